What follows belongs to an exercise in optimizing a design on an open flow for small area, a short achievable clock period and few clock cycles; a production flow would make more cautious choices.
In this exercise RTL edits were held to simulation tests only and were not proved equivalent to the original.
Order is by start time. A run may have started before the one above it ended, and the first run may already hold edits.
The series may have gaps, and a smaller design here may also do less where the tests do not look.
Power and IR drop assume default switching activity. No driver is modelled on the clock port, so clocking that relies on it looks cheaper here than on a real chip.

**design.v**
```verilog
package coreabc_ram_pkg;
  typedef enum logic {
    ST_CLEAR = 1'b0,
    ST_READY = 1'b1
  } state_e;
  function automatic int clog2(input int v);
    int r;
    r = 0;
    while ((1 << r) < v) r = r + 1;
    clog2 = r;
  endfunction
  function automatic bit param_ok(input int dw, input int aw, input int depth);
    param_ok = (dw > 0) && (dw % 8 == 0) && (depth >= 1) && (clog2(depth) <= aw);
  endfunction
endpackage
module coreabc_ram_param_array
#(
  parameter int DWIDTH   = 16,
  parameter int AWIDTH   = 8,
  parameter int DEPTH    = 256,
  parameter int RDW_MODE = 0
) (
  input  logic                clk,
  input  logic                rst_n,
  input  logic                we,
  input  logic [AWIDTH-1:0]   waddr,
  input  logic [DWIDTH/8-1:0] wbe,
  input  logic [DWIDTH-1:0]   wd,
  input  logic                re,
  input  logic                rclr,
  input  logic [AWIDTH-1:0]   raddr,
  output logic [DWIDTH-1:0]   rd
);
  localparam int NBE = DWIDTH / 8;
  logic [DWIDTH-1:0] mem [DEPTH];
  logic [DWIDTH-1:0] rdata;
  always_ff @(posedge clk) begin
    if (we)
      for (int i = 0; i < NBE; i++)
        if (wbe[i]) mem[waddr][8*i +: 8] <= wd[8*i +: 8];
  end
  always_comb begin
    rdata = mem[raddr];
    if (RDW_MODE != 0 && we && waddr == raddr)
      for (int i = 0; i < NBE; i++)
        if (wbe[i]) rdata[8*i +: 8] = wd[8*i +: 8];
  end
  always_ff @(posedge clk or negedge rst_n) begin
    if (!rst_n)  rd <= '0;
    else if (re) rd <= rclr ? '0 : rdata;
  end
endmodule
module coreabc_ram_param
#(
  parameter int DWIDTH         = 16,
  parameter int AWIDTH         = 8,
  parameter int DEPTH          = 256,
  parameter int RDW_MODE       = 0,
  parameter int OUT_REG        = 0,
  parameter int CLEAR_ON_RESET = 1
) (
  input  logic               RWCLK,
  input  logic               RESETN,
  input  logic               WEN,
  input  logic               REN,
  input  logic [AWIDTH-1:0]  WADDR,
  input  logic [AWIDTH-1:0]  RADDR,
  input  logic [DWIDTH-1:0]  WD,
  input  logic [DWIDTH/8-1:0] WBE,
  output logic [DWIDTH-1:0]  RD,
  output logic               RVALID,
  output logic               BUSY
);
  localparam int               NBE    = DWIDTH / 8;
  localparam int               STAGES = (OUT_REG != 0) ? 1 : 0;
  localparam logic [AWIDTH:0]  LAST   = (AWIDTH+1)'(DEPTH - 1);
  if (!coreabc_ram_pkg::param_ok(DWIDTH, AWIDTH, DEPTH)) begin : g_bad_params
    $error("coreabc_ram_param: illegal DWIDTH/AWIDTH/DEPTH combination");
  end
  coreabc_ram_pkg::state_e state;
  logic              busy;
  logic [AWIDTH:0]   clr_cnt;
  logic              wa_ok, ra_ok, wr_acc, rd_acc;
  logic              arr_we;
  logic [AWIDTH-1:0] arr_waddr;
  logic [DWIDTH-1:0] arr_wd, arr_rd;
  logic [NBE-1:0]    arr_wbe;
  logic [STAGES:0]   vld_pipe;
  if (DEPTH == (1 << AWIDTH)) begin : g_full
    assign wa_ok = 1'b1;
    assign ra_ok = 1'b1;
  end else begin : g_part
    assign wa_ok = ({1'b0, WADDR} < LAST + 1'b1);
    assign ra_ok = ({1'b0, RADDR} < LAST + 1'b1);
  end
  always_ff @(posedge RWCLK or negedge RESETN) begin
    if (!RESETN) begin
      state   <= (CLEAR_ON_RESET != 0) ? coreabc_ram_pkg::ST_CLEAR : coreabc_ram_pkg::ST_READY;
      busy    <= (CLEAR_ON_RESET != 0);
      clr_cnt <= '0;
    end else if (state == coreabc_ram_pkg::ST_CLEAR) begin
      clr_cnt <= clr_cnt + 1'b1;
      if (clr_cnt == LAST) begin
        state <= coreabc_ram_pkg::ST_READY;
        busy  <= 1'b0;
      end
    end
  end
  assign wr_acc    = !busy && WEN && wa_ok;
  assign rd_acc    = !busy && REN;
  assign arr_we    = busy || wr_acc;
  assign arr_waddr = busy ? clr_cnt[AWIDTH-1:0] : WADDR;
  assign arr_wd    = busy ? '0 : WD;
  assign arr_wbe   = busy ? '1 : WBE;
  coreabc_ram_param_array #(
    .DWIDTH(DWIDTH), .AWIDTH(AWIDTH), .DEPTH(DEPTH), .RDW_MODE(RDW_MODE)
  ) u_array (
    .clk  (RWCLK),
    .rst_n(RESETN),
    .we   (arr_we),
    .waddr(arr_waddr),
    .wbe  (arr_wbe),
    .wd   (arr_wd),
    .re   (rd_acc),
    .rclr (!ra_ok),
    .raddr(RADDR),
    .rd   (arr_rd)
  );
  always_ff @(posedge RWCLK or negedge RESETN) begin
    if (!RESETN) vld_pipe <= '0;
    else begin
      vld_pipe[0] <= rd_acc;
      for (int i = 1; i <= STAGES; i++) vld_pipe[i] <= vld_pipe[i-1];
    end
  end
  if (OUT_REG != 0) begin : g_oreg
    logic [DWIDTH-1:0] rd_q;
    always_ff @(posedge RWCLK or negedge RESETN) begin
      if (!RESETN)          rd_q <= '0;
      else if (vld_pipe[0]) rd_q <= arr_rd;
    end
    assign RD = rd_q;
  end else begin : g_noreg
    assign RD = arr_rd;
  end
  assign RVALID = vld_pipe[STAGES];
  assign BUSY   = busy;
endmodule
module coreabc_ram_top (
  input  logic        RWCLK,
  input  logic        RESETN,
  input  logic        WEN,
  input  logic        REN,
  input  logic [7:0]  WADDR,
  input  logic [7:0]  RADDR,
  input  logic [15:0] WD,
  input  logic [1:0]  WBE,
  output logic [15:0] RD,
  output logic        RVALID,
  output logic        BUSY
);
  coreabc_ram_param #(
    .DWIDTH(16), .AWIDTH(8), .DEPTH(200),
    .RDW_MODE(1), .OUT_REG(0), .CLEAR_ON_RESET(1)
  ) u_ram (
    .RWCLK (RWCLK),
    .RESETN(RESETN),
    .WEN   (WEN),
    .REN   (REN),
    .WADDR (WADDR),
    .RADDR (RADDR),
    .WD    (WD),
    .WBE   (WBE),
    .RD    (RD),
    .RVALID(RVALID),
    .BUSY  (BUSY)
  );
endmodule
```
**constraint.sdc**
```tcl
create_clock -name core_clock -period 4.6 [get_ports {RWCLK}]
set_input_delay 0.9200 -clock core_clock [delete_from_list [all_inputs] [get_ports {RWCLK}]]
set_output_delay 0.9200 -clock core_clock [all_outputs]
set_load 0.01 [all_outputs]
```
**config.mk**
```make
export PLATFORM = sky130hd
export DESIGN_NAME = coreabc_ram_top
export DESIGN_NICKNAME = coreabc_ram_top
export VERILOG_FILES = /design/flow/design.v
export SDC_FILE = /design/flow/constraint.sdc
export NUM_CORES = 4
export LEC_CHECK = 0
export CAP_MARGIN = 20
export CORE_MARGIN = 2
export CORE_UTILIZATION = 40
export SLEW_MARGIN = 20
```
**run.sh**
```bash
#!/bin/bash
# synth_recipe.tcl (not shown) runs the flow's synth.tcl, then flattens the netlist and writes it again
# the make line also repeats each setting of config.mk as NAME=value (left out here)
make -C /OpenROAD-flow-scripts/flow DESIGN_CONFIG=/design/flow/config.mk WORK_HOME=/design/flow/orfs CLKGATE_MAP_FILE= SYNTH_SCRIPT=/design/flow/synth_recipe.tcl finish
```
==> results of run 1 <==
-- flip-flops by register name, indices dropped and copies added, names as in the netlist --
signal	count
u_ram.busy	1
u_ram.clr_cnt	9
u_ram.state	1
u_ram.u_array.mem	3200
u_ram.u_array.rd	16
u_ram.vld_pipe	1
-- worst max-delay path by stage --
stage | from | to | slack (ns)
after floorplan | WD[14] | u_ram.u_array.mem[0][14] | -2.34
after global placement | WADDR[5] | u_ram.u_array.mem[86][8] | 0.06
after detailed placement | WADDR[5] | u_ram.u_array.mem[86][8] | 0.20
after CTS | u_ram.busy | u_ram.u_array.mem[86][9] | 0.56
after global routing | u_ram.busy | u_ram.u_array.mem[67][9] | 0.46
final | u_ram.busy | u_ram.u_array.mem[86][9] | 0.61
-- power by group --
group	switching, µW	internal, µW
Clock	11000	14800
Sequential	45.6	32300
Combinational	2270	1200
Total	13400	48300
-- logic make-up (layout without fill, tap and decap cells) --
group	Yosys count	in the layout
and+or+nand+nor	811	811
AOI/OAI and AO/OA	656	656
other	0	8
muxes	1018	1018
adders and majority gates	1	1
DFF	3228	3228
xor gates and xnor gates	16	16
buffers and inverters	401	1502
-- cell type report --
cell class,instances,area [µm²]
clock buffer,397,8500
antenna,8,20.0
tap,4160,5200
multi-input combinational,2502,27500
sequential,3228,96800
fill,26100,168000
timing repair buffer,910,8190
inverter,14,60.1
clock inverter,181,1680
-- layout by cell type (no fill, tap or decap), types with 20 or more instances in the layout --
master / netlist / final
sky130_fd_sc_hd__nand2_1: 187 / 170
sky130_fd_sc_hd__nand2b_1: 28 / 25
sky130_fd_sc_hd__clkdlybuf4s50_1: 0 / 47
sky130_fd_sc_hd__a22oi_1: 105 / 105
sky130_fd_sc_hd__clkbuf_16: 0 / 328
sky130_fd_sc_hd__a221oi_1: 86 / 86
sky130_fd_sc_hd__mux4_1: 75 / 75
sky130_fd_sc_hd__a21oi_1: 124 / 124
sky130_fd_sc_hd__a31oi_1: 33 / 32
sky130_fd_sc_hd__nor3_1: 38 / 37
sky130_fd_sc_hd__o221ai_1: 21 / 21
sky130_fd_sc_hd__buf_12: 18 / 94
sky130_fd_sc_hd__o22ai_1: 31 / 31
sky130_fd_sc_hd__dfrtp_1: 27 / 27
sky130_fd_sc_hd__a221o_1: 25 / 25
sky130_fd_sc_hd__o31ai_1: 33 / 33
sky130_fd_sc_hd__bufinv_16: 0 / 29
sky130_fd_sc_hd__a211oi_1: 21 / 20
sky130_fd_sc_hd__edfxtp_1: 3200 / 3200
sky130_fd_sc_hd__buf_4: 17 / 760
sky130_fd_sc_hd__mux2i_1: 335 / 335
sky130_fd_sc_hd__clkinv_2: 0 / 49
sky130_fd_sc_hd__nor2_1: 441 / 438
sky130_fd_sc_hd__nand3_1: 28 / 28
sky130_fd_sc_hd__mux4_2: 597 / 597
sky130_fd_sc_hd__clkbuf_1: 149 / 66
sky130_fd_sc_hd__clkinv_1: 1 / 68
sky130_fd_sc_hd__o21ai_0: 78 / 76
-- per-layer routing --
metal | up-vias | part of all wire (%) | global-route usage, %
met2 | 3442 | 48 | 35.5
met4 | 8 | 3.6 | 7.55
met1 | 35700 | 40 | 30.7
li1 | 27300 | - | -
met3 | 580 | 8.5 | 4.14
met5 | - | 0.012 | 0
-- through the flow --
step	worst slack [ns]	total power [µW]	area [µm²]	hold WS, ns
5_1_grt	0.460	63200	148000	0.207
3_5_place_dp	0.196	36500	138000	0.473
4_1_cts	0.563	62000	148000	0.163
3_3_place_gp	0.0587	36400	138000	0.472
2_1_floorplan	-2.34	34900	127000	0.446
6_report	0.610	61700	148000	0.190
==> notes.md, run 1 <==
* Result of the run: timing/DRC/antenna clean
* Number of enable-type register cells in the synthesized netlist at about 3,200
* Core outline area at 315,000 µm²
* Launching element type of the critical path: flip-flop
* Basic-gate share of the synthesized area counting and, or, nand and nor cells at 2.73%
* Total number of yosys warnings at 2
* Top FF cell, synth: sky130_fd_sc_hd__edfxtp_1
* Share of post-route cells with drive strength above 1 at around 28%
* # clock sinks at between 3,000 and 4,000
* Number of hold buffers added after cts at 0
* Top fanout value on the critical path at 31
* Clk pin slew, worst setup/hold paths at 0.06 ns
* Aggregate global-route resource usage at between 20% and 30%
* Worst voltage drop across the vdd grid at 0.349 mV
* Total Nets Final at roughly 7,000
* Main combinational cell family by area after synthesis: multiplexers
* Standard-cell rows at between 200 and 250
* Congestion Overflow GR at 0
* Number of violations reported at the end of detailed-routing iteration 0 at 9,104
* Period utilization at 86.7%
* Number of H-tree branching levels at 5
* Main area contributors after synthesis: sky130_fd_sc_hd__edfxtp_1 (76%), sky130_fd_sc_hd__mux4_2 (11%), sky130_fd_sc_hd__mux2i_1 (2.6%)
* Total Neg Setup Slack at 0 ns
* Cell mode on critical path: sky130_fd_sc_hd__buf_4
* Remaining design rule violation count at 0
* Clock buffer count from CTS at around 320
* Cells after synthesis at slightly above 6,000
* Share of synthesized area spent on multiplexers at 14.9%
* Gate family responsible for the most delay along the worst path: simple AND/OR/NAND/NOR gates
* Overall routed net length at about 360 mm
* Post-synthesis adder-cell area fraction at less than 1%
* Max Fclk at about 250 MHz
* Cell taking the most area after synthesis: sky130_fd_sc_hd__edfxtp_1
* Reg2reg start: u_ram.busy
* Buffer type at the clock tree root: sky130_fd_sc_hd__clkbuf_16
* Xor and xnor fraction of the mapped netlist area at less than 1%
* Element type at the critical path end: flip-flop
* Clk_skew at between 0.03 and 0.04 ns
* Worst-case register-to-register setup slack at 0.61 ns
* Number of maximum-capacitance constraint violations at 0
* Power per unit of standard cell area at approximately 420 nW/µm²
* Min-Delay Path Class: in -> async
* Normalized max-slew margin at 19.0%
* Max-slew violations at 0
* Yosys top cell area share at approximately three quarters
* Floorplan die area at approximately 320,000 µm²
* Buf/Inv on CP at 4
* Total via count in the routed design at between 60,000 and 70,000
* Wire length of the first global-routing pass at 512 mm
* Setup repair after global routing missed its margin: false
* Most frequent cells after synthesis: sky130_fd_sc_hd__edfxtp_1 (3,200), sky130_fd_sc_hd__mux4_2 (597), sky130_fd_sc_hd__nor2_1 (441)
* Boundary Pins at 56
* Remaining antenna violation count at 0
* Via-to-Cell Ratio at slightly below 6
* Vertical extent of the die at roughly 570 µm
* Clock Path Buffers at 4
* First-pass DRT Iterations at 6
* Final cell utilization of the core at 46.9%
* Shortest period the worst path allows at between 3 and 4 ns
* Routability-driven placement congestion ratio at 0.898
* Pin count of the biggest net entering global routing at about 110
* Initial standard-cell utilization of the core at 40.3%
* Combined area of all synthesized cells at ~130,000 µm²
* Synth-to-layout area growth at 16.4%
* Initial antenna violation count at 10
* Clock tree from TritonCTS: done
* Average wire per standard cell at between 30 and 40 µm
* Number of setup violations in the final report at 0
* Crit path max-delay cell type: sky130_fd_sc_hd__dfstp_2
* Clock latency reported for the late side of the worst-skew pair at between 0.8 and 0.9 ns
* Count of cell types in the netlist at 86
* Reg2reg path depth at 9
* Via count of the first global-routing pass at 67,000
* Async set-reset flop share out of synthesis at 0.867%
* Die span in x at around 570 µm
* Number of standard cells in the final layout excluding fillers at ~11,000
* Critical Setup Path Class: reg -> reg
* Leakage power at slightly below 0.05 µW
* Post-cts resize count at 0
* IO buf count at 55
* Compound-gate portion of the synthesized area at between 3 and 4%
* Placed wire-length estimate after detailed placement at between 200 and 250 mm
* Synthesized area per cell at ~21 µm²
* Number of register bits inferred by synthesis at 3,228
* Endpoint arrival time on the critical path at between 4 and 5 ns
* Most frequently used cell type in the post-synthesis netlist: sky130_fd_sc_hd__edfxtp_1
* Post-CTS Setup Inserts at 0
* Reg-to-reg critical path endpoint: u_ram.u_array.mem[86][9]
* Required time reported for the critical path endpoint at 5.17 ns
* Number of placed instances, taps included at around 11,000
* Sequential element share of the synthesized area at about three quarters
* Number of hold violations in the final report at 0
* Logic depth of the worst setup path including buffers at 9
* CP Cell Sequence: buf_4 > mux2i_1 > buf_4 > nand2b_1 > nor2_1 > buf_4 > nand2_1 > nor2_1 > buf_4
* CP max stage delay at 0.73 ns
* Tightest Pin Transition at roughly 1.2 ns
Testbench counts, summed over its fixed seeds: cycles 32,000.
==> run 2: changes to the inputs <==
==> design.v (replaced) <==
package coreabc_ram_pkg;
  typedef enum logic {
    ST_CLEAR = 1'b0,
    ST_READY = 1'b1
  } state_e;
  function automatic int clog2(input int v);
    int r;
    r = 0;
    while ((1 << r) < v) r = r + 1;
    clog2 = r;
  endfunction
  function automatic bit param_ok(input int dw, input int aw, input int depth);
    param_ok = (dw > 0) && (dw % 8 == 0) && (depth >= 1) && (clog2(depth) <= aw);
  endfunction
endpackage
module coreabc_ram_param_array (
  input  logic        clk,
  input  logic        clr,
  input  logic        we,
  input  logic [7:0]  waddr,
  input  logic [1:0]  wbe,
  input  logic [15:0] wd,
  input  logic [12:0] rhi,
  input  logic [15:0] rlo,
  output logic [15:0] rd
);
  localparam int DEPTH = 200;
  localparam int NGRP  = (DEPTH + 2) / 3;    
  logic [15:0] mem [DEPTH];
  logic [15:0] wdata;
  assign wdata = clr ? 16'h0000 : wd;
  for (genvar w = 0; w < DEPTH; w++) begin : g_word
    for (genvar l = 0; l < 2; l++) begin : g_lane
      logic en;
      assign en = clr || (we && wbe[l] && waddr == 8'(w));
      always_ff @(posedge clk)
        if (en) mem[w][8*l +: 8] <= wdata[8*l +: 8];
    end
  end
  logic [3*NGRP-1:0] rsel;
  logic [15:0]       mem_x [3*NGRP];
  for (genvar w = 0; w < 3*NGRP; w++) begin : g_rsel
    if (w < DEPTH) begin : g_in
      assign rsel[w]  = rhi[w / 16] && rlo[w % 16];
      assign mem_x[w] = mem[w];
    end else begin : g_out
      assign rsel[w]  = 1'b0;
      assign mem_x[w] = '0;
    end
  end
  for (genvar b = 0; b < 16; b++) begin : g_bit
    logic [NGRP-1:0] grp_n;
    for (genvar g = 0; g < NGRP; g++) begin : g_grp
      coreabc_ram_aoi3 u_aoi (
        .s  (rsel[3*g +: 3]),
        .d  ({mem_x[3*g+2][b], mem_x[3*g+1][b], mem_x[3*g][b]}),
        .y_n(grp_n[g])
      );
    end
    coreabc_ram_or67 u_or (.a_n(grp_n), .y(rd[b]));
  end
endmodule
module coreabc_ram_aoi3 (
  input  logic [2:0] s,
  input  logic [2:0] d,
  output logic       y_n
);
  assign y_n = ~((s[0] & d[0]) | (s[1] & d[1]) | (s[2] & d[2]));
endmodule
module coreabc_ram_or67 (
  input  logic [66:0] a_n,
  output logic        y
);
  logic [16:0] l1;
  logic [4:0]  l2_n;
  logic [1:0]  l3;
  for (genvar i = 0; i < 16; i++) begin : g_l1
    coreabc_ram_nand4 u (.a(a_n[4*i +: 4]), .y(l1[i]));
  end
  coreabc_ram_nand3 u_l1_16 (.a(a_n[66:64]), .y(l1[16]));
  coreabc_ram_nor4 u_l2_0 (.a(l1[3:0]),   .y(l2_n[0]));
  coreabc_ram_nor4 u_l2_1 (.a(l1[7:4]),   .y(l2_n[1]));
  coreabc_ram_nor3 u_l2_2 (.a(l1[10:8]),  .y(l2_n[2]));
  coreabc_ram_nor3 u_l2_3 (.a(l1[13:11]), .y(l2_n[3]));
  coreabc_ram_nor3 u_l2_4 (.a(l1[16:14]), .y(l2_n[4]));
  coreabc_ram_nand3 u_l3_0 (.a(l2_n[2:0]), .y(l3[0]));
  coreabc_ram_nand2 u_l3_1 (.a(l2_n[4:3]), .y(l3[1]));
  assign y = l3[0] | l3[1];
endmodule
module coreabc_ram_nand4 (input logic [3:0] a, output logic y);
  assign y = ~&a;
endmodule
module coreabc_ram_nand3 (input logic [2:0] a, output logic y);
  assign y = ~&a;
endmodule
module coreabc_ram_nand2 (input logic [1:0] a, output logic y);
  assign y = ~&a;
endmodule
module coreabc_ram_nor4 (input logic [3:0] a, output logic y);
  assign y = ~|a;
endmodule
module coreabc_ram_nor3 (input logic [2:0] a, output logic y);
  assign y = ~|a;
endmodule
module coreabc_ram_param (
  input  logic        RWCLK,
  input  logic        RESETN,
  input  logic        WEN,
  input  logic        REN,
  input  logic [7:0]  WADDR,
  input  logic [7:0]  RADDR,
  input  logic [15:0] WD,
  input  logic [1:0]  WBE,
  output logic [15:0] RD,
  output logic        RVALID,
  output logic        BUSY
);
  localparam int DEPTH = 200;
  logic        busy;
  logic [7:0]  clr_cnt;
  logic        rd_acc_q, rvalid_q;
  logic [12:0] rhi_q;    
  logic [15:0] rlo_q;    
  logic [15:0] arr_rd, rd_q;
  always_ff @(posedge RWCLK or negedge RESETN) begin
    if (!RESETN) begin
      busy    <= 1'b1;
      clr_cnt <= '0;
    end else if (busy) begin
      clr_cnt <= clr_cnt + 1'b1;
      if (clr_cnt == 8'(DEPTH - 1)) busy <= 1'b0;
    end
  end
  coreabc_ram_param_array u_array (
    .clk  (RWCLK),
    .clr  (busy),
    .we   (WEN),
    .waddr(WADDR),
    .wbe  (WBE),
    .wd   (WD),
    .rhi  (rhi_q),
    .rlo  (rlo_q),
    .rd   (arr_rd)
  );
  always_ff @(posedge RWCLK or negedge RESETN) begin
    if (!RESETN) begin
      rd_acc_q <= 1'b0;
      rvalid_q <= 1'b0;
    end else begin
      rd_acc_q <= REN && !busy;
      rvalid_q <= rd_acc_q;
    end
  end
  always_ff @(posedge RWCLK) begin
    for (int i = 0; i < 13; i++) rhi_q[i] <= (RADDR[7:4] == 4'(i));
    for (int i = 0; i < 16; i++) rlo_q[i] <= (RADDR[3:0] == 4'(i));
    rd_q <= arr_rd;
  end
  assign RD     = rd_q;
  assign RVALID = rvalid_q;
  assign BUSY   = busy;
endmodule
module coreabc_ram_top (
  input  logic        RWCLK,
  input  logic        RESETN,
  input  logic        WEN,
  input  logic        REN,
  input  logic [7:0]  WADDR,
  input  logic [7:0]  RADDR,
  input  logic [15:0] WD,
  input  logic [1:0]  WBE,
  output logic [15:0] RD,
  output logic        RVALID,
  output logic        BUSY
);
  coreabc_ram_param u_ram (
    .RWCLK (RWCLK),
    .RESETN(RESETN),
    .WEN   (WEN),
    .REN   (REN),
    .WADDR (WADDR),
    .RADDR (RADDR),
    .WD    (WD),
    .WBE   (WBE),
    .RD    (RD),
    .RVALID(RVALID),
    .BUSY  (BUSY)
  );
endmodule
--- a/config.mk
+++ b/config.mk
@@ -7,5 +7,7 @@
 export LEC_CHECK = 0
 export CAP_MARGIN = 20
 export CORE_MARGIN = 2
-export CORE_UTILIZATION = 40
+export CORE_UTILIZATION = 60
+export SETUP_SLACK_MARGIN = 2.2
 export SLEW_MARGIN = 20
+export SYNTH_HIERARCHICAL = 1
==> run 2 against run 1 <==
Net effect:
- still clean
- combinational power fell by 48%
- wire length up 1.6%
- first-iteration DRC count grew 81%
- worst hold slack gained 0.12 ns
- core utilization is 25 points higher
- clock power up 2%
- count of clock-buffer cells in the layout increased by 19
- power fell by 1.2%
- highest routed layer unchanged
==> notes.md, run 2 <==
* Number of hold violations in the final report at 0
* Synthesized area per cell at around 21 µm²
* Initial antenna violation count at 22
* Shortest period the worst path allows at 3.18 ns
* Via count of the first global-routing pass at approximately 66,000
* Clk pin slew, worst setup/hold paths at approximately 0.060 ns
* Top FF cell, synth: sky130_fd_sc_hd__edfxtp_1
* Most frequent cells after synthesis: sky130_fd_sc_hd__edfxtp_1 (3,200), sky130_fd_sc_hd__a222oi_1 (1,072), sky130_fd_sc_hd__o31ai_1 (323)
* Number of violations reported at the end of detailed-routing iteration 0 at ~16,000
* Via-to-Cell Ratio at between 7 and 8
* Clock latency reported for the late side of the worst-skew pair at between 0.9 and 1 ns
* Count of cell types in the netlist at between 40 and 50
* Number of register bits inferred by synthesis at around 3,300
* Number of H-tree branching levels at 5
* Core outline area at around 190,000 µm²
* Most frequently used cell type in the post-synthesis netlist: sky130_fd_sc_hd__edfxtp_1
* Clock buffer count from CTS at between 300 and 400
* Top fanout value on the critical path at 16
* Remaining antenna violation count at 0
* Main area contributors after synthesis: sky130_fd_sc_hd__edfxtp_1 (82%), sky130_fd_sc_hd__a222oi_1 (9.2%), sky130_fd_sc_hd__o31ai_1 (2.1%)
* Total number of yosys warnings at 10
* Number of enable-type register cells in the synthesized netlist at roughly 3,200
* Commonest non-fill, non-tap cell in the layout: sky130_fd_sc_hd__edfxtp_1
* Cells after synthesis at roughly 5,700
* Top flop regs: u_ram.u_array.mem (3200), u_ram.rd_q (16), u_ram.rlo_q (16)
* Setup repair after global routing missed its margin: true
* Final cell utilization of the core at 71.4%
* Number of maximum-capacitance constraint violations at 0
* Congestion Overflow GR at 0
* Average wire per standard cell at slightly below 40 µm
* Reg2reg start: u_ram.rhi_q[5]
* Endpoint arrival time on the critical path at roughly 4 ns
* Number of hold buffers added after cts at 0
* Reg-to-reg critical path endpoint: u_ram.rd_q[14]
* Required time reported for the critical path endpoint at around 5.4 ns
* Max FFs per register at 3,200
* Total Neg Setup Slack at 0 ns
* Clock Path Buffers at 4
* Standard-cell rows at between 150 and 200
* Max-slew violations at 0
* Buffer type at the clock tree root: sky130_fd_sc_hd__clkbuf_16
* Normalized max-slew margin at 24.4%
* Reg2reg path depth at 9
* Min-Delay Path Class: in -> async
* Number of setup violations in the final report at 0
* Async set-reset flop share out of synthesis at less than 1%
* Launching element type of the critical path: flip-flop
* Yosys top cell area share at between 80 and 90%
* First-pass DRT Iterations at 10
* Boundary Pins at between 50 and 60
* Worst-case register-to-register setup slack at roughly 1.4 ns
* IO buf count at 55
* Routability-driven placement congestion ratio at 0.928
* Remaining design rule violation count at 0
* Top register by number of flip-flops: u_ram.u_array.mem
* Worst voltage drop across the vdd grid at ~0.36 mV
* Combined area of all synthesized cells at roughly 120,000 µm²
* Critical Setup Path Class: reg -> reg
* Clk_skew at 0.0405 ns
* Leakage power at 0.0444 µW
* Share of post-route cells with drive strength above 1 at 23.5%
* Aggregate global-route resource usage at 36.8%
* Die span in x at 446 µm
* Cell taking the most area after synthesis: sky130_fd_sc_hd__edfxtp_1
* Sequential element share of the synthesized area at between 80% and 90%
* Most used cells in the layout excluding fill and tap cells: sky130_fd_sc_hd__edfxtp_1 (3,200), sky130_fd_sc_hd__a222oi_1 (1,072), sky130_fd_sc_hd__buf_4 (521), sky130_fd_sc_hd__clkbuf_16 (346), sky130_fd_sc_hd__o31ai_1 (279)
* Synth-to-layout area growth at 18.5%
* Overall routed net length at roughly 370 mm
* Wire length of the first global-routing pass at a little over 500 mm
* Total Nets Final at ~6,600
* Floorplan die area at approximately 200,000 µm²
* Max Fclk at between 300 and 400 MHz
* Vertical extent of the die at between 400 and 500 µm
* Initial standard-cell utilization of the core at about three fifths
* # clock sinks at roughly 3,300
* Placed wire-length estimate after detailed placement at about 230 mm
* Period utilization at 69.2%
* Clock tree from TritonCTS: done
* Result of the run: timing/DRC/antenna clean
* Element type at the critical path end: flip-flop
* Total via count in the routed design at 70,100
* Power per unit of standard cell area at around 440 nW/µm²
* Tightest Pin Transition at approximately 1.1 ns
* Pin count of the biggest net entering global routing at around 110
==> run 2: cell count changes in the layout (fill, tap and decap cells not counted), sizes merged, moves of 105 or more <==
cell / before / now
mux2i: 335 / 0
mux4: 672 / 0
nand2: 187 / 29
o31ai: 33 / 400
a21oi: 124 / 0
buf: 863 / 648
a222oi: 0 / 1072
and2: 7 / 206
nor2: 441 / 18
a22oi: 105 / 0
nand4: 4 / 259
==> run 2: worst max-delay path, stage by stage, from the launching register on <==
cell and delay (ns):
sky130_fd_sc_hd__dfxtp_4 0.41, sky130_fd_sc_hd__buf_12 0.17, sky130_fd_sc_hd__and2_4 0.23, sky130_fd_sc_hd__a222oi_1 0.59, sky130_fd_sc_hd__nand4_1 0.55, sky130_fd_sc_hd__nor4_2 0.30
sky130_fd_sc_hd__buf_4 0.26, sky130_fd_sc_hd__nand3_4 0.12, sky130_fd_sc_hd__buf_6 0.17, sky130_fd_sc_hd__or2_1 0.23
==> run 2: worst max path at each step <==
stage / startpoint / end / cells after the start
after floorplan: WD[0] / u_ram.u_array.mem[0][0] / 1
after global placement: WADDR[2] / u_ram.u_array.mem[115][2] / 5
after detailed placement: WADDR[2] / u_ram.u_array.mem[115][5] / 5
after CTS: u_ram.rlo_q[0] / u_ram.rd_q[12] / 7
after global routing: u_ram.rhi_q[2] / u_ram.rd_q[12] / 7
final: u_ram.rhi_q[5] / u_ram.rd_q[14] / 9
==> run 2: Yosys stat by module (local to each module, per instance), a selection <==
module	copies in the design	flip-flops and latches	cells
coreabc_ram_param_array	1	3200	4058
coreabc_ram_param	1	56	123
coreabc_ram_nor4	32	0	1
coreabc_ram_aoi3	1072	0	1
coreabc_ram_nor3	48	0	1
coreabc_ram_nand4	256	0	1
coreabc_ram_or67	16	0	1
coreabc_ram_nand3	32	0	1
coreabc_ram_nand2	16	0	1
==> run 2: power breakdown <==
| group | switching [µW] | leakage [µW] | internal, µW |
|---|---|---|---|
| Combinational | 1380 | 0.00995 | 421 |
| Clock | 10800 | 0.00519 | 15600 |
| Sequential | 104 | 0.0293 | 32600 |
| Total | 12300 | 0.0444 | 48600 |
==> run 2: logic make-up after synthesis <==
kind of cell	after synthesis	synth area share, %
simple gates	706	4.05
compound gates	1473	12.1
other cells	1	0.00320
mux	1	0.00961
buf+inv	208	0.786
xor+xnor	7	0.0523
flops	3256	83.0
fa+ha+maj	1	0.0107
==> run 2: per-stage QoR <==
stage	instance area, µm²	hold slack, ns	setup slack (ns)	instances	total power (µW)
after floorplan	117000	0.331	1.49	5684	33800
after global placement	125000	0.336	0.396	8589	34900
after detailed placement	125000	0.339	0.329	8589	34900
after CTS	138000	0.279	1.52	9258	61100
after global routing	139000	0.335	1.51	9312	62300
final	139000	0.309	1.42	9323	60900
==> run 2: cell type report <==
type	count	area [µm²]
diodes	24	60.1
clock buffers	416	8970
clock inverters	164	1590
fillers	11800	55500
inverters	2	23.8
multi-input cells	2233	21200
flip-flops and latches	3256	97400
well taps	2542	3180
repair buffers	686	6470
==> run 2: timing repair <==
item	CTS	global route
pin swaps	177	111
gates resized for setup	588	99
cloned	9	7
setup buffers	80	34
setup endpoints to repair	3291	733
==> run 2: routing by layer <==
layer | GRT usage, % | wire, µm | vias to the layer above
met3 | 7.74 | 46300 | 747
met2 | 55.4 | 170000 | 5509
met1 | 51.8 | 134000 | 35800
met4 | 18.0 | 18900 | 6
met5 | 0 | 47 | -
li1 | - | - | 28000
Testbench counts for the RTL of run 2, summed over its fixed seeds: cycles 32,008.
==> run 3: changes to the inputs <==
==> flow/run.sh (new file) <==
#!/bin/bash
set -euo pipefail
bash standard.sh \
  MATCH_CELL_FOOTPRINT=0 \
  "BUFFER_PORTS_ARGS=-buffer_cell sky130_fd_sc_hd__buf_4" \
  "CTS_ARGS=-sink_clustering_enable -repair_clock_nets -dont_use_dummy_load -sink_clustering_size 25 -sink_clustering_max_diameter 100" \
  finish > make_finish.log 2>&1
==> standard.sh (new file) <==
#!/bin/bash
# synth_recipe.tcl (not shown) runs the flow's synth.tcl, then flattens the netlist and writes it again
# the make line also repeats each setting of config.mk as NAME=value (left out here)
make -C /OpenROAD-flow-scripts/flow DESIGN_CONFIG=/design/flow/config.mk WORK_HOME=/design/flow/orfs CLKGATE_MAP_FILE= SYNTH_SCRIPT=/design/flow/synth_recipe.tcl "${@:-finish}"
removed: run.sh
==> run 3 against run 2 <==
Net effect:
- still clean on timing, DRC and antenna
- synthesized area unchanged
- non-clock buffer count down 21
- flip-flop and latch count unchanged
- cell area is 5.8% lower
- worst hold slack improved by 0.0035 ns
- worst setup slack worse by 0.15 ns
- via count decreased by 2.7%
- sequential share of layout area rose by 4.3 points
- fmax shrank 4.6%
- clock power decreased by 46%
- critical path type unchanged
==> notes.md, run 3 <==
* Result of the run: timing/DRC/antenna clean
* Synthesized area per cell at 20.7 µm²
* Gate family responsible for the most delay along the worst path: simple AND/OR/NAND/NOR gates
* CP max stage delay at approximately 0.80 ns
* Sequential element share of the synthesized area at about 83%
* Cells after synthesis at 5,653
* Via count of the first global-routing pass at between 60,000 and 70,000
* Initial standard-cell utilization of the core at between 60% and 70%
* Standard-cell rows at approximately 160
* Cell taking the most area after synthesis: sky130_fd_sc_hd__edfxtp_1
* Power per unit of standard cell area at 372 nW/µm²
* Crit path max-delay cell type: sky130_fd_sc_hd__nor4_4
* Shortest period the worst path allows at ~3.3 ns
* Min-Delay Path Class: in -> reg
* Clock buffer count from CTS at between 100 and 150
* Core outline area at approximately 200,000 µm²
* Number of setup violations in the final report at 0
* Setup repair after global routing missed its margin: true
* Floorplan die area at 199,000 µm²
* Number of register bits inferred by synthesis at approximately 3,300
* Most frequently used cell type in the post-synthesis netlist: sky130_fd_sc_hd__edfxtp_1
* Aggregate global-route resource usage at between 30% and 40%
* Endpoint arrival time on the critical path at roughly 4.1 ns
* Clk pin slew, worst setup/hold paths at roughly 0.10 ns
* Max-slew violations at 0
* Overall routed net length at 363 mm
* Critical Setup Path Class: reg -> reg
* Max FFs per register at around 3,200
* Async set-reset flop share out of synthesis at 0.338%
* Congestion Overflow GR at 0
* Combined area of all synthesized cells at 117,000 µm²
* Clock latency reported for the late side of the worst-skew pair at between 0.8 and 0.9 ns
* Number of hold violations in the final report at 0
* Clock tree from TritonCTS: done
* Placed wire-length estimate after detailed placement at between 200 and 250 mm
* Average wire per standard cell at 41.0 µm
* Number of H-tree branching levels at 4
* # clock sinks at 3,256
* Routability-driven placement congestion ratio at 0.921
* Top fanout value on the critical path at 9
* Element type at the critical path end: flip-flop
* First-pass DRT Iterations at 10
* Worst voltage drop across the vdd grid at between 0.4 and 0.5 mV
* Share of post-route cells with drive strength above 1 at about a fifth
* Number of enable-type register cells in the synthesized netlist at between 3,000 and 4,000
* Number of violations reported at the end of detailed-routing iteration 0 at approximately 16,000
* Number of maximum-capacitance constraint violations at 0
* Synth-to-layout area growth at 11.6%
* Max Fclk at roughly 300 MHz
* Vertical extent of the die at 446 µm
* Main area contributors after synthesis: sky130_fd_sc_hd__edfxtp_1 (82%), sky130_fd_sc_hd__a222oi_1 (9.2%), sky130_fd_sc_hd__o31ai_1 (2.1%)
* Launching element type of the critical path: flip-flop
* Placement Cell Area at 124,000 µm²
* Most used cells in the layout excluding fill and tap cells: sky130_fd_sc_hd__edfxtp_1 (3,200), sky130_fd_sc_hd__a222oi_1 (1,072), sky130_fd_sc_hd__buf_4 (586), sky130_fd_sc_hd__o31ai_1 (307), sky130_fd_sc_hd__nand4_1 (259)
* Commonest non-fill, non-tap cell in the layout: sky130_fd_sc_hd__edfxtp_1
* Boundary Pins at between 50 and 60
* Count of cell types in the netlist at 43
* Clk_skew at roughly 0.047 ns
* Total Nets Final at ~6,300
* Die span in x at 446 µm
* Total Neg Setup Slack at 0 ns
* Remaining design rule violation count at 0
* Initial antenna violation count at 24
* Wire length of the first global-routing pass at approximately 500 mm
* Tightest Pin Transition at between 1 and 1.5 ns
* Final hold slack at 0.312 ns
* Period utilization at between 70% and 80%
* Buffer type at the clock tree root: sky130_fd_sc_hd__clkbuf_16
* Yosys top cell area share at approximately 80%
* Remaining antenna violation count at 0
* Pin count of the biggest net entering global routing at 194
* Top register by number of flip-flops: u_ram.u_array.mem
* CP Cell Sequence: buf_12 > and2_4 > a222oi_1 > nand4_1 > nor4_4 > nand3_2 > or2_1
* Top flop regs: u_ram.u_array.mem (3200), u_ram.rd_q (16), u_ram.rlo_q (16)
* Top FF cell, synth: sky130_fd_sc_hd__edfxtp_1
* Required time reported for the critical path endpoint at 5.32 ns
* Clock Path Buffers at 3
* Total via count in the routed design at 68,200
* Most frequent cells after synthesis: sky130_fd_sc_hd__edfxtp_1 (3,200), sky130_fd_sc_hd__a222oi_1 (1,072), sky130_fd_sc_hd__o31ai_1 (323)
* IO buf count at 55
* Total number of yosys warnings at 10
* Final design area excluding fillers at 131,000 µm²
* Filler Cell Count at around 13,000
* Via-to-Cell Ratio at a little under 8
* Normalized max-slew margin at 21.4%
* Buf/Inv on CP at 1
* Leakage power at 0.0407 µW
run 3: cell counts after synthesis:
No cell type changed its count.
run 3: logic make-up after synthesis:
family,Yosys count,synth area share (%)
adders and majority gates,1,0.0107
DFF,3256,83.0
other,1,0.00320
AOI/OAI and AO/OA,1473,12.1
buffers and inverters,208,0.786
muxes,1,0.00961
xor gates and xnor gates,7,0.0523
and+or+nand+nor,706,4.05
run 3: routing by layer:
metal,wire (µm),track usage [%]
met5,106,0
met3,43700,7.55
met1,133000,50.7
met2,171000,56.1
met4,15600,14.4
run 3: cell type report:
type                       count  area [µm²]  share of cell area, %
antenna                       21        52.6                 0.0402
inverter                       2        20.0                 0.0153
timing repair buffer         665        5810                   4.44
multi-input combinational   2228       20600                   15.8
tap                         2542        3180                   2.43
sequential                  3256       97400                   74.5
clock buffer                 148        3700                   2.83
run 3: final timing paths:
check,startpoint,endpoint,slack [ns],depth (start not counted)
max in group asynchronous,RESETN,u_ram.busy,3.93,2
worst max register to register,u_ram.rhi_q[0],u_ram.rd_q[8],1.26,7
worst max-delay path,u_ram.rhi_q[0],u_ram.rd_q[8],1.26,7
worst min-delay path,REN,u_ram.rd_acc_q,0.31,2
worst min register to register,u_ram.rd_acc_q,u_ram.rvalid_q,0.36,0
min in group asynchronous,RESETN,u_ram.clr_cnt[7],0.44,2
run 3: report_power, final:
group	switching [µW]	internal, µW
combinational	1330	347
sequential	101	32600
clock	8500	5780
total	9920	38700
run 3: stage by stage:
step / worst slack, ns / instances / power (µW) / utilization [%]
3_3_place_gp: -0.00311 / 8566 / 34900 / 64.0
2_1_floorplan: 1.49 / 5684 / 33800 / -
4_1_cts: 1.37 / 8800 / 48700 / 66.9
5_1_grt: 1.35 / 8849 / 49700 / 67.3
3_5_place_dp: -0.0459 / 8567 / 34900 / 64.0
6_report: 1.26 / 8862 / 48600 / 67.3
run 3: timing repair:
item,CTS,global route
endpoints found under the hold margin,10,0
pin swaps,160,64
gates resized for setup,321,85
hold buffers,1,0
cloned,7,3
setup buffers,77,38
setup endpoints to repair,819,688
run 3: worst reg2reg max path, delay by kind of cell, from the launching register on:
kind	cells	cell delay, ns
simple gates	5	2.24
compound gates	1	0.42
flops	1	0.40
buf+inv	1	0.16
run 3: per-module statistics from Yosys, one instance, submodules excluded, a selection:
module	cell area, µm²	cells
coreabc_ram_nand4	6.26	1
coreabc_ram_aoi3	10.0	1
coreabc_ram_nand3	5.00	1
coreabc_ram_nor3	10.0	1
coreabc_ram_or67	6.26	1
coreabc_ram_nand2	3.75	1
coreabc_ram_param	1570	123
coreabc_ram_nor4	12.5	1
coreabc_ram_param_array	102000	4058
==> run 4: changes to the inputs <==
--- a/design.v
+++ b/design.v
@@ -26,13 +26,24 @@
 );
   localparam int DEPTH = 200;
   localparam int NGRP  = (DEPTH + 2) / 3;    
+  localparam int NL1   = (NGRP + 3) / 4;     
   logic [15:0] mem [DEPTH];
   logic [15:0] wdata;
   assign wdata = clr ? 16'h0000 : wd;
+  logic [12:0] whi;
+  logic [15:0] wlo_l [2];
+  for (genvar i = 0; i < 13; i++) begin : g_whi
+    assign whi[i] = (waddr[7:4] == 4'(i));
+  end
+  for (genvar l = 0; l < 2; l++) begin : g_wlo
+    for (genvar j = 0; j < 16; j++) begin : g_j
+      assign wlo_l[l][j] = we && wbe[l] && (waddr[3:0] == 4'(j));
+    end
+  end
   for (genvar w = 0; w < DEPTH; w++) begin : g_word
     for (genvar l = 0; l < 2; l++) begin : g_lane
       logic en;
-      assign en = clr || (we && wbe[l] && waddr == 8'(w));
+      assign en = clr || (whi[w / 16] && wlo_l[l][w % 16]);
       always_ff @(posedge clk)
         if (en) mem[w][8*l +: 8] <= wdata[8*l +: 8];
     end
@@ -50,6 +61,7 @@
   end
   for (genvar b = 0; b < 16; b++) begin : g_bit
     logic [NGRP-1:0] grp_n;
+    logic [NL1-1:0]  l1, l1_q;
     for (genvar g = 0; g < NGRP; g++) begin : g_grp
       coreabc_ram_aoi3 u_aoi (
         .s  (rsel[3*g +: 3]),
@@ -57,7 +69,12 @@
         .y_n(grp_n[g])
       );
     end
-    coreabc_ram_or67 u_or (.a_n(grp_n), .y(rd[b]));
+    for (genvar i = 0; i < 16; i++) begin : g_l1
+      coreabc_ram_nand4 u (.a(grp_n[4*i +: 4]), .y(l1[i]));
+    end
+    coreabc_ram_nand3 u_l1_16 (.a(grp_n[66:64]), .y(l1[16]));
+    always_ff @(posedge clk) l1_q <= l1;
+    coreabc_ram_or17 u_or (.a(l1_q), .y(rd[b]));
   end
 endmodule
 module coreabc_ram_aoi3 (
@@ -67,22 +84,17 @@
 );
   assign y_n = ~((s[0] & d[0]) | (s[1] & d[1]) | (s[2] & d[2]));
 endmodule
-module coreabc_ram_or67 (
-  input  logic [66:0] a_n,
+module coreabc_ram_or17 (
+  input  logic [16:0] a,
   output logic        y
 );
-  logic [16:0] l1;
-  logic [4:0]  l2_n;
-  logic [1:0]  l3;
-  for (genvar i = 0; i < 16; i++) begin : g_l1
-    coreabc_ram_nand4 u (.a(a_n[4*i +: 4]), .y(l1[i]));
-  end
-  coreabc_ram_nand3 u_l1_16 (.a(a_n[66:64]), .y(l1[16]));
-  coreabc_ram_nor4 u_l2_0 (.a(l1[3:0]),   .y(l2_n[0]));
-  coreabc_ram_nor4 u_l2_1 (.a(l1[7:4]),   .y(l2_n[1]));
-  coreabc_ram_nor3 u_l2_2 (.a(l1[10:8]),  .y(l2_n[2]));
-  coreabc_ram_nor3 u_l2_3 (.a(l1[13:11]), .y(l2_n[3]));
-  coreabc_ram_nor3 u_l2_4 (.a(l1[16:14]), .y(l2_n[4]));
+  logic [4:0] l2_n;
+  logic [1:0] l3;
+  coreabc_ram_nor4 u_l2_0 (.a(a[3:0]),   .y(l2_n[0]));
+  coreabc_ram_nor4 u_l2_1 (.a(a[7:4]),   .y(l2_n[1]));
+  coreabc_ram_nor3 u_l2_2 (.a(a[10:8]),  .y(l2_n[2]));
+  coreabc_ram_nor3 u_l2_3 (.a(a[13:11]), .y(l2_n[3]));
+  coreabc_ram_nor3 u_l2_4 (.a(a[16:14]), .y(l2_n[4]));
   coreabc_ram_nand3 u_l3_0 (.a(l2_n[2:0]), .y(l3[0]));
   coreabc_ram_nand2 u_l3_1 (.a(l2_n[4:3]), .y(l3[1]));
   assign y = l3[0] | l3[1];
@@ -116,24 +128,24 @@
   output logic        BUSY
 );
   localparam int DEPTH = 200;
-  logic        busy;
+  logic        ready;    
   logic [7:0]  clr_cnt;
-  logic        rd_acc_q, rvalid_q;
+  logic        rd_acc_q, rd_acc_q2, rvalid_q;
   logic [12:0] rhi_q;    
   logic [15:0] rlo_q;    
   logic [15:0] arr_rd, rd_q;
   always_ff @(posedge RWCLK or negedge RESETN) begin
     if (!RESETN) begin
-      busy    <= 1'b1;
+      ready   <= 1'b0;
       clr_cnt <= '0;
-    end else if (busy) begin
+    end else if (!ready) begin
       clr_cnt <= clr_cnt + 1'b1;
-      if (clr_cnt == 8'(DEPTH - 1)) busy <= 1'b0;
+      if (clr_cnt == 8'(DEPTH - 1)) ready <= 1'b1;
     end
   end
   coreabc_ram_param_array u_array (
     .clk  (RWCLK),
-    .clr  (busy),
+    .clr  (!ready),
     .we   (WEN),
     .waddr(WADDR),
     .wbe  (WBE),
@@ -144,11 +156,13 @@
   );
   always_ff @(posedge RWCLK or negedge RESETN) begin
     if (!RESETN) begin
-      rd_acc_q <= 1'b0;
-      rvalid_q <= 1'b0;
+      rd_acc_q  <= 1'b0;
+      rd_acc_q2 <= 1'b0;
+      rvalid_q  <= 1'b0;
     end else begin
-      rd_acc_q <= REN && !busy;
-      rvalid_q <= rd_acc_q;
+      rd_acc_q  <= REN && ready;
+      rd_acc_q2 <= rd_acc_q;
+      rvalid_q  <= rd_acc_q2;
     end
   end
   always_ff @(posedge RWCLK) begin
@@ -158,7 +172,7 @@
   end
   assign RD     = rd_q;
   assign RVALID = rvalid_q;
-  assign BUSY   = busy;
+  assign BUSY   = !ready;
 endmodule
 module coreabc_ram_top (
   input  logic        RWCLK,
==> run 4 against run 3 <==
Net effect:
- sequential share of layout area rose by 1.6 points
- combinational power down 67%
- count of clock-buffer cells in the layout increased by 11
- global-route usage down 2.9 points
- critical path type is now in -> reg
- critical endpoint is now u_ram.u_array.mem[28][15]
==> notes.md, run 4 <==
* Cell mode on critical path: sky130_fd_sc_hd__buf_4
* Max Fclk at 391 MHz
* Cells after synthesis at roughly 5,900
* CP Cell Sequence: buf_4 > or4b_2 > buf_4 > o31ai_2
* Overall routed net length at ~350 mm
* Number of enable-type register cells in the synthesized netlist at 3,200
* Total number of yosys warnings at 11
* Final hold slack at 0.269 ns
* Tightest Pin Transition at between 1 and 1.5 ns
* Setup repair after global routing missed its margin: true
* Pin count of the biggest net entering global routing at 129
* Wire length of the first global-routing pass at approximately 490 mm
* Placed wire-length estimate after detailed placement at 217 mm
* Part of the total power dissipated in sequential elements at about two thirds
* Max FFs per register at about 3,200
* Post-synthesis adder-cell area fraction at less than 1%
* Required time reported for the critical path endpoint at about 5 ns
* Element type at the critical path end: flip-flop
* IO buf count at 55
* Net switching power of the design at 9590 µW
* CP max stage delay at ~0.75 ns
* Commonest non-fill, non-tap cell in the layout: sky130_fd_sc_hd__edfxtp_1
* Routability-driven placement congestion ratio at 0.879
* Most frequent cells after synthesis: sky130_fd_sc_hd__edfxtp_1 (3,200), sky130_fd_sc_hd__a222oi_1 (1,072), sky130_fd_sc_hd__dfxtp_1 (317)
* Most frequently used cell type in the post-synthesis netlist: sky130_fd_sc_hd__edfxtp_1
* Launching element type of the critical path: input port
* Leakage power at approximately 0.05 µW
* Shortest period the worst path allows at 2.56 ns
* Combined area of all synthesized cells at 123,000 µm²
* Normalized max-slew margin at approximately a fifth
* Clk_skew at roughly 0.040 ns
* Synth-to-layout area growth at 9.89%
* Switching part of the total power at 19.1%
* Worst voltage drop across the vdd grid at 0.413 mV
* Endpoint arrival time on the critical path at about 3 ns
* Cell taking the most area after synthesis: sky130_fd_sc_hd__edfxtp_1
* Core outline area at around 200,000 µm²
* Count of cell types in the netlist at 36
* Length of routed met3 wiring at roughly 40 mm
* Initial antenna violation count at 31
* Async set-reset flop share out of synthesis at less than 1%
* Floorplan die area at between 200,000 and 250,000 µm²
* Standard-cell rows at between 150 and 200
* Main area contributors after synthesis: sky130_fd_sc_hd__edfxtp_1 (78%), sky130_fd_sc_hd__a222oi_1 (8.7%), sky130_fd_sc_hd__dfxtp_1 (5.2%)
* Most used cells in the layout excluding fill and tap cells: sky130_fd_sc_hd__edfxtp_1 (3,200), sky130_fd_sc_hd__a222oi_1 (1,072), sky130_fd_sc_hd__buf_4 (397), sky130_fd_sc_hd__dfxtp_1 (298), sky130_fd_sc_hd__nand4_1 (258)
* Total Neg Setup Slack at 0 ns
* First-pass DRT Iterations at 12
* Top flop regs: u_ram.u_array.mem (3200), u_ram.u_array.g_bit.l1_q (272)
* Yosys top cell area share at roughly four fifths
* Gate family responsible for the most delay along the worst path: compound AO/OA/AOI/OAI gates
* Internal power consumption at between 40,000 and 50,000 µW
* Period utilization at about 56%
* Top register by number of flip-flops: u_ram.u_array.mem
* Min-Delay Path Class: in -> reg
* Average wire per standard cell at between 30 and 40 µm
* Compound-gate portion of the synthesized area at a little under an eighth
* Die span in x at about 460 µm
* Share of synthesized area spent on multiplexers at less than 1%
* Share of post-route cells with drive strength above 1 at 14.8%
* Max-slew violations at 0
* Number of violations reported at the end of detailed-routing iteration 0 at approximately 16,000
* Main combinational cell family by area after synthesis: compound AO/OA/AOI/OAI gates
* Via count of the first global-routing pass at around 64,000
* Combinational power share at between 1 and 1.5%
* Detailed-routing wirelength on met1 at ~140 mm
* Clock buffer count from CTS at about 160
* Total via count in the routed design at 68,500
* Power per unit of standard cell area at about 370 nW/µm²
* Top fanout value on the critical path at 32
* Critical Setup Path Class: in -> reg
* Crit path max-delay cell type: sky130_fd_sc_hd__o31ai_2
* Via-to-Cell Ratio at ~7.5
* Share of power burned in the clock network at 30.4%
* Number of maximum-capacitance constraint violations at 0
* Top FF cell, synth: sky130_fd_sc_hd__edfxtp_1
* Routed wire length on met2 at between 150 and 200 mm
* Congestion Overflow GR at 0
* Clk pin slew, worst setup/hold paths at 0.09 ns
* Number of hold violations in the final report at 0
* Total Nets Final at 6,417
* Clock tree from TritonCTS: done
* Result of the run: timing/DRC/antenna clean
* Xor and xnor fraction of the mapped netlist area at less than 1%
* Sequential element share of the synthesized area at between 80% and 90%
* Remaining design rule violation count at 0
* Buf/Inv on CP at 2
* Number of H-tree branching levels at 4
* Clock Path Buffers at 3
* Boundary Pins at 56
* Clock latency reported for the late side of the worst-skew pair at roughly 0.86 ns
* Initial standard-cell utilization of the core at 60.2%
* Remaining antenna violation count at 0
* # clock sinks at approximately 3,500
* Aggregate global-route resource usage at about a third
* Number of setup violations in the final report at 0
* Number of register bits inferred by synthesis at between 3,000 and 4,000
* Buffer type at the clock tree root: sky130_fd_sc_hd__clkbuf_16
* Basic-gate share of the synthesized area counting and, or, nand and nor cells at approximately 3.8%
* Vertical extent of the die at about 460 µm
* Synthesized area per cell at 20.7 µm²
* Highest routing layer actually used: met5
[run 4: cell count changes after synthesis, moves of 3 or more]
cell and change:
sky130_fd_sc_hd__buf_1 -18, sky130_fd_sc_hd__buf_2 +8, sky130_fd_sc_hd__buf_6 +8, sky130_fd_sc_hd__clkbuf_1 +14, sky130_fd_sc_hd__dfxtp_1 +272, sky130_fd_sc_hd__o31ai_1 -42
sky130_fd_sc_hd__o31ai_2 +40, sky130_fd_sc_hd__o31ai_4 +3
[run 4: power by group through the flow]
stage          Clock (µW)  Combinational [µW]  Sequential [µW]
3_3_place_gp            0                 504            35200
3_5_place_dp            0                 510            35200
2_1_floorplan           0                 202            35100
4_1_cts             15500                 530            34500
6_report            15300                 559            34500
5_1_grt             16400                 557            34500
[run 4: metrics by stage]
step	worst slack [ns]	power [µW]	util [%]	instance area, µm²	cells
2_1_floorplan	1.41	35300	-	123000	5961
4_1_cts	1.80	50400	65.8	134000	9048
3_5_place_dp	0.902	35700	63.6	130000	8883
3_3_place_gp	0.952	35700	63.5	130000	8881
6_report	2.04	50300	66.1	135000	9118
5_1_grt	2.00	51500	66.1	135000	9078
[run 4: layout make-up]
cell class | instances | area, µm²
Antenna cell | 55 | 138
Clock buffer | 159 | 3980
Fill cell | 13400 | 69100
Inverter | 2 | 27.5
Multi-Input combinational cell | 2218 | 20400
Sequential cell | 3529 | 103000
Tap cell | 2688 | 3360
Timing Repair Buffer | 467 | 4350
[run 4: per-module statistics from Yosys, one instance, submodules excluded, a selection]
module / copies in the design / flip-flops and latches / cells
coreabc_ram_aoi3: 1072 / 0 / 1
coreabc_ram_nand2: 16 / 0 / 1
coreabc_ram_nand3: 32 / 0 / 1
coreabc_ram_nand4: 256 / 0 / 1
coreabc_ram_nor3: 48 / 0 / 1
coreabc_ram_nor4: 32 / 0 / 1
coreabc_ram_or17: 16 / 0 / 1
coreabc_ram_param: 1 / 57 / 125
coreabc_ram_param_array: 1 / 3472 / 4333
[run 4: repair_timing]
item | 4_1_cts | 5_1_grt
hold buffers | 1 | 0
gates resized for setup | 91 | 54
setup endpoints to repair | 3318 | 927
cloned | 2 | 1
endpoints found under the hold margin | 12 | 0
setup buffers | 3 | 13
pin swaps | 5 | 8
[run 4: metal layers]
layer | vias to the layer above | track usage [%]
li1 | 27700 | -
met1 | 35400 | 49.9
met2 | 4895 | 50.0
met3 | 466 | 6.34
met4 | 8 | 10.1
met5 | - | 0
[run 4: worst paths after layout]
| check | from | end | slack (ns) | depth (start not counted) |
|---|---|---|---|---|
| max | WADDR[5] | u_ram.u_array.mem[28][15] | 2.04 | 4 |
| min | RADDR[2] | u_ram.rlo_q[2] | 0.27 | 2 |
| max reg2reg | u_ram.ready | u_ram.u_array.mem[26][11] | 2.08 | 6 |
| min reg2reg | u_ram.rd_acc_q | u_ram.rd_acc_q2 | 0.36 | 0 |
| max in group asynchronous | RESETN | u_ram.clr_cnt[6] | 3.98 | 2 |
| min in group asynchronous | RESETN | u_ram.clr_cnt[7] | 0.43 | 2 |
[run 4: cells by family (layout without fill, tap and decap cells)]
group / after synthesis / in the layout
buf+inv: 216 / 628
xor+xnor: 7 / 7
flops: 3529 / 3529
compound gates: 1473 / 1473
fa+ha+maj: 2 / 2
other cells: 1 / 87
mux: 1 / 1
simple gates: 701 / 703
Testbench counts for the RTL of run 4, summed over its fixed seeds: cycles 32,016.
==> run 5: changes to the inputs <==
--- a/design.v
+++ b/design.v
@@ -43,7 +43,7 @@
   for (genvar w = 0; w < DEPTH; w++) begin : g_word
     for (genvar l = 0; l < 2; l++) begin : g_lane
       logic en;
-      assign en = clr || (whi[w / 16] && wlo_l[l][w % 16]);
+      coreabc_ram_ao21 u_en (.a(whi[w / 16]), .b(wlo_l[l][w % 16]), .c(clr), .y(en));
       always_ff @(posedge clk)
         if (en) mem[w][8*l +: 8] <= wdata[8*l +: 8];
     end
@@ -76,6 +76,14 @@
     always_ff @(posedge clk) l1_q <= l1;
     coreabc_ram_or17 u_or (.a(l1_q), .y(rd[b]));
   end
+endmodule
+module coreabc_ram_ao21 (
+  input  logic a,
+  input  logic b,
+  input  logic c,
+  output logic y
+);
+  assign y = (a & b) | c;
 endmodule
 module coreabc_ram_aoi3 (
   input  logic [2:0] s,
@@ -129,6 +137,7 @@
 );
   localparam int DEPTH = 200;
   logic        ready;    
+  logic        clr;      
   logic [7:0]  clr_cnt;
   logic        rd_acc_q, rd_acc_q2, rvalid_q;
   logic [12:0] rhi_q;    
@@ -137,15 +146,19 @@
   always_ff @(posedge RWCLK or negedge RESETN) begin
     if (!RESETN) begin
       ready   <= 1'b0;
+      clr     <= 1'b1;
       clr_cnt <= '0;
     end else if (!ready) begin
       clr_cnt <= clr_cnt + 1'b1;
-      if (clr_cnt == 8'(DEPTH - 1)) ready <= 1'b1;
+      if (clr_cnt == 8'(DEPTH - 1)) begin
+        ready <= 1'b1;
+        clr   <= 1'b0;
+      end
     end
   end
   coreabc_ram_param_array u_array (
     .clk  (RWCLK),
-    .clr  (!ready),
+    .clr  (clr),
     .we   (WEN),
     .waddr(WADDR),
     .wbe  (WBE),
==> run 5 against run 4 <==
Net effect:
- worst hold slack better by 0.018 ns
- fmax rose by 1.8%
- global-route usage up 2.1 points
- register-to-register slack about the same
- via count decreased by 0.48%
- sequential power grew 2%
- worst setup slack gained 0.045 ns
- wire length grew 4.6%
- synthesized area shrank 1.1%
- combinational power grew to 2.6 times the previous value
- sequential share of layout area is 1.8 points higher
- core utilization decreased by 0.72 points
- largest cell class unchanged
==> notes.md, run 5 <==
* First-pass DRT Iterations at 14
* Via count of the first global-routing pass at about 63,000
* Period utilization at between 50% and 60%
* Total via count in the routed design at 68,200
* Compound-gate portion of the synthesized area at between 10 and 15%
* Remaining antenna violation count at 0
* Main combinational cell family by area after synthesis: compound AO/OA/AOI/OAI gates
* Basic-gate share of the synthesized area counting and, or, nand and nor cells at ~3.9%
* Filler Cell Count at around 13,000
* Min-Delay Path Class: in -> reg
* Required time reported for the critical path endpoint at 5.21 ns
* Number of maximum-capacitance constraint violations at 0
* Number of enable-type register cells in the synthesized netlist at between 3,000 and 4,000
* Congestion Overflow GR at 0
* Top fanout value on the critical path at 16
* Total area of sequential cells at 103,000 µm²
* Reg2reg path depth at 3
* Total Nets Final at just over 6,000
* Clock tree from TritonCTS: done
* Max-slew violations at 0
* Total Neg Setup Slack at 0 ns
* Initial antenna violation count at 38
* Synth-to-layout area growth at 8.59%
* Number of stages on the worst hold path at 2
* Share of post-route cells with drive strength above 1 at under 10%
* Number of hold violations in the final report at 0
* Count of cell types in the netlist at 34
* Wire length of the first global-routing pass at roughly 500 mm
* Worst-case register-to-register setup slack at approximately 2.1 ns
* Aggregate global-route resource usage at between 30% and 40%
* Shortest period the worst path allows at ~2.5 ns
* Element type at the critical path end: flip-flop
* Worst voltage drop across the vdd grid at about 0.41 mV
* Async set-reset flop share out of synthesis at 0.368%
* Clock latency reported for the late side of the worst-skew pair at ~0.85 ns
* Number of violations reported at the end of detailed-routing iteration 0 at around 17,000
* Destination of the worst hold path: u_ram.rlo_q[8]
* # clock sinks at roughly 3,500
* Combined area of all synthesized cells at 122,000 µm²
* Start point of the worst min-delay path: RADDR[1]
* Commonest non-fill, non-tap cell in the layout: sky130_fd_sc_hd__edfxtp_1
* Placement Cell Area at around 130,000 µm²
* Routability-driven placement congestion ratio at 0.945
* Final cell utilization of the core at about 65%
* Power per unit of standard cell area at slightly below 400 nW/µm²
* Initial standard-cell utilization of the core at between 60% and 70%
* Reg2reg start: u_ram.rlo_q[12]
* Most frequent cells after synthesis: sky130_fd_sc_hd__edfxtp_1 (3,200), sky130_fd_sc_hd__a222oi_1 (1,072), sky130_fd_sc_hd__a21o_1 (400)
* Number of H-tree branching levels at 4
* Post-synthesis adder-cell area fraction at less than 1%
* Yosys top cell area share at around four fifths
* Number of register bits inferred by synthesis at ~3,500
* Clock Path Buffers at 3
* Endpoint arrival time on the critical path at between 3 and 4 ns
* Max Fclk at 398 MHz
* Post-layout worst setup margin at ~2.1 ns
* Launching element type of the critical path: flip-flop
* Top FF cell, synth: sky130_fd_sc_hd__edfxtp_1
* Buffer type at the clock tree root: sky130_fd_sc_hd__clkbuf_16
* Area of combinational cells with multiple inputs at 19,100 µm²
* Synthesized area per cell at around 21 µm²
* Remaining design rule violation count at 0
* Clock buffer count from CTS at 159
* Floorplan die area at approximately 210,000 µm²
* Core outline area at 202,000 µm²
* IO buf count at 55
* PnR Total Power at 51,700 µW
* Top flop regs: u_ram.u_array.mem (3200), u_ram.u_array.g_bit.l1_q (272)
* Most used cells in the layout excluding fill and tap cells: sky130_fd_sc_hd__edfxtp_1 (3,200), sky130_fd_sc_hd__a222oi_1 (1,072), sky130_fd_sc_hd__a21o_1 (400), sky130_fd_sc_hd__dfxtp_1 (302), sky130_fd_sc_hd__nand4_1 (259)
* Top register by number of flip-flops: u_ram.u_array.mem
* Tightest Pin Transition at around 1.1 ns
* Boundary Pins at between 50 and 60
* Reg-to-reg critical path endpoint: u_ram.u_array.g_bit[3].l1_q[7]
* Minimum setup slack after placement at about 1.1 ns
* Standard-cell rows at between 150 and 200
* Normalized max-slew margin at 26.5%
* Main area contributors after synthesis: sky130_fd_sc_hd__edfxtp_1 (79%), sky130_fd_sc_hd__a222oi_1 (8.8%), sky130_fd_sc_hd__dfxtp_1 (5.2%)
* Via-to-Cell Ratio at around 7.6
* Average wire per standard cell at between 40 and 50 µm
* Xor and xnor fraction of the mapped netlist area at less than 1%
* Critical Setup Path Class: reg -> reg
* Result of the run: timing/DRC/antenna clean
* Clk pin slew, worst setup/hold paths at 0.10 ns
* Share of synthesized area spent on multiplexers at less than 1%
* Cells after synthesis at 5,783
* Clk_skew at about 0.04 ns
* Vertical extent of the die at 454 µm
* Placed wire-length estimate after detailed placement at about 230 mm
* Die span in x at between 400 and 500 µm
* Leakage power at about 0.044 µW
* Sequential element share of the synthesized area at a little over four fifths
* Pin count of the biggest net entering global routing at ~130
* Max FFs per register at 3,200
* Most frequently used cell type in the post-synthesis netlist: sky130_fd_sc_hd__edfxtp_1
* Final design area excluding fillers at 132,000 µm²
* Number of setup violations in the final report at 0
* Setup repair after global routing missed its margin: true
* Cell taking the most area after synthesis: sky130_fd_sc_hd__edfxtp_1
* Total number of yosys warnings at 14
* Overall routed net length at 367 mm
## run 5: per-module statistics from Yosys (local to each module, per instance), a selection
module	area, µm²	copies in the design
coreabc_ram_ao21	7.51	400
coreabc_ram_aoi3	10.0	1072
coreabc_ram_nand2	3.75	16
coreabc_ram_nand3	5.00	32
coreabc_ram_nand4	6.26	256
coreabc_ram_nor3	10.0	48
coreabc_ram_nor4	12.5	32
coreabc_ram_or17	6.26	16
coreabc_ram_param	1620	1
coreabc_ram_param_array	103000	1
## run 5: routing by layer
metal | GRT usage [%] | up-vias | part of all wire [%]
met5 | 0 | - | 0.0054
met4 | 16.2 | 4 | 4.7
met3 | 8.17 | 635 | 13
met2 | 51.2 | 5590 | 45
met1 | 51.4 | 35000 | 38
li1 | - | 27000 | -
## run 5: worst max-delay path by stage
| stage | start | to | slack [ns] | cells after the start |
|---|---|---|---|---|
| floorplan | u_ram.clr | u_ram.u_array.mem[0][13] | -2.95 | 1 |
| global placement | WADDR[1] | u_ram.u_array.mem[39][6] | 1.15 | 5 |
| detailed placement | WADDR[1] | u_ram.u_array.mem[39][3] | 1.13 | 5 |
| CTS | u_ram.rd_q[15] | RD[15] | 2.20 | 1 |
| global route | u_ram.clr | u_ram.u_array.mem[153][13] | 2.15 | 3 |
| finish | u_ram.rlo_q[12] | u_ram.u_array.g_bit[3].l1_q[7] | 2.09 | 3 |
## run 5: what timing repair did
action,CTS,global route
gates resized for setup,20,13
pin swaps,11,9
hold buffers,1,0
endpoints found under the hold margin,12,0
setup endpoints to repair,1767,170
setup buffers,25,4
gates cloned,0,2
## run 5: power breakdown
part	internal, µW	switching [µW]	total [µW]
logic	294	1130	1430
registers	35000	128	35100
clock network	6200	9000	15200
## run 5: through the flow
| stage | cells | hold WS, ns |
|---|---|---|
| floorplan | 5814 | 0.331 |
| global placement | 8655 | 0.332 |
| finish | 8918 | 0.287 |
| CTS | 8840 | 0.228 |
| detailed placement | 8655 | 0.338 |
| global route | 8873 | 0.278 |
## run 5: cells by family (layout without fill, tap and decap cells)
| family | Yosys count | in the layout |
|---|---|---|
| DFF | 3530 | 3530 |
| AOI/OAI and AO/OA | 1474 | 1474 |
| and+or+nand+nor | 734 | 734 |
| buffers and inverters | 35 | 396 |
| xor gates and xnor gates | 7 | 7 |
| adders and majority gates | 1 | 1 |
| other | 1 | 103 |
| muxes | 1 | 1 |
## run 5: cell type report
type / instances / area share (%)
Antenna cell: 71 / 0.135
Inverter: 3 / 0.00853
Clock buffer: 159 / 3.02
Tap cell: 2672 / 2.53
Sequential cell: 3530 / 77.9
Multi-Input combinational cell: 2249 / 14.5
Timing Repair Buffer: 234 / 1.94
## run 5: worst max-delay path, cell delays in order (launching register included)
cell	delay, ns
sky130_fd_sc_hd__dfxtp_2	0.67
sky130_fd_sc_hd__and2_1	0.53
sky130_fd_sc_hd__a222oi_1	0.68
sky130_fd_sc_hd__nand4_1	0.39
Testbench counts for the RTL of run 5, summed over its fixed seeds: cycles 32,016.
==> run 6: changes to the inputs <==
--- a/config.mk
+++ b/config.mk
@@ -8,6 +8,6 @@
 export CAP_MARGIN = 20
 export CORE_MARGIN = 2
 export CORE_UTILIZATION = 60
-export SETUP_SLACK_MARGIN = 2.2
+export SETUP_SLACK_MARGIN = 2.45
 export SLEW_MARGIN = 20
 export SYNTH_HIERARCHICAL = 1
==> run 6 against run 5 <==
Net effect:
- critical path type is now reg -> out
- worst hold slack better by 0.0038 ns
- power is 0.31% higher
- fmax is 8.0% higher
- synthesized area is the same
- first-iteration DRC count up 7.6%
- still clean on timing, DRC and antenna
- largest power group unchanged
- highest routed layer unchanged
- sequential share of layout area decreased by 0.90 points
==> notes.md, run 6 <==
* Result of the run: timing/DRC/antenna clean
* Setup repair after global routing missed its margin: true
* Combined area of all synthesized cells at 122,000 µm²
* Buf/Inv on CP at 2
* Boundary Pins at 56
* Total via count in the routed design at 69,100
* Total Nets Final at about 6,300
* Minimum setup slack after placement at around 1.1 ns
* Launching element type of the critical path: flip-flop
* Final design area excluding fillers at ~130,000 µm²
* Max Fclk at between 400 and 500 MHz
* Clk pin slew, worst setup/hold paths at approximately 0.090 ns
* Normalized max-slew margin at 30.6%
* Total Neg Setup Slack at 0 ns
* Remaining design rule violation count at 0
* Placement Cell Area at 127,000 µm²
* Sequential element share of the synthesized area at 84.6%
* Number of maximum-capacitance constraint violations at 0
* Average wire per standard cell at 42.3 µm
* Aggregate global-route resource usage at around 36%
* Number of enable-type register cells in the synthesized netlist at 3,200
* Crit path max-delay cell type: sky130_fd_sc_hd__dfrtp_2
* Yosys top cell area share at 79.1%
* Cells after synthesis at ~5,800
* Number of hold violations in the final report at 0
* Met2 layer usage reported by global route at around 53%
* Floorplan die area at 206,000 µm²
* Clock buffer count from CTS at around 160
* Commonest non-fill, non-tap cell in the layout: sky130_fd_sc_hd__edfxtp_1
* Peak-usage layer in the global routing report: met2
* CP max stage delay at between 0.4 and 0.5 ns
* Most frequent cells after synthesis: sky130_fd_sc_hd__edfxtp_1 (3,200), sky130_fd_sc_hd__a222oi_1 (1,072), sky130_fd_sc_hd__a21o_1 (400)
* # clock sinks at 3,530
* Wire length of the first global-routing pass at roughly 510 mm
* Initial standard-cell utilization of the core at 60.2%
* Clk_skew at slightly above 0.04 ns
* Combinational power share at 3.0%
* Via-to-Cell Ratio at just under 8
* Count of cell types in the netlist at 34
* Core outline area at 202,000 µm²
* Final cell utilization of the core at approximately two thirds
* Congestion Overflow GR at 0
* Via count of the first global-routing pass at about 64,000
* Required time reported for the critical path endpoint at around 3.7 ns
* Clock tree from TritonCTS: done
* IO buf count at 55
* Top FF cell, synth: sky130_fd_sc_hd__edfxtp_1
* Buffer type at the clock tree root: sky130_fd_sc_hd__clkbuf_16
* Element type at the critical path end: primary output
* Critical Setup Path Class: reg -> out
* Remaining antenna violation count at 0
* Share of power burned in the clock network at between 20% and 30%
* Main area contributors after synthesis: sky130_fd_sc_hd__edfxtp_1 (79%), sky130_fd_sc_hd__a222oi_1 (8.8%), sky130_fd_sc_hd__dfxtp_1 (5.2%)
* Top register by number of flip-flops: u_ram.u_array.mem
* Routing usage on met1 at between 50% and 60%
* Overall routed net length at 380 mm
* Number of H-tree branching levels at 4
* Post-layout worst setup margin at around 2.3 ns
* Part of the total power dissipated in sequential elements at 67.7%
* Number of violations reported at the end of detailed-routing iteration 0 at 18,300
* Share of post-route cells with drive strength above 1 at about 15%
* Clock latency reported for the late side of the worst-skew pair at between 0.8 and 0.9 ns
* Number of register bits inferred by synthesis at between 3,000 and 4,000
* Min-Delay Path Class: in -> reg
* Max-slew violations at 0
* Power per unit of standard cell area at around 390 nW/µm²
* Switching part of the total power at ~20%
* Cell taking the most area after synthesis: sky130_fd_sc_hd__edfxtp_1
* Top flop regs: u_ram.u_array.mem (3200), u_ram.u_array.g_bit.l1_q (272)
* Period utilization at 50.5%
* Total number of yosys warnings at 14
* Standard-cell rows at about 170
* Tightest Pin Transition at 1.04 ns
* First-pass DRT Iterations at 14
* Leakage power at ~0.044 µW
* Max FFs per register at 3,200
* Synth-to-layout area growth at 9.90%
* Placed wire-length estimate after detailed placement at between 200 and 250 mm
* Routability-driven placement congestion ratio at around 0.94
* Number of setup violations in the final report at 0
* Pin count of the biggest net entering global routing at around 120
* Die span in x at between 400 and 500 µm
* CP Cell Sequence: inv_2 > buf_6
* Async set-reset flop share out of synthesis at less than 1%
* Initial antenna violation count at 44
* Most frequently used cell type in the post-synthesis netlist: sky130_fd_sc_hd__edfxtp_1
* Shortest period the worst path allows at about 2.3 ns
* Vertical extent of the die at between 400 and 500 µm
* Internal power consumption at between 40,000 and 50,000 µW
* Endpoint arrival time on the critical path at ~1.4 ns
* Met3 capacity usage during global routing at under 10%
* Most used cells in the layout excluding fill and tap cells: sky130_fd_sc_hd__edfxtp_1 (3,200), sky130_fd_sc_hd__a222oi_1 (1,072), sky130_fd_sc_hd__dfxtp_1 (283), sky130_fd_sc_hd__nand4_1 (259), sky130_fd_sc_hd__a21o_2 (212)
* Synthesized area per cell at ~21 µm²
* Gate family responsible for the most delay along the worst path: flip-flops
* Net switching power of the design at between 10,000 and 15,000 µW
* Clock Path Buffers at 3
* Worst voltage drop across the vdd grid at 0.411 mV
* Top fanout value on the critical path at 2
[run 6: cell counts after synthesis]
No cell type changed its count.
[run 6: power groups by stage]
stage / logic (µW) / registers [µW] / clock network (µW)
after global routing: 1570 / 35100 / 16400
after CTS: 1480 / 35100 / 15400
final: 1530 / 35100 / 15200
after floorplan: 442 / 35900 / 0
after detailed placement: 1400 / 35900 / 0
after global placement: 1400 / 35900 / 0
[run 6: logic make-up (layout without fill, tap and decap cells)]
family	Yosys count	count (layout)	synth area share [%]
AOI/OAI and AO/OA	1474	1474	11.3
xor gates and xnor gates	7	7	0.0505
adders and majority gates	1	1	0.0103
buffers and inverters	35	461	0.121
DFF	3530	3530	84.6
muxes	1	1	0.00927
other	1	97	0.00309
and+or+nand+nor	734	742	3.93
[run 6: worst paths after layout]
check / start / end / slack, ns / cells after the start
max in group asynchronous: RESETN / u_ram.clr / 3.87 / 2
max: u_ram.ready / BUSY / 2.28 / 2
min in group asynchronous: RESETN / u_ram.clr_cnt[5] / 0.48 / 2
min: RADDR[1] / u_ram.rlo_q[8] / 0.29 / 2
min reg2reg: u_ram.rd_acc_q2 / u_ram.rvalid_q / 0.37 / 0
max reg2reg: u_ram.rlo_q[13] / u_ram.u_array.g_bit[3].l1_q[7] / 2.30 / 3
[run 6: modules after synthesis, one instance, submodules excluded, excerpt]
module	copies in the design	cell area [µm²]	cells inside
coreabc_ram_nor4	32	12.5	1
coreabc_ram_param	1	1620	125
coreabc_ram_nand3	32	5.00	1
coreabc_ram_nand2	16	3.75	1
coreabc_ram_nor3	48	10.0	1
coreabc_ram_ao21	400	7.51	1
coreabc_ram_param_array	1	103000	3786
coreabc_ram_or17	16	6.26	1
coreabc_ram_aoi3	1072	10.0	1
coreabc_ram_nand4	256	6.26	1
[run 6: metrics by stage]
stage / instances / total power (µW) / hold WS, ns
2_1_floorplan: 5814 / 36300 / 0.331
3_3_place_gp: 8655 / 37300 / 0.332
3_5_place_dp: 8655 / 37300 / 0.338
4_1_cts: 8895 / 52000 / 0.228
5_1_grt: 8955 / 53100 / 0.278
6_report: 8985 / 51900 / 0.290
[run 6: cell type report]
type	count	area, µm²
Sequential cell	3530	103000
Fill cell	13100	68100
Multi-Input combinational cell	2257	19600
Clock buffer	159	3980
Timing Repair Buffer	299	3580
Tap cell	2672	3340
Antenna cell	65	163
Inverter	3	11.3
[run 6: worst reg2reg max path, delay by kind of cell, from the launching register on]
family	cells	cell delay, ns
AND/OR/NAND/NOR	2	0.86
AO/OA/AOI/OAI	1	0.67
flip-flops	1	0.53
[run 6: routing by layer]
layer / routed length (µm) / part of all wire (%)
met4: 20300 / 5.4
met1: 141000 / 37
met3: 50300 / 13
met2: 168000 / 44
met5: 100 / 0.026
[run 6: what timing repair did]
item                                     CTS  global route
hold buffers                               1             0
pin swaps                                 35            33
gates resized for setup                  288           152
gates cloned                              22             4
hold endpoints to repair                  12             0
setup buffers                             58            21
endpoints found under the setup margin  4590          2098
==> run 7: changes to the inputs <==
==> flow/run.sh (replaced) <==
#!/bin/bash
set -euo pipefail
bash standard.sh \
  MATCH_CELL_FOOTPRINT=0 \
  "BUFFER_PORTS_ARGS=-buffer_cell sky130_fd_sc_hd__buf_4" \
  "CTS_ARGS=-sink_clustering_enable -repair_clock_nets -dont_use_dummy_load -sink_clustering_size 30 -sink_clustering_max_diameter 100" \
  finish > make_finish.log 2>&1
==> run 7 against run 6 <==
Net effect:
- still clean on timing, DRC and antenna
- core utilization is 0.35 points lower
- clock skew grew 0.0054 ns
- count of clock-buffer cells in the layout fell by 24
- critical path depth stayed put
- cell area is 0.53% lower
==> notes.md, run 7 <==
* Normalized max-slew margin at around 6.4%
* Setup repair after global routing missed its margin: true
* Endpoint arrival time on the critical path at 1.42 ns
* Number of hold violations in the final report at 0
* Die span in x at around 450 µm
* Reg2reg path depth at 2
* CP Launch Point: u_ram.ready
* Post-layout worst setup margin at approximately 2.3 ns
* Period utilization at between 50% and 60%
* Leakage power at about 0.044 µW
* Share of power burned in the clock network at 27.8%
* Total Neg Setup Slack at 0 ns
* Via count of the first global-routing pass at 63,200
* Required time reported for the critical path endpoint at between 3 and 4 ns
* Max FFs per register at around 3,200
* PnR Total Power at 50,800 µW
* Main area contributors after synthesis: sky130_fd_sc_hd__edfxtp_1 (79%), sky130_fd_sc_hd__a222oi_1 (8.8%), sky130_fd_sc_hd__dfxtp_1 (5.2%)
* Max-slew violations at 0
* Launching element type of the critical path: flip-flop
* Remaining design rule violation count at 0
* Shortest period the worst path allows at about 2.3 ns
* Most used cells in the layout excluding fill and tap cells: sky130_fd_sc_hd__edfxtp_1 (3,200), sky130_fd_sc_hd__a222oi_1 (1,072), sky130_fd_sc_hd__a21o_1 (355), sky130_fd_sc_hd__dfxtp_1 (281), sky130_fd_sc_hd__nand4_1 (259)
* Remaining antenna violation count at 0
* Boundary Pins at 56
* Routability-driven placement congestion ratio at ~0.94
* Reg2reg start: u_ram.clr
* Floorplan die area at roughly 210,000 µm²
* Count of cell types in the netlist at 34
* Net switching power of the design at 10,200 µW
* Number of setup violations in the final report at 0
* IO buf count at 55
* Final hold slack at between 0.2 and 0.3 ns
* Tightest Pin Transition at about 1.4 ns
* Top fanout value on the critical path at 2
* Switching part of the total power at between 10% and 20%
* Part of the total power dissipated in sequential elements at 69.1%
* Aggregate global-route resource usage at 35.8%
* Synthesized area per cell at 21.0 µm²
* Number of register bits inferred by synthesis at 3,530
* Top FF cell, synth: sky130_fd_sc_hd__edfxtp_1
* Combinational power share at under 10%
* Total Nets Final at between 6,000 and 7,000
* Min-Delay Path Class: in -> reg
* Sequential element share of the synthesized area at between 80% and 90%
* Clk_skew at between 0.04 and 0.05 ns
* Element type at the critical path end: primary output
* Critical Setup Path Class: reg -> out
* Share of post-route cells with drive strength above 1 at roughly 12%
* Overall routed net length at 376 mm
* Clock tree from TritonCTS: done
* Cell taking the most area after synthesis: sky130_fd_sc_hd__edfxtp_1
* Core outline area at between 200,000 and 250,000 µm²
* Buffer type at the clock tree root: sky130_fd_sc_hd__clkbuf_16
* Top register by number of flip-flops: u_ram.u_array.mem
* Most frequently used cell type in the post-synthesis netlist: sky130_fd_sc_hd__edfxtp_1
* Total via count in the routed design at roughly 69,000
* Worst-case register-to-register setup slack at 2.35 ns
* Reg-to-reg critical path endpoint: u_ram.u_array.mem[18][0]
* Clock latency reported for the late side of the worst-skew pair at around 0.86 ns
* Number of enable-type register cells in the synthesized netlist at around 3,200
* Result of the run: timing/DRC/antenna clean
* Worst voltage drop across the vdd grid at 0.430 mV
* Clk pin slew, worst setup/hold paths at around 0.11 ns
* Clock buffer count from CTS at between 100 and 150
* Initial antenna violation count at 37
* Total number of yosys warnings at 14
* Synth-to-layout area growth at 9.32%
* First-pass DRT Iterations at 11
* Average wire per standard cell at roughly 42 µm
* Internal power consumption at between 40,000 and 50,000 µW
* Worst Setup EP: BUSY
* Minimum setup slack after placement at 1.13 ns
* Congestion Overflow GR at 0
* Final design area excluding fillers at between 100,000 and 150,000 µm²
* Initial standard-cell utilization of the core at 60.2%
* # clock sinks at 3,530
* Clock Path Buffers at 3
* Max Fclk at around 430 MHz
* Power per unit of standard cell area at about 380 nW/µm²
* Async set-reset flop share out of synthesis at less than 1%
* Vertical extent of the die at 454 µm
* Placement Cell Area at 127,000 µm²
* Standard-cell rows at approximately 170
* Pin count of the biggest net entering global routing at between 100 and 150
* Number of maximum-capacitance constraint violations at 0
* Via-to-Cell Ratio at 7.69
* Top flop regs: u_ram.u_array.mem (3200), u_ram.u_array.g_bit.l1_q (272)
* Yosys top cell area share at around 79%
* Combined area of all synthesized cells at 122,000 µm²
* Wire length of the first global-routing pass at approximately 510 mm
* Number of H-tree branching levels at 4
* Most frequent cells after synthesis: sky130_fd_sc_hd__edfxtp_1 (3,200), sky130_fd_sc_hd__a222oi_1 (1,072), sky130_fd_sc_hd__a21o_1 (400)
* Placed wire-length estimate after detailed placement at about 230 mm
* Commonest non-fill, non-tap cell in the layout: sky130_fd_sc_hd__edfxtp_1
* Number of violations reported at the end of detailed-routing iteration 0 at around 18,000
* Cells after synthesis at approximately 5,800
-- run 7: Yosys stat by module, one instance, submodules excluded, a selection --
module	flops+latches	area (µm²)
coreabc_ram_ao21	0	7.51
coreabc_ram_aoi3	0	10.0
coreabc_ram_nand2	0	3.75
coreabc_ram_nand3	0	5.00
coreabc_ram_nand4	0	6.26
coreabc_ram_nor3	0	10.0
coreabc_ram_nor4	0	12.5
coreabc_ram_or17	0	6.26
coreabc_ram_param	58	1620
coreabc_ram_param_array	3472	103000
-- run 7: worst min-delay path by stage --
stage / start / to / slack, ns / depth (start not counted)
6_report: RADDR[1] / u_ram.rlo_q[0] / 0.26 / 2
5_1_grt: RADDR[2] / u_ram.rlo_q[0] / 0.24 / 2
4_1_cts: RADDR[2] / u_ram.rlo_q[2] / 0.20 / 2
3_5_place_dp: u_ram.rd_acc_q2 / u_ram.rvalid_q / 0.34 / 0
3_3_place_gp: u_ram.rd_acc_q / u_ram.rd_acc_q2 / 0.33 / 0
2_1_floorplan: u_ram.rd_acc_q / u_ram.rd_acc_q2 / 0.33 / 0
-- run 7: cell families after synthesis --
logic type,Yosys count,synth area share (%)
xor gates and xnor gates,7,0.0505
adders and majority gates,1,0.0103
buffers and inverters,35,0.121
and+or+nand+nor,734,3.93
muxes,1,0.00927
AOI/OAI and AO/OA,1474,11.3
other,1,0.00309
DFF,3530,84.6
-- run 7: worst max-delay path, cell delays in order (launching register included) --
cell	delay, ns
sky130_fd_sc_hd__dfrtp_2	0.43
sky130_fd_sc_hd__inv_2	0.06
sky130_fd_sc_hd__buf_6	0.09
-- run 7: metal layers --
layer / vias up / GRT usage (%) / routed length (µm)
met5: - / 0 / 0
met4: 0 / 17.0 / 18500
met2: 5813 / 51.9 / 167000
met1: 35500 / 52.3 / 141000
met3: 639 / 8.17 / 48800
li1: 27100 / - / -
-- run 7: area by class of cell --
type                            count  area [µm²]
Antenna cell                       77         193
Clock buffer                      135        3380
Fill cell                       13200       68900
Inverter                            3        11.3
Multi-Input combinational cell   2257       19400
Sequential cell                  3530      103000
Tap cell                         2672        3340
Timing Repair Buffer              303        3690
-- run 7: power groups by stage --
stage | clock network (µW) | logic (µW) | registers, µW
global placement | 0 | 1400 | 35900
detailed placement | 0 | 1400 | 35900
floorplan | 0 | 442 | 35900
finish | 14200 | 1540 | 35100
CTS | 14300 | 1470 | 35100
global route | 15300 | 1590 | 35100
-- run 7: what timing repair did --
action / in CTS / in global routing
setup buffers: 57 / 33
hold endpoints to repair: 12 / 0
hold buffers: 1 / 0
setup endpoints to repair: 4574 / 1790
cloned: 11 / 8
pin swaps: 37 / 28
resized for setup: 152 / 105
-- run 7: stage by stage --
step / util, % / instances
3_5_place_dp: 63.2 / 8655
4_1_cts: 65.4 / 8859
2_1_floorplan: - / 5814
3_3_place_gp: 63.2 / 8655
6_report: 65.9 / 8977
5_1_grt: 65.8 / 8938
==> run 8: changes to the inputs <==
--- a/config.mk
+++ b/config.mk
@@ -7,7 +7,8 @@
 export LEC_CHECK = 0
 export CAP_MARGIN = 20
 export CORE_MARGIN = 2
-export CORE_UTILIZATION = 60
+export CORE_UTILIZATION = 64
+export PLACE_DENSITY = 0.68
 export SETUP_SLACK_MARGIN = 2.45
 export SLEW_MARGIN = 20
 export SYNTH_HIERARCHICAL = 1
==> run 8 against run 7 <==
Net effect:
- combinational power rose by 14%
- global-route usage rose by 2.5 points
- fmax barely moved
- flip-flop and latch count did not move
- worst setup slack improved by 0.0015 ns
- cell area rose by 0.97%
- non-clock buffer count rose by 72
- die area fell by 6.2%
- cell count fell by 1.2%
- largest cell class unchanged
- highest routed layer is now met5
==> notes.md, run 8 <==
* Result of the run: timing/DRC/antenna clean
* Placed wire-length estimate after detailed placement at approximately 220 mm
* Clk pin slew, worst setup/hold paths at between 0.1 and 0.15 ns
* First-pass DRT Iterations at 13
* CP Cell Sequence: inv_2 > buf_6
* Tightest Pin Transition at between 1 and 1.5 ns
* Vertical extent of the die at ~440 µm
* Top fanout value on the critical path at 2
* Total number of yosys warnings at 14
* Buffer type at the clock tree root: sky130_fd_sc_hd__clkbuf_16
* Share of post-route cells with drive strength above 1 at between 10% and 20%
* Buf/Inv on CP at 2
* Clock latency reported for the late side of the worst-skew pair at between 0.8 and 0.9 ns
* Normalized max-slew margin at between 20% and 30%
* Total via count in the routed design at ~71,000
* Clock Path Buffers at 3
* Post-layout worst setup margin at 2.27 ns
* Remaining design rule violation count at 0
* Total Nets Final at roughly 6,300
* Sequential element share of the synthesized area at 84.6%
* Average wire per standard cell at roughly 43 µm
* Period utilization at about half
* Number of setup violations in the final report at 0
* Pin count of the biggest net entering global routing at between 100 and 150
* Max Fclk at around 430 MHz
* Boundary Pins at 56
* Clock buffer count from CTS at between 100 and 150
* Crit path max-delay cell type: sky130_fd_sc_hd__dfrtp_2
* Min-Delay Path Class: in -> reg
* Endpoint arrival time on the critical path at 1.41 ns
* Remaining antenna violation count at 0
* Cells after synthesis at 5,783
* Number of hold violations in the final report at 0
* IO buf count at between 50 and 60
* Commonest non-fill, non-tap cell in the layout: sky130_fd_sc_hd__edfxtp_1
* Most frequent cells after synthesis: sky130_fd_sc_hd__edfxtp_1 (3,200), sky130_fd_sc_hd__a222oi_1 (1,072), sky130_fd_sc_hd__a21o_1 (400)
* Launching element type of the critical path: flip-flop
* Via-to-Cell Ratio at about 8
* Number of placed instances, taps included at roughly 8,500
* Gate family responsible for the most delay along the worst path: flip-flops
* Initial antenna violation count at 53
* Shortest period the worst path allows at 2.33 ns
* Top register by number of flip-flops: u_ram.u_array.mem
* Count of cell types in the netlist at 34
* Async set-reset flop share out of synthesis at less than 1%
* Max-slew violations at 0
* Core outline area at between 150,000 and 200,000 µm²
* Element type at the critical path end: primary output
* # clock sinks at roughly 3,500
* Yosys top cell area share at 79.1%
* Standard-cell rows at roughly 160
* Setup repair after global routing missed its margin: true
* Most used cells in the layout excluding fill and tap cells: sky130_fd_sc_hd__edfxtp_1 (3,200), sky130_fd_sc_hd__a222oi_1 (1,072), sky130_fd_sc_hd__dfxtp_1 (293), sky130_fd_sc_hd__nand4_1 (259), sky130_fd_sc_hd__a21o_2 (201)
* Number of enable-type register cells in the synthesized netlist at approximately 3,200
* Clock tree from TritonCTS: done
* Die span in x at around 440 µm
* Leakage power at between 0.04 and 0.05 µW
* Cell taking the most area after synthesis: sky130_fd_sc_hd__edfxtp_1
* Number of violations reported at the end of detailed-routing iteration 0 at 21,200
* Top flop regs: u_ram.u_array.mem (3200), u_ram.u_array.g_bit.l1_q (272)
* Power per unit of standard cell area at between 300 and 400 nW/µm²
* Congestion Overflow GR at 0
* Wire length of the first global-routing pass at 507 mm
* Number of register bits inferred by synthesis at about 3,500
* Routability-driven placement congestion ratio at a little under 1
* Worst voltage drop across the vdd grid at 0.411 mV
* Number of maximum-capacitance constraint violations at 0
* Number of standard cells in the final layout excluding fillers at just under 9,000
* Number of H-tree branching levels at 4
* Floorplan die area at about 190,000 µm²
* Clk_skew at about 0.055 ns
* Via count of the first global-routing pass at roughly 64,000
* Overall routed net length at between 300 and 400 mm
* Initial standard-cell utilization of the core at 64.6%
* Critical Setup Path Class: reg -> out
* Max FFs per register at roughly 3,200
* Combined area of all synthesized cells at 122,000 µm²
* Synthesized area per cell at 21.0 µm²
* Required time reported for the critical path endpoint at between 3 and 4 ns
* Top FF cell, synth: sky130_fd_sc_hd__edfxtp_1
* Final hold slack at ~0.30 ns
* CP max stage delay at ~0.43 ns
* Main area contributors after synthesis: sky130_fd_sc_hd__edfxtp_1 (79%), sky130_fd_sc_hd__a222oi_1 (8.8%), sky130_fd_sc_hd__dfxtp_1 (5.2%)
* Minimum setup slack after placement at 1.07 ns
* Aggregate global-route resource usage at approximately two fifths
* Synth-to-layout area growth at 10.4%
* Most frequently used cell type in the post-synthesis netlist: sky130_fd_sc_hd__edfxtp_1
run 8: cell counts after synthesis:
No cell type changed its count.
run 8: final cells by class:
cell class                 instances  area (µm²)
timing repair buffer             375        4970
inverter                           3        11.3
sequential                      3530      103000
clock buffer                     135        3380
multi-input combinational       2265       19700
fill                           11400       54100
antenna                           68         170
tap                             2495        3120
run 8: report_power, final:
| part | internal [µW] | switching, µW | total (µW) |
|---|---|---|---|
| Clock | 5320 | 8810 | 14100 |
| Sequential | 35000 | 110 | 35100 |
| Combinational | 445 | 1300 | 1750 |
run 8: metrics by stage:
step / power [µW] / area (µm²) / utilization (%) / TNS, ns
after floorplan: 36300 / 122000 / - / -2872.54
after global placement: 37200 / 127000 / 67.5 / 0
after detailed placement: 37200 / 127000 / 67.5 / 0
after CTS: 50800 / 133000 / 70.6 / 0
after global routing: 52100 / 134000 / 71.2 / 0
final: 51000 / 134000 / 71.3 / 0
run 8: per-module statistics from Yosys, one instance, submodules excluded, excerpt:
| module | cells | copies in the design |
|---|---|---|
| coreabc_ram_param | 125 | 1 |
| coreabc_ram_param_array | 3786 | 1 |
| coreabc_ram_nand2 | 1 | 16 |
| coreabc_ram_ao21 | 1 | 400 |
| coreabc_ram_nand3 | 1 | 32 |
| coreabc_ram_or17 | 1 | 16 |
run 8: logic make-up after synthesis:
| group | Yosys count | share of synthesized area [%] |
|---|---|---|
| DFF | 3530 | 84.6 |
| AOI/OAI and AO/OA | 1474 | 11.3 |
| and+or+nand+nor | 734 | 3.93 |
| buffers and inverters | 35 | 0.121 |
| xor gates and xnor gates | 7 | 0.0505 |
| adders and majority gates | 1 | 0.0103 |
| other | 1 | 0.00309 |
| muxes | 1 | 0.00927 |
run 8: repair_timing:
action                                  4_1_cts  5_1_grt
hold buffers                                  1        0
endpoints found under the setup margin     5909     2092
cloned                                       41       26
pin swaps                                    30       24
gates resized for setup                     182      234
setup buffers                               101       23
hold endpoints to repair                     12        0
run 8: per-layer routing:
metal  up-vias  track usage [%]  share of wire (%)
li1      27200                -                  -
met1     35600             54.2                 34
met2      7100             55.6                 44
met3       984             11.2                 16
met4        42             18.4                6.0
met5         -                0              0.081
run 8: path summary, 6_finish.rpt:
kind	start	to	slack, ns	depth (start not counted)
setup / recovery	u_ram.ready	BUSY	2.27	2
hold / removal	REN	u_ram.rd_acc_q	0.30	2
setup reg to reg	u_ram.rhi_q[8]	u_ram.u_array.g_bit[6].l1_q[10]	2.30	3
hold reg to reg	u_ram.rd_acc_q2	u_ram.rvalid_q	0.37	0
max in group asynchronous	RESETN	u_ram.clr	3.91	2
min in group asynchronous	RESETN	u_ram.clr_cnt[1]	0.46	2
run 8: worst register-to-register path: cells and delay by family (launching register included):
family | cells | cell delay, ns
AOI/OAI and AO/OA | 1 | 0.57
DFF | 1 | 0.59
and+or+nand+nor | 2 | 0.89

-- what the ideal ports hide --
Ports are ideal in the flow. The routed layouts listed here were re-timed in OpenROAD. Step 1 assumes that a clkbuf_16 drives the clock port and a buf_2 every other input. Step 2 times the ports against the registers' clock, not the clock port: input delays grow and output delays shrink by t, the midpoint of the rising clock arrivals with the driver on. Slacks: ideal ports / drivers / drivers and shift; pairs: ideal ports / drivers.
run | t (ns) | slack for setup (ns) | worst hold slack (ns)
run 1 | 0.974 | 0.610 / 0.610 / 0.099 | 0.190 / 0.120 / 0.501
run 2 | 1.040 | 1.416 / 1.416 / 1.162 | 0.309 / 0.246 / 0.350
run 3 | 0.897 | 1.262 / 1.262 / 1.262 | 0.312 / 0.253 / 0.363
run 4 | 0.925 | 2.044 / 1.982 / 1.116 | 0.269 / 0.211 / 0.358
run 5 | 0.926 | 2.089 / 2.089 / 1.242 | 0.287 / 0.247 / 0.365
run 6 | 0.926 | 2.275 / 2.177 / 1.508 | 0.290 / 0.244 / 0.365
run 7 | 0.936 | 2.265 / 2.167 / 1.457 | 0.264 / 0.226 / 0.369
run 8 | 0.935 | 2.266 / 2.167 / 1.540 | 0.302 / 0.234 / 0.366
After both steps every run listed still meets setup and hold. For run 4, which loses most, drivers alone change the setup slack by -0.062 ns; drivers and shift together by -0.928 ns.
